Context: an optimization exercise on an open-source flow, tuned for small area, a short achievable clock period and few clock cycles per item. The choices shown serve that exercise and are no tape-out recipe. Only simulation tests tie the RTL to the original design; equivalence was not proved. Runs are listed by start time; runs that overlapped did not see each other's results, and the first one shown may already differ from the original design. The series may have gaps, and a smaller design here may also do less where the tests do not look. No activity file was given, so power comes from the tool's default toggle rates.

### design/flow/run.sh
#!/bin/bash
# synth_recipe.tcl (not shown) runs the flow's synth.tcl, then flattens the netlist and writes it again
# the make line also repeats each setting of config.mk as NAME=value (left out here)
make -C /OpenROAD-flow-scripts/flow DESIGN_CONFIG=/design/flow/config.mk WORK_HOME=/design/flow/orfs CLKGATE_MAP_FILE= SYNTH_SCRIPT=/design/flow/synth_recipe.tcl finish
### design/flow/constraint.sdc
create_clock -name core_clock -period 6.0 [get_ports {clock}]
set_input_delay 1.2000 -clock core_clock [delete_from_list [all_inputs] [get_ports {clock}]]
set_output_delay 1.2000 -clock core_clock [all_outputs]
set_load 0.01 [all_outputs]
### design/flow/design.v
`default_nettype none
package mie_pkg;
   localparam int unsigned STATUS_WIDTH = 1;
   localparam logic [STATUS_WIDTH-1:0] STATUS_OK   = 1'b0;
   localparam logic [STATUS_WIDTH-1:0] STATUS_NONE = 1'b1;
endpackage
`default_nettype wire
`default_nettype none
module modular_inverse_euclid_core #(
   parameter int unsigned DATA_WIDTH = 63
) (
   input  wire logic                               clock,
   input  wire logic                               reset,
   input  wire logic                               req_valid,
   output logic                                    req_ready,
   input  wire logic [DATA_WIDTH-1:0]              req_value,
   input  wire logic [DATA_WIDTH-1:0]              req_modulus,
   output logic                                    rsp_valid,
   input  wire logic                               rsp_ready,
   output logic [DATA_WIDTH-1:0]                   rsp_inverse,
   output logic [mie_pkg::STATUS_WIDTH-1:0]        rsp_status
);
   localparam int unsigned CW = $clog2(DATA_WIDTH);
   typedef enum logic [6:0] {
      ST_IDLE  = 7'b0000001,
      ST_ALIGN = 7'b0000010,
      ST_SUB   = 7'b0000100,
      ST_SWAP  = 7'b0001000,
      ST_FIX   = 7'b0010000,
      ST_NEG   = 7'b0100000,
      ST_DONE  = 7'b1000000
   } state_type;
   state_type             state_ff, state_in;
   logic [DATA_WIDTH-1:0] rp_ff, rp_in, rc_ff, rc_in;
   logic [DATA_WIDTH-1:0] cp_ff, cp_in, cc_ff, cc_in;
   logic [DATA_WIDTH-1:0] d_ff, d_in, e_ff, e_in;
   logic [DATA_WIDTH-1:0] m_ff, m_in;
   logic [CW-1:0]         cnt_ff, cnt_in;
   logic                  neg_ff, neg_in;
   logic                  fail_ff, fail_in;
   logic                  ov_ff, ov_in;
   logic [DATA_WIDTH-1:0] inv_ff, inv_in;
   logic [mie_pkg::STATUS_WIDTH-1:0] st_ff, st_in;
   logic [DATA_WIDTH-1:0] d_dbl;
   logic                  out_free;
   assign d_dbl    = {d_ff[DATA_WIDTH-2:0], 1'b0};
   assign out_free = !ov_ff || rsp_ready;
   assign req_ready   = (state_ff == ST_IDLE);
   assign rsp_valid   = ov_ff;
   assign rsp_inverse = inv_ff;
   assign rsp_status  = st_ff;
   always_comb begin
      state_in = state_ff;
      rp_in = rp_ff; rc_in = rc_ff; cp_in = cp_ff; cc_in = cc_ff;
      d_in = d_ff; e_in = e_ff; m_in = m_ff; cnt_in = cnt_ff;
      neg_in = neg_ff; fail_in = fail_ff;
      ov_in = ov_ff; inv_in = inv_ff; st_in = st_ff;
      if (ov_ff && rsp_ready) begin
         ov_in = 1'b0;
      end
      unique case (state_ff)
         ST_IDLE: begin
            if (req_valid) begin
               rp_in  = req_value;
               rc_in  = req_modulus;
               m_in   = req_modulus;
               d_in   = req_modulus;
               cp_in  = {{(DATA_WIDTH-1){1'b0}}, 1'b1};
               cc_in  = '0;
               e_in   = '0;
               cnt_in = '0;
               neg_in = 1'b0;
               state_in = (req_modulus == '0) ? ST_FIX : ST_ALIGN;
            end
         end
         ST_ALIGN: begin
            if (!d_ff[DATA_WIDTH-1] && (d_dbl <= rp_ff)) begin
               d_in   = d_dbl;
               e_in   = {e_ff[DATA_WIDTH-2:0], 1'b0};
               cnt_in = cnt_ff + 1'b1;
            end else begin
               state_in = ST_SUB;
            end
         end
         ST_SUB: begin
            if (d_ff <= rp_ff) begin
               rp_in = rp_ff - d_ff;
               cp_in = cp_ff + e_ff;
            end
            d_in = d_ff >> 1;
            e_in = e_ff >> 1;
            if (cnt_ff == '0) begin
               state_in = ST_SWAP;
            end else begin
               cnt_in = cnt_ff - 1'b1;
            end
         end
         ST_SWAP: begin
            rp_in  = rc_ff;
            rc_in  = rp_ff;
            cp_in  = cc_ff;
            cc_in  = cp_ff;
            d_in   = rp_ff;
            e_in   = cp_ff;
            cnt_in = '0;
            neg_in = !neg_ff;
            state_in = (rp_ff == '0) ? ST_FIX : ST_ALIGN;
         end
         ST_FIX: begin
            fail_in = (m_ff == '0) || (rp_ff != {{(DATA_WIDTH-1){1'b0}}, 1'b1});
            if (cp_ff >= m_ff) begin
               cp_in = cp_ff - m_ff;
            end
            state_in = ST_NEG;
         end
         ST_NEG: begin
            if (neg_ff && (cp_ff != '0)) begin
               cp_in = m_ff - cp_ff;
            end
            state_in = ST_DONE;
         end
         ST_DONE: begin
            if (out_free) begin
               ov_in    = 1'b1;
               inv_in   = fail_ff ? '0 : cp_ff;
               st_in    = fail_ff ? mie_pkg::STATUS_NONE : mie_pkg::STATUS_OK;
               state_in = ST_IDLE;
            end
         end
         default: state_in = ST_IDLE;
      endcase
   end
   always_ff @(posedge clock) begin
      if (reset) begin
         state_ff <= ST_IDLE;
         ov_ff    <= 1'b0;
      end else begin
         state_ff <= state_in;
         ov_ff    <= ov_in;
      end
      rp_ff <= rp_in; rc_ff <= rc_in; cp_ff <= cp_in; cc_ff <= cc_in;
      d_ff <= d_in; e_ff <= e_in; m_ff <= m_in; cnt_ff <= cnt_in;
      neg_ff <= neg_in; fail_ff <= fail_in;
      inv_ff <= inv_in; st_ff <= st_in;
   end
endmodule
`default_nettype wire
### design/flow/config.mk
export PLATFORM = sky130hd
export DESIGN_NAME = modular_inverse_euclid_core
export DESIGN_NICKNAME = modular_inverse_euclid_core
export VERILOG_FILES = /design/flow/design.v
export SDC_FILE = /design/flow/constraint.sdc
export NUM_CORES = 4
export LEC_CHECK = 0
export CAP_MARGIN = 20
export CORE_MARGIN = 2
export CORE_UTILIZATION = 30
export SLEW_MARGIN = 20
==> flow_summary.ini, run 1 <==
[yosys]
async_flop_share_pct = 0
yosysTopAreaCellShare_pct = 40.2
seq_area_frac_synth_pct = 40.6
synthTopCellsByArea = edfxtp_1, ha_1, o21ai_0, a21oi_1, inv_1
yosys.cell_types.count = 92
syn_inst = 4159
ys_warn_count = 1
syn_area_per_cell_um2 = 9.22
synth_top_area_cell = edfxtp_1
syn-cell-area_um2 = 38300
syn_nets = 4610
synthFlopType = edfxtp_1
synth_edf_count = 513
ys_ff_latch = 521

[status]
outcome = timing/DRC/antenna clean

[place]
hpwl_um = 115000
portBuffers = 195
gp_congestion = 0.974
placed_cell_area_um2 = 41900

[clock_tree]
ctsResizeCount = 0
clk_path_buf_depth = 3
hold_buffers = 0
cts_sinks = 521
clock_latency_ns = 0.69
cts_setup_buffers = 0
htreeDepth = 3
cts_buffers = 67
clkTransAtPathRegs_ns = 0.06
cts_tree = built
cts_root_buffer = clkbuf_16

[die]
io_pins = 196
dieHeight_um = 361
fp.coreArea_um2 = 127000
die-area_um2 = 131000
start_util_pct = 30.1
core.rowCount = 131
die_x_um = 361

[drt]
wl_met1_um = 66700
drt-initial-drc-count = 4446
vias = 35282
drc_errors = 0
dr_wl_met2_um = 68400
drt_wl_total_um = 154000
avgViaCountPerCell = 5.92
routed.top_layer = met4
wire_per_inst_um = 25.8
met3_wirelength_um = 13800
antenna_left = 0
drt_first_pass_iters = 10

[worst_hold_path]
min_to = rp_ff[0]
hold_depth = 1
hold_path_startpoint = rc_ff[0]
hold_class = register to register

[setup_path]
r2r_slack_ns = 0.74
reg2reg_depth = 12
setup.worst_path.class = register to register
r2r-end = cp_ff[32]
critPathMaxFanout = 40
critPathArrivalTime_ns = 5.54
cp-start-kind = register
crit_required_ns = 6.28
critPathCaptureType = register
rr_startpoint = cp_ff[38]

[sta]
period_share_pct = 87.7
rsz0062_at_grt = false
finClkSkew_ns = 0.0438
worst_pin_slew_ns = 1.12
maxSlewHeadroom_pct = 24.9
setup_tns_ns = 0
fin_crit_ns = 5.26
clock.fmax_ghz = 0.190
maxSlewViolCount = 0
setup_viol = 0
hold_viol = 0

[layout]
layout_common_cells = edfxtp_1, inv_1, o21ai_0, a21oi_1, nor2_1
fill_cells = 13104
synthToLayoutAreaGrowth_pct = 15.7
final_common_cell = edfxtp_1
drive_gt1_share_pct = 4.75
finalInstanceArea_um2 = 44400
finalNetCount = 4693

[job]
cap_violations = 0

[grt]
grt_max_degree = 99
antenna_found_initial = 7
grt_pass1_wl_um = 226000
grt_pass1_vias = 33885
gr-usage-all-layers_pct = 22.7
grt-ovfl-total = 0

[power]
p_leak_nw = 18.2
power_density_nw_per_um2 = 522
vdd_drop_max_v = 0.000278
cell families after synthesis:
family | after synthesis | synth area share (%)
AND/OR/NAND/NOR | 1057 | 13.2
adder cells (fa/ha/maj) | 321 | 10.6
AO/OA/AOI/OAI | 1515 | 26.3
buffers and inverters | 600 | 5.96
flip-flops | 521 | 40.6
multiplexers | 7 | 0.183
XOR/XNOR | 138 | 3.15
cell type report:
cell class | count | area (um2) | area share [%]
clock buffers | 76 | 1710 | 3.86
inverters | 377 | 1420 | 3.20
well taps | 1662 | 2080 | 4.69
multi-input cells | 3038 | 20600 | 46.3
clock inverters | 45 | 708 | 1.60
repair buffers | 237 | 2320 | 5.24
flip-flops and latches | 521 | 15600 | 35.1
diodes | 1 | 2.50 | 0.00564
how the worst max path moves through the flow:
stage,from,to,slack (ns),depth (start not counted)
2_1_floorplan,rp_ff[44],d_ff[0],0.08,13
3_3_place_gp,cp_ff[38],cp_ff[39],0.84,12
3_5_place_dp,cp_ff[38],cp_ff[39],0.86,12
4_1_cts,cp_ff[38],cp_ff[22],0.81,12
5_1_grt,cp_ff[38],cp_ff[26],0.53,12
6_report,cp_ff[38],cp_ff[32],0.74,12
worst max-delay path: stages (launching register included):
cell	delay [ns]
edfxtp_1	0.58
inv_1	0.21
ha_1	0.55
nand4_1	0.26
or2_2	0.38
or3_1	0.39
nor2_1	0.36
o41ai_1	0.15
a21oi_1	0.34
a31oi_1	0.26
o311ai_0	0.48
and4b_2	0.30
buf_4	0.52
synth_stat cells, drive strengths merged (21+ instances only):
| cell type | number |
|---|---|
| o211ai | 21 |
| nand3 | 60 |
| nor4 | 80 |
| a222oi | 71 |
| inv | 376 |
| edfxtp | 513 |
| nor2 | 345 |
| a22oi | 93 |
| clkbuf | 183 |
| nor3 | 47 |
| o21bai | 54 |
| o21a | 33 |
| and2 | 25 |
| nand4 | 97 |
| xor2 | 64 |
| nor2b | 29 |
| a21o | 186 |
| o221ai | 24 |
| buf | 40 |
| nand2b | 25 |
| a21oi | 347 |
| a31oi | 26 |
| xnor2 | 74 |
| a211oi | 33 |
| a221oi | 86 |
| ha | 316 |
| a221o | 36 |
| o21ai | 373 |
| nand2 | 263 |
| o22ai | 27 |
layer usage:
layer  global-route usage [%]  up-vias
met4                     6.74        0
met2                     35.7     1769
met5                        0        -
met3                     4.21      234
met1                     31.7    17314
li1                         -    15965
registers in the layout, summed over array words and instances (netlist names):
name / flops
inv_ff: 63
fail_ff: 1
st_ff: 1
cc_ff: 63
state_ff: 7
ov_ff: 1
e_ff: 63
d_ff: 63
neg_ff: 1
rc_ff: 63
rp_ff: 63
cp_ff: 63
m_ff: 63
cnt_ff: 6
through the flow:
step | hold WS, ns | cells | utilization [%] | setup WS, ns | total power, W
floorplan | 0.424 | 4159 | - | 0.0758 | 0.0144
global placement | 0.523 | 5834 | 33.0 | 0.843 | 0.0184
detailed placement | 0.533 | 5834 | 33.0 | 0.865 | 0.0183
CTS | 0.549 | 5955 | 34.9 | 0.813 | 0.0229
global route | 0.569 | 5956 | 34.9 | 0.530 | 0.0245
finish | 0.547 | 5957 | 34.9 | 0.736 | 0.0232
power by group:
group          switching [W]  internal (W)
clock                0.00185       0.00266
combinational        0.00812       0.00429
sequential          0.000977       0.00528
total                 0.0109        0.0122
Testbench counts, summed over its fixed seeds: cycles 495,671, items 2,400.
==> run 2: changes to the inputs <==
==> design/flow/design.v (replaced) <==
`default_nettype none
package mie_pkg;
   localparam int unsigned STATUS_WIDTH = 1;
   localparam logic [STATUS_WIDTH-1:0] STATUS_OK   = 1'b0;
   localparam logic [STATUS_WIDTH-1:0] STATUS_NONE = 1'b1;
endpackage
`default_nettype wire
`default_nettype none
module modular_inverse_euclid_core #(
   parameter int unsigned DATA_WIDTH = 63
) (
   input  wire logic                               clock,
   input  wire logic                               reset,
   input  wire logic                               req_valid,
   output logic                                    req_ready,
   input  wire logic [DATA_WIDTH-1:0]              req_value,
   input  wire logic [DATA_WIDTH-1:0]              req_modulus,
   output logic                                    rsp_valid,
   input  wire logic                               rsp_ready,
   output logic [DATA_WIDTH-1:0]                   rsp_inverse,
   output logic [mie_pkg::STATUS_WIDTH-1:0]        rsp_status
);
   localparam int unsigned CW = $clog2(DATA_WIDTH);
   localparam logic [1:0] PH_RUN  = 2'd0;    
   localparam logic [1:0] PH_FIX1 = 2'd1;    
   localparam logic [1:0] PH_FIX2 = 2'd2;    
   logic                  busy_ff, busy_in;
   logic                  ov_ff, ov_in;
   logic [1:0]            ph_ff, ph_in;
   logic                  align_ff, align_in;
   logic                  first_ff, first_in;
   logic                  neg_ff, neg_in;
   logic                  fail_ff, fail_in;
   logic [CW-1:0]         j_ff, j_in;
   logic [DATA_WIDTH-1:0] a_ff, a_in, b_ff, b_in;
   logic [DATA_WIDTH-1:0] ca_ff, ca_in, cb_ff, cb_in;
   logic [mie_pkg::STATUS_WIDTH-1:0] st_ff, st_in;
   logic [DATA_WIDTH:0]   s1;         
   logic [DATA_WIDTH:0]   s2;         
   logic [DATA_WIDTH-1:0] sum;        
   logic                  b_le_a, b2_le_a;
   logic                  b_zero, a_one;
   logic                  take;       
   logic                  hold_out;   
   assign s1      = {1'b0, a_ff} - {1'b0, b_ff};
   assign s2      = {1'b0, a_ff} - {b_ff, 1'b0};
   assign sum     = ca_ff + cb_ff;
   assign b_le_a  = !s1[DATA_WIDTH];
   assign b2_le_a = !s2[DATA_WIDTH];
   assign b_zero  = (b_ff == '0);
   assign a_one   = (a_ff == {{(DATA_WIDTH-1){1'b0}}, 1'b1});
   assign req_ready   = !busy_ff || (ph_ff == PH_FIX2 && !ov_ff);
   assign take        = req_valid && req_ready;
   assign hold_out    = ov_ff && !rsp_ready;
   assign rsp_valid   = ov_ff;
   assign rsp_inverse = cb_ff;
   assign rsp_status  = st_ff;
   always_comb begin
      busy_in = busy_ff; ov_in = ov_ff; ph_in = ph_ff; align_in = align_ff;
      first_in = first_ff; neg_in = neg_ff; fail_in = fail_ff; j_in = j_ff;
      a_in = a_ff; b_in = b_ff; ca_in = ca_ff; cb_in = cb_ff; st_in = st_ff;
      if (ov_ff && rsp_ready) begin
         ov_in = 1'b0;
      end
      if (busy_ff) begin
         unique case (ph_ff)
            PH_RUN: begin
               if (align_ff && b_zero) begin
                  ph_in   = PH_FIX1;
                  fail_in = first_ff || !a_one;
                  a_in    = cb_ff;
                  b_in    = ca_ff;
               end else if (align_ff && !b_ff[DATA_WIDTH-1] && b2_le_a) begin
                  b_in = {b_ff[DATA_WIDTH-2:0], 1'b0};
                  j_in = j_ff + 1'b1;
                  if (!first_ff) begin
                     cb_in = {cb_ff[DATA_WIDTH-2:0], 1'b0};
                  end
               end else if (j_ff != '0) begin
                  align_in = 1'b0;
                  if (b_le_a) begin
                     a_in = s1[DATA_WIDTH-1:0];
                     if (!first_ff) begin
                        ca_in = sum;
                     end
                  end
                  b_in = b_ff >> 1;
                  j_in = j_ff - 1'b1;
                  if (!first_ff) begin
                     cb_in = cb_ff >> 1;
                  end
               end else if (!(first_ff && hold_out)) begin
                  align_in = 1'b1;
                  first_in = 1'b0;
                  neg_in   = !neg_ff;
                  a_in     = b_ff;
                  b_in     = b_le_a ? s1[DATA_WIDTH-1:0] : a_ff;
                  ca_in    = first_ff ? '0 : cb_ff;
                  cb_in    = (b_le_a && !first_ff) ? sum : ca_ff;
               end
            end
            PH_FIX1: begin
               ph_in = PH_FIX2;
            end
            default: begin
               if (!hold_out) begin
                  busy_in = 1'b0;
                  ov_in   = 1'b1;
                  st_in   = fail_ff ? mie_pkg::STATUS_NONE : mie_pkg::STATUS_OK;
                  if (fail_ff || a_one) begin
                     cb_in = '0;
                  end else if (neg_ff) begin
                     cb_in = s1[DATA_WIDTH-1:0];
                  end else begin
                     cb_in = b_ff;
                  end
               end
            end
         endcase
      end
      if (take) begin
         busy_in  = 1'b1;
         ph_in    = PH_RUN;
         align_in = 1'b1;
         first_in = 1'b1;
         neg_in   = 1'b0;
         j_in     = '0;
         a_in     = req_value;
         b_in     = req_modulus;
         ca_in    = {{(DATA_WIDTH-1){1'b0}}, 1'b1};
      end
   end
   always_ff @(posedge clock) begin
      if (reset) begin
         busy_ff <= 1'b0;
         ov_ff   <= 1'b0;
      end else begin
         busy_ff <= busy_in;
         ov_ff   <= ov_in;
      end
      ph_ff <= ph_in; align_ff <= align_in; first_ff <= first_in;
      neg_ff <= neg_in; fail_ff <= fail_in; j_ff <= j_in;
      a_ff <= a_in; b_ff <= b_in; ca_ff <= ca_in; cb_ff <= cb_in;
      st_ff <= st_in;
   end
endmodule
`default_nettype wire
==> flow_summary.ini, run 2 <==
[grt]
antenna_found_initial = 1
grt_pass1_wl_um = 173000
grt_pass1_vias = 25928
grt-ovfl-total = 0
grt_max_degree = 190
gr-usage-all-layers_pct = 25.2

[layout]
synthToLayoutAreaGrowth_pct = 15.0
final_common_cell = nor2_1
antenna_cells = 0
fin_util_pct = 34.8
layout_common_cells = nor2_1, nand2_1, a21oi_1, o21ai_0, clkdlybuf4s50_1
finalNetCount = 3732
multiInputGateArea_um2 = 17700
drive_gt1_share_pct = 4.49
seqCellArea_um2 = 7260
finalInstanceArea_um2 = 30100
fill_cells = 9062

[drt]
antenna_left = 0
wire_per_inst_um = 25.8
drt_first_pass_iters = 8
drc_errors = 0
avgViaCountPerCell = 6.15
vias = 28211
drt_wl_total_um = 118000
drt-initial-drc-count = 3797

[die]
start_util_pct = 30.2
fp.coreArea_um2 = 86600
core.rowCount = 108
io_pins = 196
dieHeight_um = 300
die_x_um = 300
die-area_um2 = 89700

[clock_tree]
clkTransAtPathRegs_ns = 0.07
clock_latency_ns = 0.60
htreeDepth = 1
ctsResizeCount = 0
cts_tree = built
hold_buffers = 0
cts_setup_buffers = 0
cts_root_buffer = clkbuf_16
clk_path_buf_depth = 3
cts_buffers = 27
cts_sinks = 267

[setup_path]
max_stage_delay_ns = 0.56
critPathArrivalTime_ns = 5.30
critPathMaxFanout = 7
setup.worst_path.class = register to register
cp-start-kind = register
rr_startpoint = b_ff[10]
cp_top_family = compound AO/OA/AOI/OAI gates
r2r_slack_ns = 1.05
cpMaxStageDelayCell = edfxtp_1
crit_chain = inv_1 > ha_1 > nand4_1 > a2111oi_0 > a31oi_1 > a21oi_2 > o211ai_1 > a2111oi_2 > nor2_1 > o41ai_2 > xor2_1 > a211oi_1 > o41ai_1
crit_required_ns = 6.35
startpoint = b_ff[10]
r2r-end = b_ff[60]
critPathCaptureType = register
reg2reg_depth = 13
crit_buf_inv = 1

[yosys]
syn_area_per_cell_um2 = 7.71
ys_warn_count = 1
async_flop_share_pct = 0
synth_top_area_cell = edfxtp_1
synth_edf_count = 191
synthFlopType = edfxtp_1
synth.most_common_cell = nor2_1
yosys.cell_types.count = 75
yosysTopAreaCellShare_pct = 21.9
ys_ff_latch = 267
syn_inst = 3399
syn_nets = 3722
syn-cell-area_um2 = 26200
synth_common_cells = nor2_1, nand2_1, a21oi_1
synthTopCellsByArea = edfxtp_1, ha_1, a21oi_1, dfxtp_1, nor2_1
seq_area_frac_synth_pct = 27.7

[worst_hold_path]
hold_depth = 0
min_to = st_ff
hold_class = register to register
hold_path_startpoint = fail_ff

[sta]
hold_viol = 0
fin_crit_ns = 4.95
period_share_pct = 82.4
finClkSkew_ns = 0.0343
setup_viol = 0
rsz0062_at_grt = false
maxSlewViolCount = 0
clock.fmax_ghz = 0.202
maxSlewHeadroom_pct = 27.6
worst_pin_slew_ns = 1.08

[place]
hpwl_um = 90000
portBuffers = 195
gp_congestion = 0.988
placed_cell_area_um2 = 29100

[status]
outcome = timing/DRC/antenna clean

[job]
cap_violations = 0
[run 2: changes by cell type after synthesis, moves of 68 or more]
cell | previous run | this run
a22oi_1 | 93 | 4
a21o_1 | 186 | 86
ha_1 | 316 | 190
nand2_1 | 263 | 345
inv_1 | 376 | 109
dfxtp_1 | 8 | 76
a211oi_1 | 31 | 110
o21ai_0 | 364 | 272
edfxtp_1 | 513 | 191
[run 2: cell families (layout without fill, tap and decap cells)]
group	after synthesis	count (layout)	share of synthesized area [%]
compound gates	1253	1253	31.2
simple gates	1117	1117	19.2
buf+inv	368	399	5.49
flops	267	267	27.7
fa+ha+maj	193	193	9.30
xor+xnor	127	127	4.25
mux	74	74	2.86
[run 2: worst max-delay path by stage]
stage                           end  depth (start not counted)
after floorplan            cb_ff[0]                         13
after global placement    ca_ff[59]                         14
final                      b_ff[60]                         13
after detailed placement  ca_ff[59]                         14
after global routing       b_ff[60]                         13
after CTS                 ca_ff[59]                         14
[run 2: metrics by stage]
step	worst slack (ns)	instances	hold WS (ns)	setup TNS [ns]
after floorplan	-1.67	3399	0.419	-105.43
after global placement	1.06	4534	0.459	0
after detailed placement	1.00	4535	0.457	0
after CTS	0.956	4585	0.474	0
after global routing	0.837	4585	0.483	0
final	1.05	4585	0.480	0
[run 2: per-layer routing]
layer / global-route usage [%] / wire length, um / vias up
met4: 10.1 / 5080 / 2
met2: 34.5 / 46900 / 1782
met5: 0 / 11 / -
met3: 5.52 / 13800 / 199
met1: 37.7 / 52600 / 13377
li1: - / - / 12851
[run 2: worst reg2reg max path, stage by stage, from the launching register on]
cell and delay, ns:
edfxtp_1 0.56, inv_1 0.17, ha_1 0.45, nand4_1 0.22, a2111oi_0 0.49, a31oi_1 0.15, a21oi_2 0.29, o211ai_1 0.27
a2111oi_2 0.55, nor2_1 0.18, o41ai_2 0.28, xor2_1 0.47, a211oi_1 0.19, o41ai_1 0.44
[run 2: final cells by class]
class | instances | share of cell area (%)
timing repair buffer | 239 | 7.86
multi-input combinational | 2764 | 58.6
inverter | 110 | 1.37
clock inverter | 14 | 0.793
sequential | 267 | 24.1
clock buffer | 36 | 2.51
tap | 1155 | 4.79
Testbench counts for the RTL of run 2, summed over its fixed seeds: cycles 314,341, items 2,400.
Power of run 2 is not shown: the default activity estimate is doubtful for this run.
==> run 3: changes to the inputs <==
--- a/design/flow/design.v
+++ b/design/flow/design.v
@@ -39,16 +39,17 @@
    logic [DATA_WIDTH:0]   s2;         
    logic [DATA_WIDTH-1:0] sum;        
    logic                  b_le_a, b2_le_a;
-   logic                  b_zero, a_one;
+   logic                  b_zero, a_one, m_one;
    logic                  take;       
    logic                  hold_out;   
    assign s1      = {1'b0, a_ff} - {1'b0, b_ff};
    assign s2      = {1'b0, a_ff} - {b_ff, 1'b0};
-   assign sum     = ca_ff + cb_ff;
+   assign sum     = ca_ff + cb_ff + {{(DATA_WIDTH-1){1'b0}}, (ph_ff == PH_FIX2)};
    assign b_le_a  = !s1[DATA_WIDTH];
    assign b2_le_a = !s2[DATA_WIDTH];
    assign b_zero  = (b_ff == '0);
    assign a_one   = (a_ff == {{(DATA_WIDTH-1){1'b0}}, 1'b1});
+   assign m_one   = (cb_ff == {{(DATA_WIDTH-1){1'b0}}, 1'b1});
    assign req_ready   = !busy_ff || (ph_ff == PH_FIX2 && !ov_ff);
    assign take        = req_valid && req_ready;
    assign hold_out    = ov_ff && !rsp_ready;
@@ -68,8 +69,9 @@
                if (align_ff && b_zero) begin
                   ph_in   = PH_FIX1;
                   fail_in = first_ff || !a_one;
-                  a_in    = cb_ff;
-                  b_in    = ca_ff;
+                  if (neg_ff) begin
+                     ca_in = ~ca_ff;
+                  end
                end else if (align_ff && !b_ff[DATA_WIDTH-1] && b2_le_a) begin
                   b_in = {b_ff[DATA_WIDTH-2:0], 1'b0};
                   j_in = j_ff + 1'b1;
@@ -107,12 +109,12 @@
                   busy_in = 1'b0;
                   ov_in   = 1'b1;
                   st_in   = fail_ff ? mie_pkg::STATUS_NONE : mie_pkg::STATUS_OK;
-                  if (fail_ff || a_one) begin
+                  if (fail_ff || m_one) begin
                      cb_in = '0;
                   end else if (neg_ff) begin
-                     cb_in = s1[DATA_WIDTH-1:0];
+                     cb_in = sum;
                   end else begin
-                     cb_in = b_ff;
+                     cb_in = ca_ff;
                   end
                end
             end
--- a/design/flow/config.mk
+++ b/design/flow/config.mk
@@ -8,4 +8,5 @@
 export CAP_MARGIN = 20
 export CORE_MARGIN = 2
 export CORE_UTILIZATION = 30
+export SETUP_SLACK_MARGIN = 2.5
 export SLEW_MARGIN = 20
==> flow_summary.ini, run 3 <==
[status]
outcome = timing/DRC/antenna clean

[place]
gp_congestion = 0.981
hpwl_um = 75500
post-place-cells = 4519
dp_slack_ns = 0.865
portBuffers = 195

[drt]
drc_errors = 0
drt_wl_total_um = 120000
drt-initial-drc-count = 3313
wire_per_inst_um = 24.3
antenna_left = 0
avgViaCountPerCell = 6.06
vias = 29905
drt_first_pass_iters = 7

[yosys]
syn-cell-area_um2 = 26000
synth.area.mux_share_pct = 4.08
async_flop_share_pct = 0
synthTopCellsByArea = edfxtp_1, a21oi_1, ha_1, dfxtp_1, nor2_1
syn_inst = 3374
synth_xor_area_share_pct = 3.88
yosys.area_share.simple_pct = 19.7
synth_edf_count = 191
seq_area_frac_synth_pct = 28.0
ys_ff_latch = 267
synth_fa_ha_area_share_pct = 9.42
yosysTopAreaCellShare_pct = 22.1
synthFlopType = edfxtp_1
synth_top_area_cell = edfxtp_1
syn_area_per_cell_um2 = 7.69
syn_nets = 3697
yosys.cell_types.count = 87
synth-compound-area-share_pct = 29.3
ys_warn_count = 1
synth.most_common_cell = a21oi_1
synth_comb_area_leader = compound AO/OA/AOI/OAI gates
synth_common_cells = a21oi_1, nor2_1, nand2_1

[worst_hold_path]
min_to = align_ff
hold_path_startpoint = align_ff
hold_depth = 2
hold_class = register to register

[setup_path]
setup.worst_path.class = register to register
cp-start-kind = register
r2r-end = cb_ff[28]
r2r_slack_ns = 2.32
critPathMaxFanout = 8
rr_startpoint = b_ff[44]
critPathCaptureType = register
reg2reg_depth = 13
critPathArrivalTime_ns = 4.01
crit_required_ns = 6.33

[grt]
grt_use_met3_pct = 3.22
antenna_found_initial = 1
gr-usage-all-layers_pct = 24.2
grtUsageMet1_pct = 31.7
grt_pass1_wl_um = 169000
grt_util_met2_pct = 40.5
grt-ovfl-total = 0
grt_pass1_vias = 27183
grt_max_degree = 132
grt_busiest_layer = met2

[layout]
antenna_cells = 0
final_common_cell = a21oi_1
drive_gt1_share_pct = 25.8
seqCellArea_um2 = 7260
synthToLayoutAreaGrowth_pct = 41.9
final_cells = 4933
layout_common_cells = a21oi_1, nor2_1, nand2_1, buf_4, clkdlybuf4s50_1
multiInputGateArea_um2 = 20700
finalNetCount = 4084
fill_cells = 8395

[clock_tree]
cts_buffers = 37
clkTransAtPathRegs_ns = 0.06
htreeDepth = 2
hold_buffers = 0
clock_latency_ns = 0.58
clk_path_buf_depth = 3
cts_sinks = 267
cts_root_buffer = clkbuf_16
cts_tree = built

[sta]
setup_viol = 0
maxSlewViolCount = 0
hold_viol = 0
worst_pin_slew_ns = 1.02
finClkSkew_ns = 0.0308
fin_ws_ns = 2.32
setup_tns_ns = 0
period_share_pct = 61.3
fin_crit_ns = 3.68
maxSlewHeadroom_pct = 32.0
rsz0062_at_grt = true
clock.fmax_ghz = 0.272

[die]
core.rowCount = 107
dieHeight_um = 298
io_pins = 196
die_x_um = 298
die-area_um2 = 88900
start_util_pct = 30.4
fp.coreArea_um2 = 85400

[job]
cap_violations = 0
[run 3: what timing repair did]
| action | 4_1_cts | 5_1_grt |
|---|---|---|
| setup endpoints to repair | 451 | 428 |
| setup buffers | 171 | 146 |
| resized for setup | 289 | 546 |
| cloned | 9 | 21 |
| pin swaps | 71 | 230 |
[run 3: metal layers]
| layer | vias to the layer above | wire (um) |
|---|---|---|
| met1 | 14434 | 47400 |
| met4 | 2 | 5880 |
| met2 | 1685 | 55700 |
| li1 | 13436 | - |
| met5 | - | 8 |
| met3 | 348 | 11000 |
[run 3: kinds of logic after synthesis]
family | Yosys count
AO/OA/AOI/OAI | 1218
buffers and inverters | 358
XOR/XNOR | 115
AND/OR/NAND/NOR | 1120
adder cells (fa/ha/maj) | 193
flip-flops | 267
multiplexers | 103
[run 3: final cells by class]
type                       instances  share of cell area [%]
timing repair buffer             578                    15.7
multi-input combinational       2758                    56.2
clock inverter                    19                   0.438
sequential                       267                    19.7
inverter                         118                    1.24
clock buffer                      48                    2.79
timing repair inverter             1                  0.0306
tap                             1144                    3.89
[run 3: worst max-delay path by stage]
stage	from	to	slack [ns]
2_1_floorplan	b_ff[47]	cb_ff[0]	2.20
3_3_place_gp	b_ff[45]	cb_ff[14]	0.90
3_5_place_dp	b_ff[47]	cb_ff[30]	0.87
4_1_cts	b_ff[45]	j_ff[5]	2.45
5_1_grt	a_ff[28]	j_ff[5]	2.26
6_report	b_ff[44]	cb_ff[28]	2.32
[run 3: critical path: stages (launching register included)]
cell	delay (ns)
edfxtp_1	0.39
inv_1	0.11
ha_2	0.43
nand4_1	0.32
nor2_4	0.27
nand3_1	0.12
o311a_4	0.48
buf_12	0.15
or2_4	0.33
buf_12	0.17
clkbuf_16	0.17
nand2_4	0.05
a31oi_1	0.08
a221o_1	0.35
[run 3: stage by stage]
step                      instance area, um2  hold slack, ns  utilization (%)
after floorplan                        26000           0.419                -
after global placement                 28800           0.463             33.8
after detailed placement               28800           0.475             33.8
after CTS                              32900           0.485             38.5
after global routing                   36800           0.529             43.1
final                                  36800           0.486             43.1
Testbench counts for the RTL of run 3, summed over its fixed seeds: cycles 314,341, items 2,400.
Power of run 3 is not shown: the default activity estimate is doubtful for this run.
==> run 4: changes to the inputs <==
--- a/design/flow/design.v
+++ b/design/flow/design.v
@@ -20,7 +20,14 @@
    output logic [DATA_WIDTH-1:0]                   rsp_inverse,
    output logic [mie_pkg::STATUS_WIDTH-1:0]        rsp_status
 );
-   localparam int unsigned CW = $clog2(DATA_WIDTH);
+   localparam int unsigned CW = 6;    
+   localparam logic [CW-1:0] J0 = 6'b000001;
+   function automatic logic [CW-1:0] j_up(input logic [CW-1:0] x);
+      j_up = {x[4:0], x[5] ^ x[4]};
+   endfunction
+   function automatic logic [CW-1:0] j_dn(input logic [CW-1:0] x);
+      j_dn = {x[0] ^ x[5], x[5:1]};
+   endfunction
    localparam logic [1:0] PH_RUN  = 2'd0;    
    localparam logic [1:0] PH_FIX1 = 2'd1;    
    localparam logic [1:0] PH_FIX2 = 2'd2;    
@@ -74,11 +81,11 @@
                   end
                end else if (align_ff && !b_ff[DATA_WIDTH-1] && b2_le_a) begin
                   b_in = {b_ff[DATA_WIDTH-2:0], 1'b0};
-                  j_in = j_ff + 1'b1;
+                  j_in = j_up(j_ff);
                   if (!first_ff) begin
                      cb_in = {cb_ff[DATA_WIDTH-2:0], 1'b0};
                   end
-               end else if (j_ff != '0) begin
+               end else if (j_ff != J0) begin
                   align_in = 1'b0;
                   if (b_le_a) begin
                      a_in = s1[DATA_WIDTH-1:0];
@@ -87,7 +94,7 @@
                      end
                   end
                   b_in = b_ff >> 1;
-                  j_in = j_ff - 1'b1;
+                  j_in = j_dn(j_ff);
                   if (!first_ff) begin
                      cb_in = cb_ff >> 1;
                   end
@@ -126,7 +133,7 @@
          align_in = 1'b1;
          first_in = 1'b1;
          neg_in   = 1'b0;
-         j_in     = '0;
+         j_in     = J0;
          a_in     = req_value;
          b_in     = req_modulus;
          ca_in    = {{(DATA_WIDTH-1){1'b0}}, 1'b1};
--- a/design/flow/config.mk
+++ b/design/flow/config.mk
@@ -7,6 +7,6 @@
 export LEC_CHECK = 0
 export CAP_MARGIN = 20
 export CORE_MARGIN = 2
-export CORE_UTILIZATION = 30
+export CORE_UTILIZATION = 50
 export SETUP_SLACK_MARGIN = 2.5
 export SLEW_MARGIN = 20
==> flow_summary.ini, run 4 <==
[grt]
grt_pass1_wl_um = 187000
grt-ovfl-total = 0
antenna_found_initial = 7
gr-usage-all-layers_pct = 45.3
grt_pass1_vias = 30328
grt_max_degree = 156

[yosys]
yosys.cell_types.count = 80
syn-cell-area_um2 = 26200
synth.most_common_cell = a21oi_1
async_flop_share_pct = 0
yosysTopAreaCellShare_pct = 21.9
synthTopCellsByArea = edfxtp_1, ha_1, a21oi_1, dfxtp_1, nor2_1
synth_top_area_cell = edfxtp_1
ys_ff_latch = 267
syn_inst = 3390
syn_area_per_cell_um2 = 7.73
ys_warn_count = 1
synthFlopType = edfxtp_1
seq_area_frac_synth_pct = 27.7
synth_common_cells = a21oi_1, nor2_1, nand2_1
syn_nets = 3709
synth_edf_count = 191

[drt]
wire_per_inst_um = 30.6
drt-initial-drc-count = 4801
avgViaCountPerCell = 7.30
vias = 33459
drc_errors = 0
drt_wl_total_um = 140000
antenna_left = 0
drt_first_pass_iters = 7

[setup_path]
reg2reg_depth = 17
cp-start-kind = register
critPathArrivalTime_ns = 4.65
setup.worst_path.class = register to register
r2r_slack_ns = 1.66
cp_top_family = compound AO/OA/AOI/OAI gates
max_stage_delay_ns = 0.45
r2r-end = cb_ff[60]
critPathCaptureType = register
crit_chain = inv_2 > fa_2 > inv_2 > fa_2 > a21oi_2 > nand4b_1 > a211oi_2 > o211ai_1 > buf_4 > a211oi_4 > o211ai_1 > buf_4 > a21oi_4 > o31a_1 > or3_1 > a31oi_2 > o31ai_2
cpMaxStageDelayCell = o31a_1
crit_required_ns = 6.31
crit_buf_inv = 4
critPathMaxFanout = 5
rr_startpoint = cb_ff[0]

[sta]
setup_viol = 0
rsz0062_at_grt = true
period_share_pct = 72.4
maxSlewViolCount = 0
worst_pin_slew_ns = 1.30
finClkSkew_ns = 0.0495
maxSlewHeadroom_pct = 12.7
setup_tns_ns = 0
hold_viol = 0
fin_crit_ns = 4.34
clock.fmax_ghz = 0.230

[layout]
drive_gt1_share_pct = 27.9
final_common_cell = a21oi_1
synthToLayoutAreaGrowth_pct = 49.2
layout_common_cells = a21oi_1, nor2_1, nand2_1, buf_4, clkdlybuf4s50_1
finalNetCount = 4193

[place]
hpwl_um = 75300
gp_congestion = 1.02
portBuffers = 195

[status]
outcome = timing/DRC/antenna clean

[clock_tree]
cts_root_buffer = clkbuf_16
hold_buffers = 0
cts_buffers = 35
cts_sinks = 267
clk_path_buf_depth = 3
cts_tree = built
htreeDepth = 2
clock_latency_ns = 0.62
clkTransAtPathRegs_ns = 0.07

[worst_hold_path]
hold_class = register to register
hold_depth = 0
min_to = st_ff
hold_path_startpoint = fail_ff

[die]
core.rowCount = 83
dieHeight_um = 233
die_x_um = 233
start_util_pct = 50.8
io_pins = 196
die-area_um2 = 54300
fp.coreArea_um2 = 51600

[job]
cap_violations = 0
run 4: per-stage QoR:
| step | utilization [%] | setup slack [ns] | std cells | cell area [um2] | hold WS, ns |
|---|---|---|---|---|---|
| global route | 75.8 | 1.58 | 4579 | 39100 | 0.498 |
| global placement | 55.5 | 1.03 | 4073 | 28700 | 0.460 |
| CTS | 68.1 | 2.28 | 4428 | 35200 | 0.480 |
| floorplan | - | 2.18 | 3390 | 26300 | 0.419 |
| finish | 75.8 | 1.66 | 4582 | 39100 | 0.502 |
| detailed placement | 55.5 | 0.994 | 4073 | 28700 | 0.465 |
run 4: final cells by class:
class	instances	area (um2)
antenna	4	10.0
clock buffer	45	976
clock inverter	16	203
fill	3488	12500
inverter	108	409
multi-input combinational	2787	21400
sequential	267	7270
tap	680	851
timing repair buffer	675	7970
run 4: kinds of logic after synthesis:
logic type / after synthesis / synth area share (%)
compound gates: 1269 / 30.7
simple gates: 1088 / 19.1
buf+inv: 346 / 5.05
flops: 267 / 27.7
fa+ha+maj: 189 / 9.11
mux: 123 / 4.73
xor+xnor: 108 / 3.61
run 4: worst max-delay path by stage:
stage / start / endpoint / slack (ns) / depth (start not counted)
after floorplan: b_ff[2] / cb_ff[0] / 2.18 / 14
after global placement: b_ff[14] / a_ff[26] / 1.03 / 14
after detailed placement: b_ff[14] / cb_ff[40] / 0.99 / 13
after CTS: a_ff[12] / ca_ff[15] / 2.28 / 17
after global routing: cb_ff[4] / cb_ff[60] / 1.58 / 14
final: cb_ff[0] / cb_ff[60] / 1.66 / 17
run 4: metal layers:
layer	routed length, um	global-route usage (%)	up-vias
li1	-	-	13824
met1	47700	55.1	15677
met2	59300	71.1	2955
met3	19200	10.3	993
met4	13600	31.1	10
met5	175	0	-
run 4: repair_timing:
action                     4_1_cts  5_1_grt
pin swaps                      194      253
gates resized for setup        519      506
setup buffers                  252      125
hold endpoints to repair         0        0
setup endpoints to repair      450      446
cloned                          42       25
run 4: worst register-to-register path: cells and delay by family, from the launching register on:
kind / cells / cell delay, ns
AOI/OAI and AO/OA: 9 / 1.94
and+or+nand+nor: 2 / 0.55
buffers and inverters: 4 / 0.57
DFF: 1 / 0.42
adders and majority gates: 2 / 0.59
Testbench counts for the RTL of run 4, summed over its fixed seeds: cycles 314,341, items 2,400.
Power of run 4 is not shown: the default activity estimate is doubtful for this run.
==> run 5: changes to the inputs <==
--- a/design/flow/design.v
+++ b/design/flow/design.v
@@ -20,14 +20,7 @@
    output logic [DATA_WIDTH-1:0]                   rsp_inverse,
    output logic [mie_pkg::STATUS_WIDTH-1:0]        rsp_status
 );
-   localparam int unsigned CW = 6;    
-   localparam logic [CW-1:0] J0 = 6'b000001;
-   function automatic logic [CW-1:0] j_up(input logic [CW-1:0] x);
-      j_up = {x[4:0], x[5] ^ x[4]};
-   endfunction
-   function automatic logic [CW-1:0] j_dn(input logic [CW-1:0] x);
-      j_dn = {x[0] ^ x[5], x[5:1]};
-   endfunction
+   localparam int unsigned CW = $clog2(DATA_WIDTH);
    localparam logic [1:0] PH_RUN  = 2'd0;    
    localparam logic [1:0] PH_FIX1 = 2'd1;    
    localparam logic [1:0] PH_FIX2 = 2'd2;    
@@ -81,11 +74,11 @@
                   end
                end else if (align_ff && !b_ff[DATA_WIDTH-1] && b2_le_a) begin
                   b_in = {b_ff[DATA_WIDTH-2:0], 1'b0};
-                  j_in = j_up(j_ff);
+                  j_in = j_ff + 1'b1;
                   if (!first_ff) begin
                      cb_in = {cb_ff[DATA_WIDTH-2:0], 1'b0};
                   end
-               end else if (j_ff != J0) begin
+               end else if (j_ff != '0) begin
                   align_in = 1'b0;
                   if (b_le_a) begin
                      a_in = s1[DATA_WIDTH-1:0];
@@ -94,7 +87,7 @@
                      end
                   end
                   b_in = b_ff >> 1;
-                  j_in = j_dn(j_ff);
+                  j_in = j_ff - 1'b1;
                   if (!first_ff) begin
                      cb_in = cb_ff >> 1;
                   end
@@ -133,7 +126,7 @@
          align_in = 1'b1;
          first_in = 1'b1;
          neg_in   = 1'b0;
-         j_in     = J0;
+         j_in     = '0;
          a_in     = req_value;
          b_in     = req_modulus;
          ca_in    = {{(DATA_WIDTH-1){1'b0}}, 1'b1};
==> flow_summary.ini, run 5 <==
[yosys]
syn_inst = 3374
yosysTopAreaCellShare_pct = 22.1
synth_edf_count = 191
syn_area_per_cell_um2 = 7.69
synthFlopType = edfxtp_1
syn_nets = 3697
yosys.cell_types.count = 87
synth_common_cells = a21oi_1, nor2_1, nand2_1
async_flop_share_pct = 0
synth.most_common_cell = a21oi_1
seq_area_frac_synth_pct = 28.0
ys_ff_latch = 267
syn-cell-area_um2 = 26000
synth_top_area_cell = edfxtp_1
ys_warn_count = 1
synthTopCellsByArea = edfxtp_1, a21oi_1, ha_1, dfxtp_1, nor2_1

[setup_path]
cp_top_family = simple AND/OR/NAND/NOR gates
rr_startpoint = a_ff[25]
crit_buf_inv = 3
max_stage_delay_ns = 0.72
critPathMaxFanout = 25
crit_required_ns = 6.45
cpMaxStageDelayCell = nor2_4
r2r_slack_ns = 2.27
crit_chain = ha_4 > nand4_1 > buf_4 > nor4_4 > o211a_1 > nor3_4 > o21ai_4 > a21o_4 > clkinv_8 > nor2_4 > buf_4 > a221o_1
critPathCaptureType = register
critPathArrivalTime_ns = 4.18
setup.worst_path.class = register to register
cp-start-kind = register
critPathMostFrequentCell = buf_4
r2r-end = cb_ff[7]
reg2reg_depth = 12

[die]
start_util_pct = 50.6
io_pins = 196
dieHeight_um = 232
core.rowCount = 83
fp.coreArea_um2 = 51300
die_x_um = 232
die-area_um2 = 53700

[layout]
multiInputGateArea_um2 = 20600
finalNetCount = 4062
fill_cells = 4032
layout_common_cells = a21oi_1, nor2_1, nand2_1, buf_4, clkdlybuf4s50_1
seqCellArea_um2 = 7270
drive_gt1_share_pct = 25.2
synthToLayoutAreaGrowth_pct = 40.3
final_common_cell = a21oi_1

[drt]
drt_wl_total_um = 119000
avgViaCountPerCell = 6.85
drt-initial-drc-count = 3547
drc_errors = 0
antenna_left = 0
wire_per_inst_um = 26.7
drt_first_pass_iters = 6
vias = 30488

[worst_hold_path]
hold_class = register to register
hold_depth = 2
hold_path_startpoint = align_ff
min_to = align_ff

[sta]
maxSlewViolCount = 0
finClkSkew_ns = 0.0343
fin_crit_ns = 3.73
hold_viol = 0
clock.fmax_ghz = 0.268
rsz0062_at_grt = true
setup_tns_ns = 0
worst_pin_slew_ns = 1.22
setup_viol = 0
maxSlewHeadroom_pct = 18.4
period_share_pct = 62.1

[place]
gp_congestion = 1.03
portBuffers = 195
hpwl_um = 71400

[clock_tree]
cts_buffers = 37
clock_latency_ns = 0.61
clk_path_buf_depth = 3
cts_sinks = 267
clkTransAtPathRegs_ns = 0.06
cts_root_buffer = clkbuf_16
htreeDepth = 2
cts_tree = built

[grt]
grtUsageMet1_pct = 47.4
grt_use_met3_pct = 6.97
grt_busiest_layer = met2
grt_pass1_vias = 28519
grt_max_degree = 171
gr-usage-all-layers_pct = 39.1
grt-ovfl-total = 0
antenna_found_initial = 2
grt_util_met2_pct = 64.5
grt_pass1_wl_um = 165000

[status]
outcome = timing/DRC/antenna clean

[job]
cap_violations = 0
[run 5: cell count changes after synthesis, sizes merged, moves of 16 or more]
cell    previous run  this run
o21ai            261       239
nand2            314       355
buf               40        63
or3               40        12
nand4             54        78
a21o             108        64
a311oi             9        25
mux2i            116        81
o22ai             16        39
a31oi             71        54
a21oi            428       481
clkbuf           198       177
[run 5: final cells by class]
cell class / count / area share, %
Timing Repair inverter: 1 / 0.0309
Timing Repair Buffer: 561 / 16.5
Multi-Input combinational cell: 2753 / 56.5
Clock inverter: 15 / 0.557
Tap cell: 680 / 2.34
Antenna cell: 2 / 0.0137
Clock buffer: 52 / 2.89
Inverter: 118 / 1.25
Sequential cell: 267 / 20.0
[run 5: worst max path at each step]
stage                  start        to  depth (start not counted)
floorplan           b_ff[47]  cb_ff[0]                         15
global placement    b_ff[47]  b_ff[59]                         15
detailed placement  b_ff[45]  b_ff[59]                         15
CTS                 a_ff[48]   j_ff[5]                         18
global route        b_ff[38]  b_ff[29]                         15
finish              a_ff[25]  cb_ff[7]                         12
[run 5: worst reg2reg max path: stages, from the launching register on]
cell,delay (ns)
edfxtp_1,0.51
ha_4,0.33
nand4_1,0.17
buf_4,0.20
nor4_4,0.34
o211a_1,0.25
nor3_4,0.06
o21ai_4,0.14
a21o_4,0.20
clkinv_8,0.10
nor2_4,0.72
buf_4,0.38
a221o_1,0.20
[run 5: per-stage QoR]
| step | hold slack, ns | util [%] | std cells | setup WS [ns] | instance area [um2] |
|---|---|---|---|---|---|
| 6_report | 0.511 | 71.0 | 4449 | 2.27 | 36400 |
| 5_1_grt | 0.524 | 71.0 | 4447 | 2.16 | 36400 |
| 4_1_cts | 0.502 | 62.6 | 4268 | 2.38 | 32100 |
| 3_5_place_dp | 0.491 | 55.2 | 4051 | 0.950 | 28300 |
| 3_3_place_gp | 0.477 | 55.2 | 4051 | 1.04 | 28300 |
| 2_1_floorplan | 0.419 | - | 3374 | 2.20 | 26000 |
[run 5: metal layers]
metal | wire, um | vias up
met5 | 0 | -
met4 | 9040 | 0
met3 | 12000 | 600
met2 | 54600 | 2048
met1 | 43000 | 14448
li1 | - | 13392
[run 5: cell families (layout without fill, tap and decap cells)]
group | Yosys count | in the layout | synth area share [%]
AO/OA/AOI/OAI | 1218 | 1219 | 29.3
AND/OR/NAND/NOR | 1120 | 1123 | 19.7
buffers and inverters | 358 | 747 | 5.63
flip-flops | 267 | 267 | 28.0
adder cells (fa/ha/maj) | 193 | 193 | 9.42
XOR/XNOR | 115 | 115 | 3.88
multiplexers | 103 | 103 | 4.08
other | 0 | 2 | 0
[run 5: what timing repair did]
item,in CTS,in global routing
hold buffers,0,0
pin swaps,67,201
cloned,10,34
gates resized for setup,265,571
setup buffers,140,145
endpoints found under the setup margin,451,441
hold endpoints to repair,0,0
Testbench counts for the RTL of run 5, summed over its fixed seeds: cycles 314,341, items 2,400.
Power of run 5 is not shown: the default activity estimate is doubtful for this run.
==> run 6: changes to the inputs <==
--- a/design/flow/design.v
+++ b/design/flow/design.v
@@ -20,7 +20,14 @@
    output logic [DATA_WIDTH-1:0]                   rsp_inverse,
    output logic [mie_pkg::STATUS_WIDTH-1:0]        rsp_status
 );
-   localparam int unsigned CW = $clog2(DATA_WIDTH);
+   localparam int unsigned CW = 6;    
+   localparam logic [CW-1:0] J0 = 6'b000001;
+   function automatic logic [CW-1:0] j_up(input logic [CW-1:0] x);
+      j_up = {x[4:0], x[5] ^ x[4]};
+   endfunction
+   function automatic logic [CW-1:0] j_dn(input logic [CW-1:0] x);
+      j_dn = {x[0] ^ x[5], x[5:1]};
+   endfunction
    localparam logic [1:0] PH_RUN  = 2'd0;    
    localparam logic [1:0] PH_FIX1 = 2'd1;    
    localparam logic [1:0] PH_FIX2 = 2'd2;    
@@ -38,13 +45,15 @@
    logic [DATA_WIDTH:0]   s1;         
    logic [DATA_WIDTH:0]   s2;         
    logic [DATA_WIDTH-1:0] sum;        
+   logic [DATA_WIDTH:0]   sum_x;
    logic                  b_le_a, b2_le_a;
    logic                  b_zero, a_one, m_one;
    logic                  take;       
    logic                  hold_out;   
    assign s1      = {1'b0, a_ff} - {1'b0, b_ff};
    assign s2      = {1'b0, a_ff} - {b_ff, 1'b0};
-   assign sum     = ca_ff + cb_ff + {{(DATA_WIDTH-1){1'b0}}, (ph_ff == PH_FIX2)};
+   assign sum_x   = {ca_ff, 1'b1} + {cb_ff, (ph_ff == PH_FIX2)};
+   assign sum     = sum_x[DATA_WIDTH:1];
    assign b_le_a  = !s1[DATA_WIDTH];
    assign b2_le_a = !s2[DATA_WIDTH];
    assign b_zero  = (b_ff == '0);
@@ -74,11 +83,11 @@
                   end
                end else if (align_ff && !b_ff[DATA_WIDTH-1] && b2_le_a) begin
                   b_in = {b_ff[DATA_WIDTH-2:0], 1'b0};
-                  j_in = j_ff + 1'b1;
+                  j_in = j_up(j_ff);
                   if (!first_ff) begin
                      cb_in = {cb_ff[DATA_WIDTH-2:0], 1'b0};
                   end
-               end else if (j_ff != '0) begin
+               end else if (j_ff != J0) begin
                   align_in = 1'b0;
                   if (b_le_a) begin
                      a_in = s1[DATA_WIDTH-1:0];
@@ -87,7 +96,7 @@
                      end
                   end
                   b_in = b_ff >> 1;
-                  j_in = j_ff - 1'b1;
+                  j_in = j_dn(j_ff);
                   if (!first_ff) begin
                      cb_in = cb_ff >> 1;
                   end
@@ -126,7 +135,7 @@
          align_in = 1'b1;
          first_in = 1'b1;
          neg_in   = 1'b0;
-         j_in     = '0;
+         j_in     = J0;
          a_in     = req_value;
          b_in     = req_modulus;
          ca_in    = {{(DATA_WIDTH-1){1'b0}}, 1'b1};
--- a/design/flow/config.mk
+++ b/design/flow/config.mk
@@ -10,3 +10,4 @@
 export CORE_UTILIZATION = 50
 export SETUP_SLACK_MARGIN = 2.5
 export SLEW_MARGIN = 20
+export TNS_END_PERCENT = 0
==> flow_summary.ini, run 6 <==
[status]
outcome = timing/DRC/antenna clean

[layout]
fill_cells = 4544
layout_common_cells = a21oi_1, nand2_1, nor2_1, o21ai_0, clkdlybuf4s50_1
synthToLayoutAreaGrowth_pct = 23.4
final_cells = 4275
final_common_cell = a21oi_1
drive_gt1_share_pct = 12.2
multiInputGateArea_um2 = 18500
finalNetCount = 3885
seqCellArea_um2 = 7260

[sta]
maxSlewHeadroom_pct = 24.4
period_share_pct = 64.5
setup_tns_ns = 0
clock.fmax_ghz = 0.259
maxSlewViolCount = 0
worst_pin_slew_ns = 1.12
rsz0062_at_grt = true
fin_crit_ns = 3.87
finClkSkew_ns = 0.0273
hold_viol = 0
setup_viol = 0

[setup_path]
crit_required_ns = 6.49
critPathMaxFanout = 6
critPathCaptureType = register
setup.worst_path.class = register to register
max_stage_delay_ns = 0.53
cpMaxStageDelayCell = or4b_4
cp-start-kind = register
rr_startpoint = b_ff[18]
crit_chain = inv_2 > ha_4 > and4_4 > or4b_4 > a311o_1 > a211o_4 > a211oi_4 > buf_6 > buf_4 > nand2_1 > nor3_1 > a22oi_1 > o21ai_0
startpoint = b_ff[18]
critPathArrivalTime_ns = 4.36

[yosys]
yosys.cell_types.count = 75
syn_nets = 3715
ys_warn_count = 1
seq_area_frac_synth_pct = 28.2
synthTopCellsByArea = edfxtp_1, a21oi_1, ha_1, dfxtp_1, o21ai_0
synth_edf_count = 191
synthFlopType = edfxtp_1
yosysTopAreaCellShare_pct = 22.2
synth.most_common_cell = a21oi_1
ys_ff_latch = 267
synth_top_area_cell = edfxtp_1
synth_common_cells = a21oi_1, nand2_1, nor2_1
syn-cell-area_um2 = 25800
async_flop_share_pct = 0
syn_area_per_cell_um2 = 7.59
syn_inst = 3396

[clock_tree]
cts_tree = built
htreeDepth = 2
clkTransAtPathRegs_ns = 0.06
clk_path_buf_depth = 3
cts_buffers = 36
cts_sinks = 267
cts_root_buffer = clkbuf_16
clock_latency_ns = 0.58

[place]
portBuffers = 195
hpwl_um = 72700
post-place-cells = 4071
gp_congestion = 1.06

[job]
cap_violations = 0

[die]
fp.coreArea_um2 = 51100
die_x_um = 231
dieHeight_um = 231
start_util_pct = 50.5
core.rowCount = 83
io_pins = 196
die-area_um2 = 53400

[grt]
grt-ovfl-total = 0
grt_pass1_vias = 28174
grt_pass1_wl_um = 166000
grt_max_degree = 167
gr-usage-all-layers_pct = 39.9
antenna_found_initial = 1

[drt]
drc_errors = 0
antenna_left = 0
wire_per_inst_um = 25.9
vias = 28871
drt-initial-drc-count = 2880
drt_wl_total_um = 111000
avgViaCountPerCell = 6.75
drt_first_pass_iters = 6

[worst_hold_path]
hold_class = register to register
hold_path_startpoint = fail_ff
[run 6: cell families (layout without fill, tap and decap cells)]
group,Yosys count,count (layout),synth area share (%)
AOI/OAI and AO/OA,1250,1250,29.9
and+or+nand+nor,1128,1129,19.9
muxes,86,86,3.35
adders and majority gates,189,189,9.23
xor gates and xnor gates,119,119,4.04
DFF,267,267,28.2
other,0,3,0
buffers and inverters,357,552,5.42
[run 6: per-layer routing]
metal / global-route usage, % / up-vias / wire, um
li1: - / 13071 / -
met4: 28.9 / 2 / 8560
met1: 49.3 / 13705 / 42800
met3: 5.33 / 406 / 9250
met2: 64.2 / 1687 / 50100
met5: 0 / - / 14
[run 6: path summary, 6_finish.rpt]
kind                             endpoint  depth (start not counted)  slack [ns]
worst min register to register      st_ff                          0        0.51
worst max register to register  ca_ff[59]                         13        2.13
worst max-delay path            ca_ff[59]                         13        2.13
worst min-delay path                st_ff                          0        0.51
[run 6: layout make-up]
type	instances	area share [%]
Multi-Input combinational cell	2773	58.1
Sequential cell	267	22.8
Timing Repair Buffer	377	11.5
Clock buffer	53	3.16
Tap cell	680	2.67
Inverter	111	1.31
Clock inverter	11	0.460
Antenna cell	3	0.0236
[run 6: critical path, delay by kind of cell, from the launching register on]
kind | cells | cell delay (ns)
buf+inv | 3 | 0.43
flops | 1 | 0.39
simple gates | 4 | 1.33
fa+ha+maj | 1 | 0.32
compound gates | 5 | 1.32
[run 6: timing repair]
action	4_1_cts	5_1_grt
setup buffers	114	16
hold endpoints to repair	0	0
hold buffers	0	0
setup endpoints to repair	452	445
gates cloned	6	1
resized for setup	199	53
pin swaps	39	24
[run 6: through the flow]
| stage | hold slack, ns | util, % | setup slack [ns] | cell area (um2) |
|---|---|---|---|---|
| finish | 0.511 | 62.3 | 2.13 | 31800 |
| detailed placement | 0.480 | 55.1 | 0.969 | 28100 |
| CTS | 0.510 | 61.4 | 2.27 | 31400 |
| floorplan | 0.419 | - | 2.31 | 25900 |
| global placement | 0.489 | 55.1 | 1.12 | 28100 |
| global route | 0.531 | 62.2 | 2.06 | 31800 |
Testbench counts for the RTL of run 6, summed over its fixed seeds: cycles 314,341, items 2,400.
Power of run 6 is not shown: the default activity estimate is doubtful for this run.
==> run 7: changes to the inputs <==
--- a/design/flow/design.v
+++ b/design/flow/design.v
@@ -65,69 +65,64 @@
    assign rsp_valid   = ov_ff;
    assign rsp_inverse = cb_ff;
    assign rsp_status  = st_ff;
+   logic run, dbl_e, sub_e, swp_e, fix1_e, fix2_e, dbl, c1;
+   logic [DATA_WIDTH-1:0] a_pre, b_pre, ca_pre, cb_pre, res;
+   assign run    = busy_ff && (ph_ff == PH_RUN);
+   assign fix1_e = run && align_ff && b_zero;
+   assign dbl_e  = run && align_ff && !b_zero && !b_ff[DATA_WIDTH-1];
+   assign sub_e  = run && !(align_ff && b_zero) && (j_ff != J0);
+   assign swp_e  = run && !(align_ff && b_zero) && (j_ff == J0) && !(first_ff && hold_out);
+   assign fix2_e = busy_ff && (ph_ff == PH_FIX2) && !hold_out;
+   assign dbl    = dbl_e && b2_le_a;
+   assign c1     = b_le_a;
+   assign res = (fail_ff || m_one) ? '0 : (neg_ff ? sum : ca_ff);
    always_comb begin
+      a_pre  = take ? req_value : (swp_e ? b_ff : a_ff);
+      b_pre  = take ? req_modulus : (sub_e ? (b_ff >> 1) : b_ff);
+      ca_pre = take ? {{(DATA_WIDTH-1){1'b0}}, 1'b1} :
+               (fix1_e && neg_ff) ? ~ca_ff :
+               swp_e ? (first_ff ? '0 : cb_ff) : ca_ff;
+      cb_pre = (sub_e && !first_ff) ? (cb_ff >> 1) :
+               fix2_e ? res : cb_ff;
+      if (dbl) begin
+         a_in  = a_ff;
+         b_in  = {b_ff[DATA_WIDTH-2:0], 1'b0};
+         ca_in = ca_ff;
+         cb_in = first_ff ? cb_ff : {cb_ff[DATA_WIDTH-2:0], 1'b0};
+      end else begin
+         a_in  = (sub_e && c1) ? s1[DATA_WIDTH-1:0] : a_pre;
+         b_in  = swp_e ? (c1 ? s1[DATA_WIDTH-1:0] : a_ff) : b_pre;
+         ca_in = (sub_e && !first_ff && c1) ? sum : ca_pre;
+         cb_in = swp_e ? ((c1 && !first_ff) ? sum : ca_ff) : cb_pre;
+      end
       busy_in = busy_ff; ov_in = ov_ff; ph_in = ph_ff; align_in = align_ff;
       first_in = first_ff; neg_in = neg_ff; fail_in = fail_ff; j_in = j_ff;
-      a_in = a_ff; b_in = b_ff; ca_in = ca_ff; cb_in = cb_ff; st_in = st_ff;
+      st_in = st_ff;
       if (ov_ff && rsp_ready) begin
          ov_in = 1'b0;
       end
-      if (busy_ff) begin
-         unique case (ph_ff)
-            PH_RUN: begin
-               if (align_ff && b_zero) begin
-                  ph_in   = PH_FIX1;
-                  fail_in = first_ff || !a_one;
-                  if (neg_ff) begin
-                     ca_in = ~ca_ff;
-                  end
-               end else if (align_ff && !b_ff[DATA_WIDTH-1] && b2_le_a) begin
-                  b_in = {b_ff[DATA_WIDTH-2:0], 1'b0};
-                  j_in = j_up(j_ff);
-                  if (!first_ff) begin
-                     cb_in = {cb_ff[DATA_WIDTH-2:0], 1'b0};
-                  end
-               end else if (j_ff != J0) begin
-                  align_in = 1'b0;
-                  if (b_le_a) begin
-                     a_in = s1[DATA_WIDTH-1:0];
-                     if (!first_ff) begin
-                        ca_in = sum;
-                     end
-                  end
-                  b_in = b_ff >> 1;
-                  j_in = j_dn(j_ff);
-                  if (!first_ff) begin
-                     cb_in = cb_ff >> 1;
-                  end
-               end else if (!(first_ff && hold_out)) begin
-                  align_in = 1'b1;
-                  first_in = 1'b0;
-                  neg_in   = !neg_ff;
-                  a_in     = b_ff;
-                  b_in     = b_le_a ? s1[DATA_WIDTH-1:0] : a_ff;
-                  ca_in    = first_ff ? '0 : cb_ff;
-                  cb_in    = (b_le_a && !first_ff) ? sum : ca_ff;
-               end
-            end
-            PH_FIX1: begin
-               ph_in = PH_FIX2;
-            end
-            default: begin
-               if (!hold_out) begin
-                  busy_in = 1'b0;
-                  ov_in   = 1'b1;
-                  st_in   = fail_ff ? mie_pkg::STATUS_NONE : mie_pkg::STATUS_OK;
-                  if (fail_ff || m_one) begin
-                     cb_in = '0;
-                  end else if (neg_ff) begin
-                     cb_in = sum;
-                  end else begin
-                     cb_in = ca_ff;
-                  end
-               end
-            end
-         endcase
+      if (dbl) begin
+         j_in = j_up(j_ff);
+      end else if (sub_e) begin
+         align_in = 1'b0;
+         j_in     = j_dn(j_ff);
+      end else if (swp_e) begin
+         align_in = 1'b1;
+         first_in = 1'b0;
+         neg_in   = !neg_ff;
+         j_in     = J0;
+      end
+      if (fix1_e) begin
+         ph_in   = PH_FIX1;
+         fail_in = first_ff || !a_one;
+      end
+      if (busy_ff && ph_ff == PH_FIX1) begin
+         ph_in = PH_FIX2;
+      end
+      if (fix2_e) begin
+         busy_in = 1'b0;
+         ov_in   = 1'b1;
+         st_in   = fail_ff ? mie_pkg::STATUS_NONE : mie_pkg::STATUS_OK;
       end
       if (take) begin
          busy_in  = 1'b1;
@@ -136,9 +131,6 @@
          first_in = 1'b1;
          neg_in   = 1'b0;
          j_in     = J0;
-         a_in     = req_value;
-         b_in     = req_modulus;
-         ca_in    = {{(DATA_WIDTH-1){1'b0}}, 1'b1};
       end
    end
    always_ff @(posedge clock) begin
==> flow_summary.ini, run 7 <==
[setup_path]
critPathMostFrequentCell = buf_12
crit_required_ns = 6.28
rr_startpoint = a_ff[21]
crit_buf_inv = 6
crit_chain = ha_4 > nand4_1 > nor4_4 > o21ai_1 > o211ai_1 > a41oi_4 > a2111o_2 > buf_6 > buf_16 > a21o_1 > o21ai_4 > buf_12 > buf_12 > buf_12 > buf_16
cp_top_family = compound AO/OA/AOI/OAI gates
critPathMaxFanout = 8
max_stage_delay_ns = 0.56
critPathCaptureType = register
cp-start-kind = register
cpMaxStageDelayCell = a2111o_2
critPathArrivalTime_ns = 4.23
setup.worst_path.class = register to register
startpoint = a_ff[21]

[yosys]
synth_edf_count = 253
seq_area_frac_synth_pct = 31.7
syn_inst = 3017
ys_ff_latch = 267
syn_nets = 3336
syn-cell-area_um2 = 24900
syn_area_per_cell_um2 = 8.24
yosys.cell_types.count = 94
synth_common_cells = nand2_1, a21oi_1, o21ai_0
ys_warn_count = 1
synth_top_area_cell = edfxtp_1
async_flop_share_pct = 0
synthFlopType = edfxtp_1
synth.most_common_cell = nand2_1
synthTopCellsByArea = edfxtp_1, ha_1, a21oi_1, o21ai_0, nand2_1
yosysTopAreaCellShare_pct = 30.6

[sta]
fin_crit_ns = 3.95
worst_pin_slew_ns = 1.12
setup_viol = 0
hold_viol = 0
setup_tns_ns = 0
finClkSkew_ns = 0.0261
period_share_pct = 65.8
maxSlewViolCount = 0
rsz0062_at_grt = true
clock.fmax_ghz = 0.253
maxSlewHeadroom_pct = 24.4

[layout]
finalNetCount = 3504
seqCellArea_um2 = 7880
finalInstanceArea_um2 = 30400
synthToLayoutAreaGrowth_pct = 22.2
fill_cells = 4293
antenna_cells = 0
drive_gt1_share_pct = 10.3
final_common_cell = nand2_1
layout_common_cells = nand2_1, a21oi_1, o21ai_0, edfxtp_1
final_cells = 3875
multiInputGateArea_um2 = 16400

[clock_tree]
htreeDepth = 2
cts_buffers = 35
cts_sinks = 267
cts_root_buffer = clkbuf_16
clock_latency_ns = 0.58
clkTransAtPathRegs_ns = 0.06
cts_tree = built
clk_path_buf_depth = 3
hold_buffers = 0

[job]
cap_violations = 0

[worst_hold_path]
hold_path_startpoint = j_ff[1]
hold_class = register to register

[grt]
gr-usage-all-layers_pct = 37.9
grt-ovfl-total = 0
grt_max_degree = 105
grtUsageMet1_pct = 48.8
grt_busiest_layer = met2
grt_pass1_vias = 25127
grt_util_met2_pct = 61.0
grt_use_met3_pct = 7.09
grt_pass1_wl_um = 150000
antenna_found_initial = 0

[drt]
antenna_left = 0
avgViaCountPerCell = 6.80
vias = 26358
drt_first_pass_iters = 6
drt_wl_total_um = 101000
drt-initial-drc-count = 2799
wire_per_inst_um = 25.9
drc_errors = 0

[die]
start_util_pct = 50.7
die_x_um = 227
core.rowCount = 81
dieHeight_um = 227
io_pins = 196
fp.coreArea_um2 = 49100
die-area_um2 = 51500

[place]
placed_cell_area_um2 = 27200
gp_congestion = 0.986
portBuffers = 195
hpwl_um = 63900
post-place-cells = 3705

[status]
outcome = timing/DRC/antenna clean
## run 7: cell type report
class | count | area share (%)
Tap cell | 664 | 2.74
Clock buffer | 47 | 3.28
Multi-Input combinational cell | 2450 | 54.2
Inverter | 99 | 1.22
Timing Repair Buffer | 332 | 12.1
Clock inverter | 16 | 0.511
Sequential cell | 267 | 26.0
## run 7: path summary, 6_finish.rpt
| path | slack (ns) | cells past startpoint | endpoint |
|---|---|---|---|
| worst min register to register | 0.52 | 2 | j_ff[2] |
| worst min-delay path | 0.52 | 2 | j_ff[2] |
| worst max register to register | 2.05 | 15 | cb_ff[1] |
| worst max-delay path | 2.05 | 15 | cb_ff[1] |
## run 7: cells by family after synthesis
group	share of synthesized area, %
XOR/XNOR	4.23
adder cells (fa/ha/maj)	9.58
flip-flops	31.7
buffers and inverters	5.07
AND/OR/NAND/NOR	18.9
multiplexers	1.14
AO/OA/AOI/OAI	29.3
## run 7: worst register-to-register path, delay by kind of cell, from the launching register on
family,cells,cell delay (ns)
AO/OA/AOI/OAI,6,1.56
buffers and inverters,6,0.73
AND/OR/NAND/NOR,2,0.58
flip-flops,1,0.46
adder cells (fa/ha/maj),1,0.30
## run 7: metrics by stage
stage / utilization (%) / hold WS [ns] / worst slack [ns]
3_5_place_dp: 55.5 / 0.492 / 0.979
5_1_grt: 61.9 / 0.542 / 1.94
4_1_cts: 61.6 / 0.499 / 2.20
6_report: 61.9 / 0.516 / 2.05
3_3_place_gp: 55.5 / 0.484 / 1.08
2_1_floorplan: - / 0.418 / 1.68
## run 7: per-layer routing
metal	up-vias	part of all wire (%)
met4	0	5.4
met2	1574	45
met1	12585	40
met5	-	0
li1	11884	-
met3	315	9.6
## run 7: repair_timing
item / 4_1_cts / 5_1_grt
setup endpoints to repair: 513 / 507
gates cloned: 22 / 2
gates resized for setup: 142 / 20
pin swaps: 27 / 9
setup buffers: 76 / 7
Testbench counts for the RTL of run 7, summed over its fixed seeds: cycles 314,341, items 2,400.
Power of run 7 is not shown: the default activity estimate is doubtful for this run.
==> run 8: changes to the inputs <==
--- a/design/flow/design.v
+++ b/design/flow/design.v
@@ -28,6 +28,18 @@
    function automatic logic [CW-1:0] j_dn(input logic [CW-1:0] x);
       j_dn = {x[0] ^ x[5], x[5:1]};
    endfunction
+   function automatic logic ge64(input logic [63:0] x, input logic [63:0] y);
+      logic [63:0] g, e;
+      g = x & ~y;
+      e = ~(x ^ y);
+      for (int w = 1; w < 64; w = w * 2) begin
+         for (int i = 0; i < 64; i = i + 2 * w) begin
+            g[i] = g[i+w] | (e[i+w] & g[i]);
+            e[i] = e[i+w] & e[i];
+         end
+      end
+      ge64 = g[0] | e[0];
+   endfunction
    localparam logic [1:0] PH_RUN  = 2'd0;    
    localparam logic [1:0] PH_FIX1 = 2'd1;    
    localparam logic [1:0] PH_FIX2 = 2'd2;    
@@ -43,7 +55,6 @@
    logic [DATA_WIDTH-1:0] ca_ff, ca_in, cb_ff, cb_in;
    logic [mie_pkg::STATUS_WIDTH-1:0] st_ff, st_in;
    logic [DATA_WIDTH:0]   s1;         
-   logic [DATA_WIDTH:0]   s2;         
    logic [DATA_WIDTH-1:0] sum;        
    logic [DATA_WIDTH:0]   sum_x;
    logic                  b_le_a, b2_le_a;
@@ -51,11 +62,10 @@
    logic                  take;       
    logic                  hold_out;   
    assign s1      = {1'b0, a_ff} - {1'b0, b_ff};
-   assign s2      = {1'b0, a_ff} - {b_ff, 1'b0};
    assign sum_x   = {ca_ff, 1'b1} + {cb_ff, (ph_ff == PH_FIX2)};
    assign sum     = sum_x[DATA_WIDTH:1];
-   assign b_le_a  = !s1[DATA_WIDTH];
-   assign b2_le_a = !s2[DATA_WIDTH];
+   assign b_le_a  = ge64({1'b0, a_ff}, {1'b0, b_ff});
+   assign b2_le_a = ge64({1'b0, a_ff}, {b_ff, 1'b0});
    assign b_zero  = (b_ff == '0);
    assign a_one   = (a_ff == {{(DATA_WIDTH-1){1'b0}}, 1'b1});
    assign m_one   = (cb_ff == {{(DATA_WIDTH-1){1'b0}}, 1'b1});
--- a/design/flow/config.mk
+++ b/design/flow/config.mk
@@ -7,7 +7,7 @@
 export LEC_CHECK = 0
 export CAP_MARGIN = 20
 export CORE_MARGIN = 2
-export CORE_UTILIZATION = 50
+export CORE_UTILIZATION = 30
 export SETUP_SLACK_MARGIN = 2.5
 export SLEW_MARGIN = 20
 export TNS_END_PERCENT = 0
==> flow_summary.ini, run 8 <==
[layout]
final_common_cell = a21oi_1
fill_cells = 8516
seqCellArea_um2 = 7880
layout_common_cells = a21oi_1, nand2_1, edfxtp_1, nor2_1, o21ai_0
drive_gt1_share_pct = 14.1
final_cells = 4483
multiInputGateArea_um2 = 17400
finalNetCount = 3643
synthToLayoutAreaGrowth_pct = 26.7

[setup_path]
cpMaxStageDelayCell = a222oi_1
critPathCaptureType = register
cp_top_family = compound AO/OA/AOI/OAI gates
crit_buf_inv = 5
critPathArrivalTime_ns = 4.16
critPathMaxFanout = 114
setup.worst_path.class = register to register
crit_chain = inv_2 > buf_6 > ha_4 > a211oi_2 > o21ai_1 > a221o_1 > a222oi_1 > and3_4 > a21oi_4 > buf_12 > a31oi_4 > buf_4 > buf_16
crit_required_ns = 6.26
max_stage_delay_ns = 0.42
cp-start-kind = register

[yosys]
synth-compound-area-share_pct = 30.8
synth.most_common_cell = a21oi_1
synth_common_cells = a21oi_1, nand2_1, nor2_1
syn_area_per_cell_um2 = 8.16
synth.area.mux_share_pct = 2.12
synthFlopType = edfxtp_1
synth_xor_area_share_pct = 3.94
synthTopCellsByArea = edfxtp_1, ha_1, a21oi_1, o21ai_0, nand2_1
ys_ff_latch = 267
synth_fa_ha_area_share_pct = 9.48
seq_area_frac_synth_pct = 31.1
yosysTopAreaCellShare_pct = 29.9
syn-cell-area_um2 = 25400
yosys.area_share.simple_pct = 17.4
syn_nets = 3430
ys_warn_count = 1
synth_comb_area_leader = compound AO/OA/AOI/OAI gates
synth_edf_count = 253
synth_top_area_cell = edfxtp_1
yosys.cell_types.count = 85
async_flop_share_pct = 0
syn_inst = 3109

[sta]
finClkSkew_ns = 0.0295
clock.fmax_ghz = 0.256
maxSlewHeadroom_pct = 19.9
period_share_pct = 65.0
setup_viol = 0
maxSlewViolCount = 0
hold_viol = 0
setup_tns_ns = 0
fin_crit_ns = 3.90
worst_pin_slew_ns = 1.19
rsz0062_at_grt = true
fin_ws_ns = 2.10

[place]
gp_congestion = 0.983
post-place-cells = 4269
hpwl_um = 74800
portBuffers = 195
dp_slack_ns = 1.13

[grt]
antenna_found_initial = 5
gr-usage-all-layers_pct = 23.6
grt_max_degree = 115
grt-ovfl-total = 0
grt_pass1_vias = 25200
grt_pass1_wl_um = 158000

[worst_hold_path]
hold_class = register to register

[drt]
antenna_left = 0
drc_errors = 0
vias = 27190
drt_wl_total_um = 108000
drt-initial-drc-count = 3039
wire_per_inst_um = 24.1
drt_first_pass_iters = 8
avgViaCountPerCell = 6.07

[die]
dieHeight_um = 295
die-area_um2 = 86900
die_x_um = 295
fp.coreArea_um2 = 83700
io_pins = 196
start_util_pct = 30.3
core.rowCount = 106

[clock_tree]
htreeDepth = 2
cts_tree = built
cts_sinks = 267
cts_root_buffer = clkbuf_16
clkTransAtPathRegs_ns = 0.06
clock_latency_ns = 0.58
clk_path_buf_depth = 3
cts_buffers = 36

[job]
cap_violations = 0

[status]
outcome = timing/DRC/antenna clean
==> run 8: final cells by class <==
cell class,instances,share of cell area (%)
multi-input combinational,2519,54.1
sequential,267,24.5
inverter,111,1.31
clock inverter,13,0.288
tap,1134,4.42
antenna,1,0.00779
clock buffer,51,3.30
timing repair buffer,387,12.1
==> run 8: cells by family after synthesis <==
family,Yosys count
AO/OA/AOI/OAI,1202
flip-flops,267
buffers and inverters,330
adder cells (fa/ha/maj),191
AND/OR/NAND/NOR,952
XOR/XNOR,114
multiplexers,53
==> run 8: path summary, 6_finish.rpt <==
check | start | to | slack (ns) | depth (start not counted)
worst min register to register | fail_ff | st_ff | 0.47 | 0
worst max-delay path | b_ff[40] | a_ff[59] | 2.10 | 13
worst max register to register | b_ff[40] | a_ff[59] | 2.10 | 13
worst min-delay path | fail_ff | st_ff | 0.47 | 0
==> run 8: layer usage <==
layer / part of all wire (%) / global-route usage [%] / vias up / routed length, um
li1: - / - / 12412 / -
met1: 41 / 31.6 / 13065 / 44300
met2: 45 / 37.3 / 1462 / 48200
met3: 10 / 4.62 / 249 / 10800
met4: 4.4 / 9.44 / 2 / 4730
met5: 0.012 / 0 / - / 13
==> run 8: worst register-to-register path: cells and delay by family (launching register included) <==
kind                     cells  cell delay, ns
buffers and inverters        5            0.85
flip-flops                   1            0.40
adder cells (fa/ha/maj)      1            0.20
AND/OR/NAND/NOR              1            0.28
AO/OA/AOI/OAI                6            1.88
==> run 8: through the flow <==
step / hold WS (ns) / util, % / cell area, um2
CTS: 0.468 / 37.0 / 31000
detailed placement: 0.441 / 34.0 / 28400
floorplan: 0.419 / - / 25600
finish: 0.469 / 38.4 / 32100
global placement: 0.444 / 34.0 / 28400
global route: 0.493 / 38.4 / 32100
==> run 8: timing repair <==
action	4_1_cts	5_1_grt
endpoints found under the setup margin	513	495
resized for setup	148	146
hold endpoints to repair	0	0
pin swaps	32	41
gates cloned	9	5
setup buffers	77	58
hold buffers	0	0
Testbench counts for the RTL of run 8, summed over its fixed seeds: cycles 314,341, items 2,400.
Power of run 8 is not shown: the default activity estimate is doubtful for this run.
==> run 9: changes to the inputs <==
--- a/design/flow/design.v
+++ b/design/flow/design.v
@@ -28,18 +28,6 @@
    function automatic logic [CW-1:0] j_dn(input logic [CW-1:0] x);
       j_dn = {x[0] ^ x[5], x[5:1]};
    endfunction
-   function automatic logic ge64(input logic [63:0] x, input logic [63:0] y);
-      logic [63:0] g, e;
-      g = x & ~y;
-      e = ~(x ^ y);
-      for (int w = 1; w < 64; w = w * 2) begin
-         for (int i = 0; i < 64; i = i + 2 * w) begin
-            g[i] = g[i+w] | (e[i+w] & g[i]);
-            e[i] = e[i+w] & e[i];
-         end
-      end
-      ge64 = g[0] | e[0];
-   endfunction
    localparam logic [1:0] PH_RUN  = 2'd0;    
    localparam logic [1:0] PH_FIX1 = 2'd1;    
    localparam logic [1:0] PH_FIX2 = 2'd2;    
@@ -55,6 +43,7 @@
    logic [DATA_WIDTH-1:0] ca_ff, ca_in, cb_ff, cb_in;
    logic [mie_pkg::STATUS_WIDTH-1:0] st_ff, st_in;
    logic [DATA_WIDTH:0]   s1;         
+   logic [DATA_WIDTH:0]   s2;         
    logic [DATA_WIDTH-1:0] sum;        
    logic [DATA_WIDTH:0]   sum_x;
    logic                  b_le_a, b2_le_a;
@@ -62,10 +51,11 @@
    logic                  take;       
    logic                  hold_out;   
    assign s1      = {1'b0, a_ff} - {1'b0, b_ff};
+   assign s2      = {1'b0, a_ff} - {b_ff, 1'b0};
    assign sum_x   = {ca_ff, 1'b1} + {cb_ff, (ph_ff == PH_FIX2)};
    assign sum     = sum_x[DATA_WIDTH:1];
-   assign b_le_a  = ge64({1'b0, a_ff}, {1'b0, b_ff});
-   assign b2_le_a = ge64({1'b0, a_ff}, {b_ff, 1'b0});
+   assign b_le_a  = !s1[DATA_WIDTH];
+   assign b2_le_a = !s2[DATA_WIDTH];
    assign b_zero  = (b_ff == '0);
    assign a_one   = (a_ff == {{(DATA_WIDTH-1){1'b0}}, 1'b1});
    assign m_one   = (cb_ff == {{(DATA_WIDTH-1){1'b0}}, 1'b1});
==> flow_summary.ini, run 9 <==
[status]
outcome = timing/DRC/antenna clean

[yosys]
synthFlopType = edfxtp_1
synthTopCellsByArea = edfxtp_1, ha_1, a21oi_1, o21ai_0, nand2_1
seq_area_frac_synth_pct = 31.7
yosys.cell_types.count = 94
yosysTopAreaCellShare_pct = 30.6
synth-compound-area-share_pct = 29.3
synth_fa_ha_area_share_pct = 9.58
synth_top_area_cell = edfxtp_1
syn_area_per_cell_um2 = 8.24
syn_inst = 3017
ys_ff_latch = 267
synth_xor_area_share_pct = 4.23
synth_edf_count = 253
synth.most_common_cell = nand2_1
async_flop_share_pct = 0
synth_comb_area_leader = compound AO/OA/AOI/OAI gates
syn-cell-area_um2 = 24900
syn_nets = 3336
synth.area.mux_share_pct = 1.14
yosys.area_share.simple_pct = 18.9
synth_common_cells = nand2_1, a21oi_1, o21ai_0
ys_warn_count = 1

[job]
cap_violations = 0

[setup_path]
crit_required_ns = 6.31
rr_startpoint = b_ff[29]
reg2reg_depth = 11
setup.worst_path.class = input port to register
critPathMaxFanout = 55
critPathCaptureType = register
r2r_slack_ns = 2.06
r2r-end = b_ff[32]
cp-start-kind = input port
critPathArrivalTime_ns = 4.26
startpoint = rsp_ready
worstSetupEndpoint = b_ff[32]

[drt]
wire_per_inst_um = 24.0
avgViaCountPerCell = 6.01
vias = 25515
drt_first_pass_iters = 5
antenna_left = 0
drt-initial-drc-count = 2492
drt_wl_total_um = 102000
drc_errors = 0

[layout]
fill_cells = 8440
finalNetCount = 3467
final_cells = 4242
final_common_cell = nand2_1
layout_common_cells = nand2_1, a21oi_1, o21ai_0, edfxtp_1, clkdlybuf4s50_1
synthToLayoutAreaGrowth_pct = 20.1
finalInstanceArea_um2 = 29800
drive_gt1_share_pct = 8.35
antenna_cells = 0

[die]
die_x_um = 292
fp.coreArea_um2 = 82100
die-area_um2 = 85200
core.rowCount = 105
start_util_pct = 30.3
dieHeight_um = 292
io_pins = 196

[clock_tree]
cts_buffers = 35
cts_root_buffer = clkbuf_16
clkTransAtPathRegs_ns = 0.06
clock_latency_ns = 0.59
cts_sinks = 267
clk_path_buf_depth = 3
htreeDepth = 2
cts_tree = built
hold_buffers = 0

[grt]
grt_use_met3_pct = 3.88
antenna_found_initial = 4
grt_pass1_vias = 24170
grt_util_met2_pct = 37.3
grt-ovfl-total = 0
grt_busiest_layer = met2
grt_pass1_wl_um = 152000
grtUsageMet1_pct = 31.1
gr-usage-all-layers_pct = 22.9
grt_max_degree = 87

[sta]
worst_pin_slew_ns = 0.929
fin_ws_ns = 2.05
period_share_pct = 65.9
maxSlewHeadroom_pct = 38.1
clock.fmax_ghz = 0.253
hold_viol = 0
rsz0062_at_grt = true
maxSlewViolCount = 0
setup_viol = 0
fin_crit_ns = 3.95
setup_tns_ns = 0
finClkSkew_ns = 0.0331

[place]
placed_cell_area_um2 = 27800
gp_congestion = 0.964
post-place-cells = 4116
hpwl_um = 67700
dp_slack_ns = 1.26
portBuffers = 195

[worst_hold_path]
hold_depth = 2
hold_class = register to register
-- run 9: through the flow --
step                hold slack (ns)  util, %
floorplan                     0.418        -
global placement              0.481     33.8
detailed placement            0.482     33.8
CTS                           0.511     36.2
global route                  0.535     36.3
finish                        0.513     36.3
-- run 9: layout make-up --
cell class              instances  area [um2]  share of cell area, %
flip-flops and latches        267        7880                   26.4
repair buffers                295        2920                   9.80
clock buffers                  44         910                   3.05
multi-input cells            2450       16200                   54.5
clock inverters                17         165                  0.554
well taps                    1070        1340                   4.49
inverters                      99         372                   1.25
-- run 9: worst min path at each step --
stage / endpoint / from
2_1_floorplan: st_ff / fail_ff
3_3_place_gp: st_ff / fail_ff
3_5_place_dp: st_ff / fail_ff
4_1_cts: j_ff[3] / j_ff[2]
5_1_grt: st_ff / fail_ff
6_report: j_ff[3] / j_ff[2]
-- run 9: critical path, stage by stage --
cell and delay (ns):
clkdlybuf4s50_1 0.59, nor2b_1 0.12, nand2_1 0.16, and3_4 0.71
buf_4 0.72, a211oi_1 0.13, a311o_1 0.36, o21ai_0 0.22
-- run 9: cell families after synthesis --
logic type | Yosys count
AO/OA/AOI/OAI | 1150
AND/OR/NAND/NOR | 960
buffers and inverters | 304
flip-flops | 267
adder cells (fa/ha/maj) | 189
XOR/XNOR | 120
multiplexers | 27
-- run 9: what timing repair did --
action / in CTS / in global routing
pin swaps: 24 / 5
gates resized for setup: 87 / 15
setup buffers: 50 / 7
setup endpoints to repair: 512 / 496
cloned: 7 / 1
-- run 9: metal layers --
metal	part of all wire, %	up-vias
li1	-	11772
met1	43	12294
met2	46	1260
met3	8.9	183
met4	2.6	6
met5	0.040	-
Testbench counts for the RTL of run 9, summed over its fixed seeds: cycles 314,341, items 2,400.
Power of run 9 is not shown: the default activity estimate is doubtful for this run.
==> run 10: changes to the inputs <==
--- a/design/flow/design.v
+++ b/design/flow/design.v
@@ -47,7 +47,9 @@
    logic [DATA_WIDTH-1:0] sum;        
    logic [DATA_WIDTH:0]   sum_x;
    logic                  b_le_a, b2_le_a;
-   logic                  b_zero, a_one, m_one;
+   logic                  b_zero, b_one, a_one, m_one;
+   logic                  b_high_zero;    
+   logic                  early;          
    logic                  take;       
    logic                  hold_out;   
    assign s1      = {1'b0, a_ff} - {1'b0, b_ff};
@@ -56,10 +58,13 @@
    assign sum     = sum_x[DATA_WIDTH:1];
    assign b_le_a  = !s1[DATA_WIDTH];
    assign b2_le_a = !s2[DATA_WIDTH];
-   assign b_zero  = (b_ff == '0);
+   assign b_high_zero = (b_ff[DATA_WIDTH-1:1] == '0);
+   assign b_zero  = b_high_zero && !b_ff[0];
+   assign b_one   = b_high_zero && b_ff[0];
    assign a_one   = (a_ff == {{(DATA_WIDTH-1){1'b0}}, 1'b1});
    assign m_one   = (cb_ff == {{(DATA_WIDTH-1){1'b0}}, 1'b1});
-   assign req_ready   = !busy_ff || (ph_ff == PH_FIX2 && !ov_ff);
+   assign early       = (ph_ff == PH_RUN) && align_ff && b_one && neg_ff;
+   assign req_ready   = !busy_ff || ((ph_ff == PH_FIX2 || early) && !ov_ff);
    assign take        = req_valid && req_ready;
    assign hold_out    = ov_ff && !rsp_ready;
    assign rsp_valid   = ov_ff;
@@ -69,9 +74,10 @@
    logic [DATA_WIDTH-1:0] a_pre, b_pre, ca_pre, cb_pre, res;
    assign run    = busy_ff && (ph_ff == PH_RUN);
    assign fix1_e = run && align_ff && b_zero;
-   assign dbl_e  = run && align_ff && !b_zero && !b_ff[DATA_WIDTH-1];
+   assign dbl_e  = run && align_ff && !b_zero && !early && !b_ff[DATA_WIDTH-1];
    assign sub_e  = run && !(align_ff && b_zero) && (j_ff != J0);
-   assign swp_e  = run && !(align_ff && b_zero) && (j_ff == J0) && !(first_ff && hold_out);
+   assign swp_e  = run && !(align_ff && b_zero) && !early && (j_ff == J0) &&
+                   !(first_ff && hold_out);
    assign fix2_e = busy_ff && (ph_ff == PH_FIX2) && !hold_out;
    assign dbl    = dbl_e && b2_le_a;
    assign c1     = b_le_a;
@@ -124,6 +130,11 @@
          ov_in   = 1'b1;
          st_in   = fail_ff ? mie_pkg::STATUS_NONE : mie_pkg::STATUS_OK;
       end
+      if (run && early) begin
+         busy_in = 1'b0;
+         ov_in   = 1'b1;
+         st_in   = mie_pkg::STATUS_OK;
+      end
       if (take) begin
          busy_in  = 1'b1;
          ph_in    = PH_RUN;
==> flow_summary.ini, run 10 <==
[sta]
setup_tns_ns = 0
hold_ws_ns = 0.532
fin_crit_ns = 3.94
setup_viol = 0
rsz0062_at_grt = true
maxSlewHeadroom_pct = 24.1
worst_pin_slew_ns = 1.13
clock.fmax_ghz = 0.254
hold_viol = 0
maxSlewViolCount = 0
finClkSkew_ns = 0.0409
period_share_pct = 65.7

[layout]
finalNetCount = 3604
antenna_cells = 0
drive_gt1_share_pct = 10.4
layout_common_cells = nand2_1, a21oi_1, o21ai_0, edfxtp_1, nor2_1
synthToLayoutAreaGrowth_pct = 22.5
final_common_cell = nand2_1
finalInstanceArea_um2 = 31200

[yosys]
synthFlopType = edfxtp_1
syn_area_per_cell_um2 = 8.07
synth-compound-area-share_pct = 28.0
synthTopCellsByArea = edfxtp_1, ha_1, nand2_1, a21oi_1, o21ai_0
ys_warn_count = 1
async_flop_share_pct = 0
synth_xor_area_share_pct = 4.10
syn_nets = 3470
seq_area_frac_synth_pct = 30.9
synth.most_common_cell = nand2_1
synth_comb_area_leader = compound AO/OA/AOI/OAI gates
ys_ff_latch = 267
yosysTopAreaCellShare_pct = 29.8
synth.area.mux_share_pct = 2.28
syn_inst = 3151
synth_edf_count = 252
synth_top_area_cell = edfxtp_1
yosys.area_share.simple_pct = 20.0
syn-cell-area_um2 = 25400
yosys.cell_types.count = 90
synth_common_cells = nand2_1, a21oi_1, o21ai_0
synth_fa_ha_area_share_pct = 9.36

[die]
start_util_pct = 30.3
dieHeight_um = 295
core.rowCount = 106
die_x_um = 295
die-area_um2 = 87100
io_pins = 196
fp.coreArea_um2 = 83800

[grt]
grt_use_met3_pct = 4.28
antenna_found_initial = 1
grt_max_degree = 84
grtUsageMet1_pct = 30.7
grt-ovfl-total = 0
grt_pass1_vias = 25056
grt_busiest_layer = met2
grt_util_met2_pct = 37.2
grt_pass1_wl_um = 156000
gr-usage-all-layers_pct = 23.2

[clock_tree]
clk_path_buf_depth = 3
cts_buffers = 34
clock_latency_ns = 0.59
cts_sinks = 267
cts_tree = built
htreeDepth = 2
cts_root_buffer = clkbuf_16
hold_buffers = 0
clkTransAtPathRegs_ns = 0.06

[setup_path]
setup.worst_path.class = register to register
max_stage_delay_ns = 0.54
critPathMostFrequentCell = nand2_1
critPathCaptureType = register
cp_top_family = simple AND/OR/NAND/NOR gates
critPathMaxFanout = 16
cpMaxStageDelayCell = edfxtp_1
crit_chain = inv_1 > ha_1 > and4_1 > nand2_1 > nor4_1 > and3_1 > a22o_4 > nor2_1 > buf_4 > nand2_1 > o21ai_0 > a221o_1
crit_required_ns = 6.33
cp-start-kind = register
crit_buf_inv = 2
critPathArrivalTime_ns = 4.27
r2r_slack_ns = 2.06

[drt]
wire_per_inst_um = 24.0
antenna_left = 0
drt_first_pass_iters = 6
vias = 26681
drt-initial-drc-count = 2847
avgViaCountPerCell = 6.01
drt_wl_total_um = 107000
drc_errors = 0

[place]
placed_cell_area_um2 = 28300
gp_congestion = 0.972
portBuffers = 195
hpwl_um = 71400

[worst_hold_path]
hold_class = register to register

[status]
outcome = timing/DRC/antenna clean

[job]
cap_violations = 0
==> run 10: changes by cell type in the layout (fill, tap and decap cells not counted), moves of 19 or more <==
cell / previous run / this run
o21ai_0: 294 / 257
a311oi_1: 4 / 23
a211oi_1: 85 / 54
a21oi_1: 311 / 271
nand2_1: 316 / 429
mux2_2: 2 / 24
a21o_1: 77 / 127
a31oi_1: 18 / 47
o21ai_1: 66 / 32
and3_1: 49 / 27
buf_4: 76 / 97
==> run 10: path summary, 6_finish.rpt <==
kind | startpoint | end | depth (start not counted)
max | b_ff[59] | cb_ff[45] | 12
min | j_ff[3] | j_ff[3] | 2
max reg2reg | b_ff[59] | cb_ff[45] | 12
min reg2reg | j_ff[3] | j_ff[3] | 2
==> run 10: cell type report <==
class / instances / area (um2)
Clock buffer: 49 / 958
Tap cell: 1134 / 1420
Multi-Input combinational cell: 2550 / 17200
Clock inverter: 11 / 131
Inverter: 116 / 442
Sequential cell: 267 / 7870
Fill cell: 8729 / 52700
Timing Repair Buffer: 316 / 3120
==> run 10: metal layers <==
metal | up-vias | part of all wire (%)
met1 | 12858 | 41
met2 | 1370 | 45
met4 | 2 | 4.2
met3 | 258 | 9.6
li1 | 12193 | -
met5 | - | 0.0084
==> run 10: worst register-to-register path: cells and delay by family (launching register included) <==
family	cells	cell delay [ns]
buf+inv	2	0.37
fa+ha+maj	1	0.31
compound gates	3	0.85
flops	1	0.54
simple gates	6	1.64
==> run 10: what timing repair did <==
item                                    4_1_cts  5_1_grt
setup buffers                                42       40
pin swaps                                    31       31
endpoints found under the setup margin      516      514
gates cloned                                  8        4
resized for setup                           127       64
==> run 10: logic make-up after synthesis <==
family,count (synthesis)
AO/OA/AOI/OAI,1102
AND/OR/NAND/NOR,1076
buffers and inverters,343
flip-flops,267
adder cells (fa/ha/maj),189
XOR/XNOR,119
multiplexers,55
==> run 10: through the flow <==
step	worst slack (ns)	instances	util [%]
2_1_floorplan	1.85	3151	-
3_3_place_gp	1.38	4289	33.8
6_report	2.06	4443	37.2
3_5_place_dp	1.34	4289	33.8
5_1_grt	1.99	4443	37.2
4_1_cts	2.14	4399	36.3
Testbench counts for the RTL of run 10, summed over its fixed seeds: cycles 309,307, items 2,400.
Power of run 10 is not shown: the default activity estimate is doubtful for this run.
==> run 11: changes to the inputs <==
==> design/flow/flow/run.sh (new file) <==
#!/bin/bash
# The standard layout (standard.sh, the standard flow's own ORFS run, synthesis included
# and unchanged), except that the ports get plain buf_1 cells as their
# buffers instead of the clkdlybuf4s50_1 cells buffer_ports picks by itself.
# make's full output goes to standard_flow.log here; ORFS keeps each step's
# log under orfs/logs as usual.
set -euo pipefail
cd "$(dirname "${BASH_SOURCE[0]}")/.."
bash standard.sh "BUFFER_PORTS_ARGS=-buffer_cell sky130_fd_sc_hd__buf_1" finish \
   > standard_flow.log 2>&1
==> design/flow/standard.sh (new file) <==
#!/bin/bash
# synth_recipe.tcl (not shown) runs the flow's synth.tcl, then flattens the netlist and writes it again
# the make line also repeats each setting of config.mk as NAME=value (left out here)
make -C /OpenROAD-flow-scripts/flow DESIGN_CONFIG=/design/flow/config.mk WORK_HOME=/design/flow/orfs CLKGATE_MAP_FILE= SYNTH_SCRIPT=/design/flow/synth_recipe.tcl "${@:-finish}"
removed: design/flow/run.sh
==> flow_summary.ini, run 11 <==
[place]
hpwl_um = 69400
gp_congestion = 0.949
portBuffers = 195

[setup_path]
critPathMaxFanout = 11
critPathMostFrequentCell = buf_4
cp_top_family = simple AND/OR/NAND/NOR gates
max_stage_delay_ns = 0.50
critPathArrivalTime_ns = 4.47
crit_required_ns = 6.45
critPathCaptureType = register
setup.worst_path.class = register to register
cpMaxStageDelayCell = nor4_2
cp-start-kind = register
crit_chain = nor4_2 > nand4_1 > nor4_4 > buf_4 > buf_4 > a311oi_4 > nand2b_2 > nor2_4 > nor2_2 > nand2_1 > nor2_2 > nor2_1 > buf_4 > o21ai_0
crit_buf_inv = 3

[grt]
grt_pass1_vias = 24801
grt_max_degree = 78
grt_pass1_wl_um = 155000
antenna_found_initial = 5
grt-ovfl-total = 0
gr-usage-all-layers_pct = 23.0

[layout]
synthToLayoutAreaGrowth_pct = 18.0
finalNetCount = 3616
final_common_cell = nand2_1
drive_gt1_share_pct = 10.9
layout_common_cells = nand2_1, a21oi_1, o21ai_0, edfxtp_1, nor2_1

[sta]
fin_crit_ns = 4.02
setup_tns_ns = 0
worst_pin_slew_ns = 1.10
hold_viol = 0
rsz0062_at_grt = true
maxSlewHeadroom_pct = 26.2
clock.fmax_ghz = 0.249
maxSlewViolCount = 0
finClkSkew_ns = 0.0208
setup_viol = 0
period_share_pct = 66.9

[yosys]
synth_edf_count = 252
syn_area_per_cell_um2 = 8.07
synth_common_cells = nand2_1, a21oi_1, o21ai_0
ys_ff_latch = 267
yosys.cell_types.count = 90
synth_top_area_cell = edfxtp_1
yosysTopAreaCellShare_pct = 29.8
synth.most_common_cell = nand2_1
async_flop_share_pct = 0
synthFlopType = edfxtp_1
syn_nets = 3470
syn-cell-area_um2 = 25400
synthTopCellsByArea = edfxtp_1, ha_1, nand2_1, a21oi_1, o21ai_0
ys_warn_count = 1
syn_inst = 3151
seq_area_frac_synth_pct = 30.9

[status]
outcome = timing/DRC/antenna clean

[die]
core.rowCount = 106
die-area_um2 = 87100
die_x_um = 295
fp.coreArea_um2 = 83800
io_pins = 196
dieHeight_um = 295
start_util_pct = 30.3

[clock_tree]
clk_path_buf_depth = 3
cts_sinks = 267
cts_root_buffer = clkbuf_16
cts_tree = built
clock_latency_ns = 0.62
cts_buffers = 31
hold_buffers = 0
htreeDepth = 1
clkTransAtPathRegs_ns = 0.06

[job]
cap_violations = 0

[drt]
drt_wl_total_um = 105000
drt-initial-drc-count = 2788
antenna_left = 0
drc_errors = 0
drt_first_pass_iters = 6
avgViaCountPerCell = 5.98
wire_per_inst_um = 23.6
vias = 26632

[worst_hold_path]
hold_class = register to register
run 11: worst min-delay path, stage by stage (launching register included):
cell and delay, ns:
dfxtp_1 0.34, nand2_1 0.06, o21ai_0 0.06
run 11: routing by layer:
metal / track usage (%) / wire length (um) / vias up
met2: 37.4 / 48100 / 1433
met1: 30.4 / 42600 / 12773
li1: - / - / 12206
met5: 0 / 16 / -
met3: 4.30 / 10300 / 216
met4: 7.82 / 4150 / 4
run 11: area by class of cell:
class | count | area, um2
Multi-Input combinational cell | 2550 | 17400
Inverter | 116 | 439
Antenna cell | 2 | 5.00
Clock buffer | 44 | 866
Tap cell | 1134 | 1420
Timing Repair Buffer | 331 | 1990
Fill cell | 8830 | 53800
Clock inverter | 10 | 67.6
Sequential cell | 267 | 7880
run 11: repair_timing:
| item | in CTS | in global routing |
|---|---|---|
| resized for setup | 136 | 55 |
| setup buffers | 69 | 26 |
| setup endpoints to repair | 516 | 508 |
| cloned | 12 | 1 |
| pin swaps | 36 | 36 |
run 11: worst paths after layout:
path / endpoint / start / slack (ns) / cells after the start
worst max-delay path: cb_ff[38] / b_ff[25] / 1.98 / 14
worst min-delay path: j_ff[3] / j_ff[3] / 0.51 / 2
worst max register to register: cb_ff[38] / b_ff[25] / 1.98 / 14
worst min register to register: j_ff[3] / j_ff[3] / 0.51 / 2
run 11: metrics by stage:
step                cells  utilization, %  hold slack (ns)  worst slack (ns)  area, um2
CTS                  4425            35.2            0.514              2.09      29500
global route         4454            35.8            0.535              1.99      30000
floorplan            3151               -            0.462              1.85      25500
detailed placement   4290            32.3            0.496              1.13      27100
global placement     4290            32.3            0.484              1.18      27100
finish               4454            35.8            0.514              1.98      30000
run 11: logic make-up after synthesis:
group           share of synthesized area [%]
flops                                    30.9
fa+ha+maj                                9.36
simple gates                             20.0
mux                                      2.28
compound gates                           28.0
buf+inv                                  5.30
xor+xnor                                 4.10
Power of run 11 is not shown: the default activity estimate is doubtful for this run.
==> run 12: changes to the inputs <==
--- a/design/flow/design.v
+++ b/design/flow/design.v
@@ -47,9 +47,7 @@
    logic [DATA_WIDTH-1:0] sum;        
    logic [DATA_WIDTH:0]   sum_x;
    logic                  b_le_a, b2_le_a;
-   logic                  b_zero, b_one, a_one, m_one;
-   logic                  b_high_zero;    
-   logic                  early;          
+   logic                  b_zero, a_one, m_one;
    logic                  take;       
    logic                  hold_out;   
    assign s1      = {1'b0, a_ff} - {1'b0, b_ff};
@@ -58,13 +56,10 @@
    assign sum     = sum_x[DATA_WIDTH:1];
    assign b_le_a  = !s1[DATA_WIDTH];
    assign b2_le_a = !s2[DATA_WIDTH];
-   assign b_high_zero = (b_ff[DATA_WIDTH-1:1] == '0);
-   assign b_zero  = b_high_zero && !b_ff[0];
-   assign b_one   = b_high_zero && b_ff[0];
+   assign b_zero  = (b_ff == '0);
    assign a_one   = (a_ff == {{(DATA_WIDTH-1){1'b0}}, 1'b1});
    assign m_one   = (cb_ff == {{(DATA_WIDTH-1){1'b0}}, 1'b1});
-   assign early       = (ph_ff == PH_RUN) && align_ff && b_one && neg_ff;
-   assign req_ready   = !busy_ff || ((ph_ff == PH_FIX2 || early) && !ov_ff);
+   assign req_ready   = !busy_ff || (ph_ff == PH_FIX2 && !ov_ff);
    assign take        = req_valid && req_ready;
    assign hold_out    = ov_ff && !rsp_ready;
    assign rsp_valid   = ov_ff;
@@ -74,10 +69,9 @@
    logic [DATA_WIDTH-1:0] a_pre, b_pre, ca_pre, cb_pre, res;
    assign run    = busy_ff && (ph_ff == PH_RUN);
    assign fix1_e = run && align_ff && b_zero;
-   assign dbl_e  = run && align_ff && !b_zero && !early && !b_ff[DATA_WIDTH-1];
+   assign dbl_e  = run && align_ff && !b_zero && !b_ff[DATA_WIDTH-1];
    assign sub_e  = run && !(align_ff && b_zero) && (j_ff != J0);
-   assign swp_e  = run && !(align_ff && b_zero) && !early && (j_ff == J0) &&
-                   !(first_ff && hold_out);
+   assign swp_e  = run && !(align_ff && b_zero) && (j_ff == J0) && !(first_ff && hold_out);
    assign fix2_e = busy_ff && (ph_ff == PH_FIX2) && !hold_out;
    assign dbl    = dbl_e && b2_le_a;
    assign c1     = b_le_a;
@@ -130,11 +124,6 @@
          ov_in   = 1'b1;
          st_in   = fail_ff ? mie_pkg::STATUS_NONE : mie_pkg::STATUS_OK;
       end
-      if (run && early) begin
-         busy_in = 1'b0;
-         ov_in   = 1'b1;
-         st_in   = mie_pkg::STATUS_OK;
-      end
       if (take) begin
          busy_in  = 1'b1;
          ph_in    = PH_RUN;
==> flow_summary.ini, run 12 <==
[status]
outcome = timing/DRC/antenna clean

[setup_path]
cp-start-kind = register
cpMaxStageDelayCell = a2111o_2
crit_chain = inv_1 > ha_1 > nand4_1 > nor4_4 > o21ai_1 > o211ai_1 > a41oi_4 > a2111o_2 > nand2_4 > o22ai_2 > buf_12 > a2111o_1
reg2reg_depth = 12
r2r_slack_ns = 2.21
critPathMaxFanout = 24
critPathCaptureType = register
critPathArrivalTime_ns = 4.11
max_stage_delay_ns = 0.66
r2r-end = cb_ff[54]
setup.worst_path.class = register to register
crit_required_ns = 6.32
crit_buf_inv = 2
cp_top_family = compound AO/OA/AOI/OAI gates
rr_startpoint = b_ff[23]
startpoint = b_ff[23]

[drt]
vias = 25729
avgViaCountPerCell = 6.00
antenna_left = 0
wire_per_inst_um = 24.0
drt_wl_total_um = 103000
routed.top_layer = met5
drt_first_pass_iters = 5
drt-initial-drc-count = 2671
wl_met1_um = 41800
met3_wirelength_um = 10400
drc_errors = 0
dr_wl_met2_um = 47600

[die]
start_util_pct = 30.3
die-area_um2 = 85200
fp.coreArea_um2 = 82100
dieHeight_um = 292
die_x_um = 292
core.rowCount = 105
io_pins = 196

[sta]
hold_viol = 0
fin_ws_ns = 2.21
maxSlewHeadroom_pct = 35.3
fin_crit_ns = 3.79
setup_tns_ns = 0
clock.fmax_ghz = 0.264
worst_pin_slew_ns = 0.970
period_share_pct = 63.2
setup_viol = 0
rsz0062_at_grt = true
maxSlewViolCount = 0
finClkSkew_ns = 0.0300

[grt]
grt-ovfl-total = 0
grt_pass1_vias = 24289
grt_max_degree = 79
grt_pass1_wl_um = 153000
antenna_found_initial = 4
gr-usage-all-layers_pct = 23.2

[layout]
layout_common_cells = nand2_1, a21oi_1, o21ai_0, edfxtp_1, buf_1
synthToLayoutAreaGrowth_pct = 18.9
finalNetCount = 3506
fin_util_pct = 36.0
drive_gt1_share_pct = 10.9
final_common_cell = nand2_1
final_cells = 4288
fill_cells = 8466

[clock_tree]
clkTransAtPathRegs_ns = 0.06
cts_root_buffer = clkbuf_16
htreeDepth = 2
clk_path_buf_depth = 3
clock_latency_ns = 0.58
cts_tree = built
cts_sinks = 267
cts_buffers = 36
hold_buffers = 0

[yosys]
synthTopCellsByArea = edfxtp_1, ha_1, a21oi_1, o21ai_0, nand2_1
async_flop_share_pct = 0
yosysTopAreaCellShare_pct = 30.6
syn_inst = 3017
synthFlopType = edfxtp_1
synth_common_cells = nand2_1, a21oi_1, o21ai_0
synth.most_common_cell = nand2_1
yosys.cell_types.count = 94
syn_nets = 3336
ys_warn_count = 1
synth_top_area_cell = edfxtp_1
syn_area_per_cell_um2 = 8.24
synth_edf_count = 253
ys_ff_latch = 267
syn-cell-area_um2 = 24900
seq_area_frac_synth_pct = 31.7

[place]
portBuffers = 195
post-place-cells = 4112
gp_congestion = 0.934
dp_slack_ns = 1.18
hpwl_um = 67800

[worst_hold_path]
hold_class = register to register
hold_path_startpoint = ov_ff
hold_depth = 2
min_to = ov_ff

[job]
cap_violations = 0
-- run 12: metrics by stage --
step / hold WS (ns) / instance area [um2]
final: 0.499 / 29500
after global routing: 0.523 / 29500
after CTS: 0.497 / 29200
after detailed placement: 0.481 / 26500
after global placement: 0.481 / 26500
after floorplan: 0.418 / 25000
-- run 12: worst min-delay path: stages (launching register included) --
cell and delay, ns:
dfxtp_1 0.33, nand2b_1 0.07, a21oi_1 0.05
-- run 12: kinds of logic after synthesis --
| family | Yosys count | synth area share, % |
|---|---|---|
| adders and majority gates | 189 | 9.58 |
| xor gates and xnor gates | 120 | 4.23 |
| buffers and inverters | 304 | 5.07 |
| and+or+nand+nor | 960 | 18.9 |
| AOI/OAI and AO/OA | 1150 | 29.3 |
| DFF | 267 | 31.7 |
| muxes | 27 | 1.14 |
-- run 12: worst max-delay path by stage --
stage,endpoint,slack [ns],depth (start not counted)
detailed placement,cb_ff[53],1.18,11
finish,cb_ff[54],2.21,12
global route,cb_ff[26],2.11,13
floorplan,ca_ff[0],1.68,14
global placement,a_ff[30],1.18,14
CTS,cb_ff[54],2.31,11
-- run 12: cell type report --
class	count	area (um2)	share of cell area (%)
tap	1070	1340	4.53
clock buffer	42	975	3.30
antenna	3	7.51	0.0254
inverter	99	372	1.26
multi-input combinational	2450	16600	56.1
sequential	267	7880	26.7
clock inverter	24	223	0.754
timing repair buffer	333	2180	7.38
-- run 12: per-layer routing --
metal	track usage, %	vias to the layer above
li1	-	11887
met1	30.3	12423
met2	37.7	1236
met3	5.39	179
met4	7.09	4
met5	1.36	-
-- run 12: what timing repair did --
action                                  CTS  global route
hold endpoints to repair                  0             0
endpoints found under the setup margin  512           488
pin swaps                                32            15
resized for setup                       146            34
gates cloned                             11             1
setup buffers                            79            16
Testbench counts for the RTL of run 12, summed over its fixed seeds: cycles 314,341, items 2,400.
Power of run 12 is not shown: the default activity estimate is doubtful for this run.
==> run 13: changes to the inputs <==
--- a/design/flow/design.v
+++ b/design/flow/design.v
@@ -28,6 +28,18 @@
    function automatic logic [CW-1:0] j_dn(input logic [CW-1:0] x);
       j_dn = {x[0] ^ x[5], x[5:1]};
    endfunction
+   function automatic logic ge64(input logic [63:0] x, input logic [63:0] y);
+      logic [63:0] g, e;
+      g = x & ~y;
+      e = ~(x ^ y);
+      for (int w = 1; w < 64; w = w * 2) begin
+         for (int i = 0; i < 64; i = i + 2 * w) begin
+            g[i] = g[i+w] | (e[i+w] & g[i]);
+            e[i] = e[i+w] & e[i];
+         end
+      end
+      ge64 = g[0] | e[0];
+   endfunction
    localparam logic [1:0] PH_RUN  = 2'd0;    
    localparam logic [1:0] PH_FIX1 = 2'd1;    
    localparam logic [1:0] PH_FIX2 = 2'd2;    
@@ -43,7 +55,6 @@
    logic [DATA_WIDTH-1:0] ca_ff, ca_in, cb_ff, cb_in;
    logic [mie_pkg::STATUS_WIDTH-1:0] st_ff, st_in;
    logic [DATA_WIDTH:0]   s1;         
-   logic [DATA_WIDTH:0]   s2;         
    logic [DATA_WIDTH-1:0] sum;        
    logic [DATA_WIDTH:0]   sum_x;
    logic                  b_le_a, b2_le_a;
@@ -51,11 +62,10 @@
    logic                  take;       
    logic                  hold_out;   
    assign s1      = {1'b0, a_ff} - {1'b0, b_ff};
-   assign s2      = {1'b0, a_ff} - {b_ff, 1'b0};
    assign sum_x   = {ca_ff, 1'b1} + {cb_ff, (ph_ff == PH_FIX2)};
    assign sum     = sum_x[DATA_WIDTH:1];
-   assign b_le_a  = !s1[DATA_WIDTH];
-   assign b2_le_a = !s2[DATA_WIDTH];
+   assign b_le_a  = ge64({1'b0, a_ff}, {1'b0, b_ff});
+   assign b2_le_a = ge64({1'b0, a_ff}, {b_ff, 1'b0});
    assign b_zero  = (b_ff == '0);
    assign a_one   = (a_ff == {{(DATA_WIDTH-1){1'b0}}, 1'b1});
    assign m_one   = (cb_ff == {{(DATA_WIDTH-1){1'b0}}, 1'b1});
==> flow_summary.ini, run 13 <==
[yosys]
synth_fa_ha_area_share_pct = 9.48
synthFlopType = edfxtp_1
synth_xor_area_share_pct = 3.94
ys_ff_latch = 267
synth_edf_count = 253
yosysTopAreaCellShare_pct = 29.9
syn-cell-area_um2 = 25400
synthTopCellsByArea = edfxtp_1, ha_1, a21oi_1, o21ai_0, nand2_1
synth.most_common_cell = a21oi_1
synth.area.mux_share_pct = 2.12
synth-compound-area-share_pct = 30.8
synth_common_cells = a21oi_1, nand2_1, nor2_1
syn_area_per_cell_um2 = 8.16
yosys.cell_types.count = 85
seq_area_frac_synth_pct = 31.1
async_flop_share_pct = 0
syn_nets = 3430
synth_comb_area_leader = compound AO/OA/AOI/OAI gates
yosys.area_share.simple_pct = 17.4
syn_inst = 3109
synth_top_area_cell = edfxtp_1
ys_warn_count = 1

[job]
cap_violations = 0

[setup_path]
rr_startpoint = b_ff[42]
crit_chain = buf_4 > nor4_4 > nand4_1 > nor4_4 > buf_4 > buf_4 > or3_4 > a21oi_4 > buf_16 > a2111oi_1 > a221oi_1
critPathMostFrequentCell = buf_4
r2r-end = b_ff[18]
startpoint = b_ff[42]
cp-start-kind = register
crit_required_ns = 6.28
cp_top_family = simple AND/OR/NAND/NOR gates
cpMaxStageDelayCell = a2111oi_1
crit_buf_inv = 4
r2r_slack_ns = 2.26
critPathArrivalTime_ns = 4.02
critPathMaxFanout = 61
reg2reg_depth = 11
setup.worst_path.class = register to register
max_stage_delay_ns = 0.64
critPathCaptureType = register

[worst_hold_path]
hold_depth = 0
min_to = st_ff
hold_path_startpoint = fail_ff
hold_class = register to register

[layout]
finalNetCount = 3614
layout_common_cells = a21oi_1, nand2_1, edfxtp_1, nor2_1, o21ai_0
fin_util_pct = 36.7
synthToLayoutAreaGrowth_pct = 21.0
drive_gt1_share_pct = 12.8
final_common_cell = a21oi_1
fill_cells = 8633

[die]
start_util_pct = 30.3
core.rowCount = 106
io_pins = 196
fp.coreArea_um2 = 83700
die_x_um = 295
dieHeight_um = 295
die-area_um2 = 86900

[drt]
antenna_left = 0
vias = 27107
wire_per_inst_um = 24.8
drt-initial-drc-count = 2901
drc_errors = 0
drt_wl_total_um = 110000
avgViaCountPerCell = 6.09
drt_first_pass_iters = 6

[grt]
grt-ovfl-total = 0
antenna_found_initial = 3
grt_max_degree = 130
grt_pass1_vias = 25384
grt_pass1_wl_um = 163000
gr-usage-all-layers_pct = 24.4

[place]
portBuffers = 195
gp_congestion = 0.949
hpwl_um = 72800

[clock_tree]
cts_tree = built
cts_buffers = 34
clk_path_buf_depth = 3
htreeDepth = 2
clkTransAtPathRegs_ns = 0.06
clock_latency_ns = 0.57
cts_root_buffer = clkbuf_16
hold_buffers = 0
cts_sinks = 267

[sta]
maxSlewHeadroom_pct = 23.8
maxSlewViolCount = 0
rsz0062_at_grt = true
clock.fmax_ghz = 0.267
hold_viol = 0
fin_crit_ns = 3.74
period_share_pct = 62.3
setup_tns_ns = 0
finClkSkew_ns = 0.0304
setup_viol = 0
worst_pin_slew_ns = 1.13

[status]
outcome = timing/DRC/antenna clean
==> run 13: cell families (layout without fill, tap and decap cells) <==
group,count (synthesis),count (layout)
AOI/OAI and AO/OA,1202,1205
xor gates and xnor gates,114,114
adders and majority gates,191,191
buffers and inverters,330,531
DFF,267,267
muxes,53,53
other,0,2
and+or+nand+nor,952,955
==> run 13: metal layers <==
| layer | track usage [%] | routed length, um | share of wire [%] | up-vias |
|---|---|---|---|---|
| li1 | - | - | - | 12351 |
| met1 | 33.3 | 45400 | 41 | 13082 |
| met2 | 38.2 | 49400 | 45 | 1482 |
| met3 | 5.02 | 12000 | 11 | 190 |
| met4 | 8.13 | 3700 | 3.3 | 2 |
| met5 | 0 | 11 | 0.010 | - |
==> run 13: how the worst max path moves through the flow <==
stage | end | slack [ns] | depth (start not counted)
2_1_floorplan | a_ff[0] | 2.08 | 13
3_3_place_gp | b_ff[53] | 1.0 | 9
3_5_place_dp | b_ff[53] | 0.99 | 12
4_1_cts | b_ff[59] | 2.37 | 15
5_1_grt | cb_ff[62] | 2.19 | 12
6_report | b_ff[18] | 2.26 | 11
==> run 13: repair_timing <==
item | CTS | global route
pin swaps | 45 | 36
cloned | 17 | 3
setup buffers | 91 | 22
endpoints found under the setup margin | 512 | 505
gates resized for setup | 206 | 59
==> run 13: metrics by stage <==
| step | cell area [um2] | hold slack [ns] | setup WS [ns] | cells |
|---|---|---|---|---|
| after floorplan | 25600 | 0.419 | 2.08 | 3109 |
| after global placement | 27200 | 0.479 | 1.00 | 4258 |
| after detailed placement | 27200 | 0.480 | 0.987 | 4258 |
| after CTS | 30200 | 0.504 | 2.37 | 4425 |
| after global routing | 30700 | 0.521 | 2.19 | 4451 |
| final | 30700 | 0.512 | 2.26 | 4452 |
==> run 13: cell type report <==
| cell class | count | area [um2] | share of cell area, % |
|---|---|---|---|
| Sequential cell | 267 | 7880 | 25.7 |
| Inverter | 111 | 420 | 1.37 |
| Clock inverter | 19 | 196 | 0.640 |
| Clock buffer | 40 | 895 | 2.92 |
| Multi-Input combinational cell | 2518 | 17300 | 56.3 |
| Timing Repair Buffer | 361 | 2610 | 8.50 |
| Antenna cell | 2 | 5.00 | 0.0163 |
| Tap cell | 1134 | 1420 | 4.62 |
Testbench counts for the RTL of run 13, summed over its fixed seeds: cycles 314,341, items 2,400.
Power of run 13 is not shown: the default activity estimate is doubtful for this run.
==> run 14: changes to the inputs <==
--- a/design/flow/design.v
+++ b/design/flow/design.v
@@ -28,18 +28,6 @@
    function automatic logic [CW-1:0] j_dn(input logic [CW-1:0] x);
       j_dn = {x[0] ^ x[5], x[5:1]};
    endfunction
-   function automatic logic ge64(input logic [63:0] x, input logic [63:0] y);
-      logic [63:0] g, e;
-      g = x & ~y;
-      e = ~(x ^ y);
-      for (int w = 1; w < 64; w = w * 2) begin
-         for (int i = 0; i < 64; i = i + 2 * w) begin
-            g[i] = g[i+w] | (e[i+w] & g[i]);
-            e[i] = e[i+w] & e[i];
-         end
-      end
-      ge64 = g[0] | e[0];
-   endfunction
    localparam logic [1:0] PH_RUN  = 2'd0;    
    localparam logic [1:0] PH_FIX1 = 2'd1;    
    localparam logic [1:0] PH_FIX2 = 2'd2;    
@@ -55,37 +43,45 @@
    logic [DATA_WIDTH-1:0] ca_ff, ca_in, cb_ff, cb_in;
    logic [mie_pkg::STATUS_WIDTH-1:0] st_ff, st_in;
    logic [DATA_WIDTH:0]   s1;         
+   logic [DATA_WIDTH:0]   s2;         
    logic [DATA_WIDTH-1:0] sum;        
    logic [DATA_WIDTH:0]   sum_x;
    logic                  b_le_a, b2_le_a;
-   logic                  b_zero, a_one, m_one;
+   logic                  b_zero, b_one, a_one;
+   logic                  b_high_zero;    
+   logic                  early;          
    logic                  take;       
    logic                  hold_out;   
    assign s1      = {1'b0, a_ff} - {1'b0, b_ff};
+   assign s2      = {1'b0, a_ff} - {b_ff, 1'b0};
    assign sum_x   = {ca_ff, 1'b1} + {cb_ff, (ph_ff == PH_FIX2)};
    assign sum     = sum_x[DATA_WIDTH:1];
-   assign b_le_a  = ge64({1'b0, a_ff}, {1'b0, b_ff});
-   assign b2_le_a = ge64({1'b0, a_ff}, {b_ff, 1'b0});
-   assign b_zero  = (b_ff == '0);
+   assign b_le_a  = !s1[DATA_WIDTH];
+   assign b2_le_a = !s2[DATA_WIDTH];
+   assign b_high_zero = (b_ff[DATA_WIDTH-1:1] == '0);
+   assign b_zero  = b_high_zero && !b_ff[0];
+   assign b_one   = b_high_zero && b_ff[0];
    assign a_one   = (a_ff == {{(DATA_WIDTH-1){1'b0}}, 1'b1});
-   assign m_one   = (cb_ff == {{(DATA_WIDTH-1){1'b0}}, 1'b1});
-   assign req_ready   = !busy_ff || (ph_ff == PH_FIX2 && !ov_ff);
+   assign early       = (ph_ff == PH_RUN) && align_ff && b_one && (neg_ff || first_ff);
+   assign req_ready   = !busy_ff || ((ph_ff == PH_FIX2 || early) && !ov_ff);
    assign take        = req_valid && req_ready;
    assign hold_out    = ov_ff && !rsp_ready;
    assign rsp_valid   = ov_ff;
    assign rsp_inverse = cb_ff;
    assign rsp_status  = st_ff;
-   logic run, dbl_e, sub_e, swp_e, fix1_e, fix2_e, dbl, c1;
+   logic run, dbl_e, sub_e, swp_e, fix1_e, fix2_e, done_e, dbl, c1;
    logic [DATA_WIDTH-1:0] a_pre, b_pre, ca_pre, cb_pre, res;
    assign run    = busy_ff && (ph_ff == PH_RUN);
    assign fix1_e = run && align_ff && b_zero;
-   assign dbl_e  = run && align_ff && !b_zero && !b_ff[DATA_WIDTH-1];
+   assign dbl_e  = run && align_ff && !b_zero && !early && !b_ff[DATA_WIDTH-1];
+   assign done_e = run && early && !(first_ff && hold_out);
    assign sub_e  = run && !(align_ff && b_zero) && (j_ff != J0);
-   assign swp_e  = run && !(align_ff && b_zero) && (j_ff == J0) && !(first_ff && hold_out);
+   assign swp_e  = run && !(align_ff && b_zero) && !early && (j_ff == J0) &&
+                   !(first_ff && hold_out);
    assign fix2_e = busy_ff && (ph_ff == PH_FIX2) && !hold_out;
    assign dbl    = dbl_e && b2_le_a;
    assign c1     = b_le_a;
-   assign res = (fail_ff || m_one) ? '0 : (neg_ff ? sum : ca_ff);
+   assign res = fail_ff ? '0 : (neg_ff ? sum : ca_ff);
    always_comb begin
       a_pre  = take ? req_value : (swp_e ? b_ff : a_ff);
       b_pre  = take ? req_modulus : (sub_e ? (b_ff >> 1) : b_ff);
@@ -93,7 +89,8 @@
                (fix1_e && neg_ff) ? ~ca_ff :
                swp_e ? (first_ff ? '0 : cb_ff) : ca_ff;
       cb_pre = (sub_e && !first_ff) ? (cb_ff >> 1) :
-               fix2_e ? res : cb_ff;
+               fix2_e ? res :
+               (done_e && first_ff) ? '0 : cb_ff;
       if (dbl) begin
          a_in  = a_ff;
          b_in  = {b_ff[DATA_WIDTH-2:0], 1'b0};
@@ -134,6 +131,11 @@
          ov_in   = 1'b1;
          st_in   = fail_ff ? mie_pkg::STATUS_NONE : mie_pkg::STATUS_OK;
       end
+      if (done_e) begin
+         busy_in = 1'b0;
+         ov_in   = 1'b1;
+         st_in   = mie_pkg::STATUS_OK;
+      end
       if (take) begin
          busy_in  = 1'b1;
          ph_in    = PH_RUN;
==> flow_summary.ini, run 14 <==
[sta]
finClkSkew_ns = 0.0505
worst_pin_slew_ns = 0.935
clock.fmax_ghz = 0.250
fin_ws_ns = 2.00
setup_tns_ns = 0
maxSlewHeadroom_pct = 37.5
hold_viol = 0
maxSlewViolCount = 0
rsz0062_at_grt = true
setup_viol = 0
fin_crit_ns = 4.00
period_share_pct = 66.6

[yosys]
ys_warn_count = 1
synthFlopType = edfxtp_1
yosys.area_share.simple_pct = 18.0
syn_inst = 3116
syn-cell-area_um2 = 25500
ys_ff_latch = 267
seq_area_frac_synth_pct = 30.9
async_flop_share_pct = 0
synth_comb_area_leader = compound AO/OA/AOI/OAI gates
synth.area.mux_share_pct = 3.05
synth_top_area_cell = edfxtp_1
synthTopCellsByArea = edfxtp_1, ha_1, a21oi_1, nand2_1, o21ai_0
synth-compound-area-share_pct = 29.5
syn_nets = 3435
syn_area_per_cell_um2 = 8.18
synth_edf_count = 252
synth_common_cells = nand2_1, a21oi_1, nor2_1
yosys.cell_types.count = 85
synth_fa_ha_area_share_pct = 9.34
synth_xor_area_share_pct = 4.09
synth.most_common_cell = nand2_1
yosysTopAreaCellShare_pct = 29.7

[drt]
antenna_left = 0
vias = 26697
drt-initial-drc-count = 3488
drc_errors = 0
wire_per_inst_um = 24.3
drt_wl_total_um = 108000
avgViaCountPerCell = 6.04
drt_first_pass_iters = 7

[die]
die_x_um = 295
core.rowCount = 106
start_util_pct = 30.4
dieHeight_um = 295
io_pins = 196
die-area_um2 = 87300
fp.coreArea_um2 = 84000

[setup_path]
r2r-end = cb_ff[62]
rr_startpoint = cb_ff[5]
critPathMaxFanout = 24
critPathArrivalTime_ns = 4.30
setup.worst_path.class = input port to register
reg2reg_depth = 12
critPathCaptureType = register
crit_required_ns = 6.30
cp-start-kind = input port
startpoint = rsp_ready
worstSetupEndpoint = cb_ff[61]
r2r_slack_ns = 2.06

[grt]
grt_max_degree = 119
grt-ovfl-total = 0
grt_pass1_wl_um = 154000
gr-usage-all-layers_pct = 22.9
grt_pass1_vias = 24588
antenna_found_initial = 1

[status]
outcome = timing/DRC/antenna clean

[layout]
drive_gt1_share_pct = 10.4
finalInstanceArea_um2 = 29900
final_common_cell = nand2_1
antenna_cells = 0
finalNetCount = 3579
layout_common_cells = nand2_1, a21oi_1, edfxtp_1, nor2_1, o21ai_0
synthToLayoutAreaGrowth_pct = 17.4

[worst_hold_path]
hold_class = register to register
hold_path_startpoint = j_ff[1]

[place]
hpwl_um = 72900
dp_slack_ns = 1.14
portBuffers = 195
gp_congestion = 0.986
placed_cell_area_um2 = 27300

[clock_tree]
cts_sinks = 267
clock_latency_ns = 0.59
hold_buffers = 0
cts_buffers = 36
cts_tree = built
clkTransAtPathRegs_ns = 0.06
clk_path_buf_depth = 3
cts_root_buffer = clkbuf_16
htreeDepth = 2

[job]
cap_violations = 0
[run 14: metrics by stage]
step,cells,hold WS [ns],util (%)
CTS,4364,0.491,34.7
floorplan,3116,0.479,-
global placement,4264,0.498,32.5
finish,4421,0.484,35.6
global route,4421,0.535,35.6
detailed placement,4264,0.499,32.5
[run 14: per-layer routing]
metal  wire length, um  up-vias  GRT usage (%)
li1                  -    12201              -
met2             48600     1487           37.5
met3             11100      256           3.89
met5                 0        -              0
met1             43400    12753           30.3
met4              4400        0           7.86
[run 14: layout make-up]
class,instances,area (um2)
tap,1134,1420
clock inverter,23,304
inverter,98,368
clock buffer,42,923
fill,8660,54000
sequential,267,7870
multi-input combinational,2533,17000
timing repair buffer,324,2070
[run 14: kinds of logic after synthesis]
kind of cell | Yosys count
AOI/OAI and AO/OA | 1146
xor gates and xnor gates | 119
adders and majority gates | 189
buffers and inverters | 323
DFF | 267
muxes | 74
and+or+nand+nor | 998
[run 14: critical path, stage by stage]
cell      delay [ns]
buf_1           0.29
nor2b_1         0.13
a21oi_1         0.59
nand3_2         0.68
and3_1          0.43
buf_4           0.26
a221oi_1        0.30
nand3_1         0.12
a211o_1         0.28
[run 14: worst min path at each step]
stage / cells after the start / to
floorplan: 2 / j_ff[5]
global placement: 2 / align_ff
detailed placement: 2 / align_ff
CTS: 2 / j_ff[2]
global route: 2 / j_ff[2]
finish: 2 / j_ff[2]
[run 14: repair_timing]
item	in CTS	in global routing
setup buffers	30	47
gates resized for setup	58	69
pin swaps	21	33
setup endpoints to repair	516	511
gates cloned	5	10
Testbench counts for the RTL of run 14, summed over its fixed seeds: cycles 309,307, items 2,400.
Power of run 14 is not shown: the default activity estimate is doubtful for this run.

-- what the ideal ports hide --
No port has a modelled driver above. Below, the same layouts with a new extraction and two added sets of constraints.
Step 1, drivers: a clkbuf_16 drives clock and a buf_2 each remaining input, both assumed.
Step 2, shift: input delay + t, output delay - t, t = (earliest + latest rising clock arrival at the registers) / 2. This alone moves slack from input paths to output paths.
Three values: ideal ports, drivers, drivers and shift; two values: the first two.
run | t, ns | setup slack, ns | cell pins on the clock port's net
run 1 | 0.740 | 0.736 / 0.736 / 0.736 | 1
run 2 | 0.643 | 1.053 / 1.053 / 1.053 | 1
run 3 | 0.632 | 2.320 / 2.320 / 2.164 | 1
run 4 | 0.653 | 1.659 / 1.659 / 1.659 | 1
run 5 | 0.649 | 2.274 / 2.274 / 2.274 | 1
run 6 | 0.629 | 2.133 / 2.133 / 1.780 | 1
run 7 | 0.624 | 2.050 / 2.050 / 1.908 | 1
run 8 | 0.631 | 2.099 / 2.099 / 1.841 | 1
run 9 | 0.639 | 2.048 / 2.063 / 1.445 | 1
run 10 | 0.632 | 2.058 / 2.008 / 1.835 | 1
run 11 | 0.669 | 1.984 / 1.958 / 1.970 | 1
run 12 | 0.631 | 2.211 / 2.211 / 2.211 | 1
run 13 | 0.619 | 2.259 / 2.259 / 2.085 | 1
run 14 | 0.637 | 2.003 / 1.983 / 1.405 | 1
After both steps setup and hold are still met in every run listed. For run 9, which loses most, drivers alone change the setup slack by +0.015 ns; drivers and shift together by -0.603 ns.
